Source: an optimization exercise on an open RTL-to-GDS flow (aim: small area, a short achievable clock period and few clock cycles per item). Production flows keep margins and buffers that such runs may drop. Only simulation tests tie the RTL to the original design; equivalence was not proved. Runs are listed by start time; runs that overlapped did not see each other's results, and the first one shown may already differ from the original design. Not every run is shown, and edits may drop behaviour that the tests do not exercise.

[flow/design.v]
package spwm_pkg;
  localparam int ANGLE_W    = 16;
  localparam int MOD_W      = 16;
  localparam int CMP_W      = 16;
  localparam int PERIOD_W   = 16;
  localparam int DUTY_W     = 17;
  localparam int DUTY_S_W   = 19;
  localparam int CFG_DATA_W = 17;
  localparam int CFG_IDX_W  = 2;
  localparam int COS_TABLE_BITS_DEF = 10;
  localparam int COS_FRAC_BITS_DEF  = 15;
  localparam logic [CFG_IDX_W-1:0] CFG_TIMER_PERIOD = 2'd0;
  localparam logic [CFG_IDX_W-1:0] CFG_DUTY_FLOOR   = 2'd1;
  localparam logic [CFG_IDX_W-1:0] CFG_DUTY_CEILING = 2'd2;
  localparam logic [PERIOD_W-1:0] PERIOD_RESET  = 16'd1000;
  localparam logic [DUTY_W-1:0]   FLOOR_RESET   = 17'd0;
  localparam logic [DUTY_W-1:0]   CEILING_RESET = 17'd65536;
  localparam logic [ANGLE_W-1:0]          PHASE_120 = 16'd21845;
  localparam logic signed [DUTY_S_W-1:0] DUTY_HALF = 19'sd32768;
  typedef struct packed {
    logic [PERIOD_W-1:0] timer_period;
    logic [DUTY_W-1:0]   duty_floor;
    logic [DUTY_W-1:0]   duty_ceiling;
  } spwm_cfg_t;
endpackage
import spwm_pkg::*;
module spwm_phase #(
  parameter int COS_TABLE_BITS = spwm_pkg::COS_TABLE_BITS_DEF,
  parameter int COS_FRAC_BITS  = spwm_pkg::COS_FRAC_BITS_DEF
) (
  input  logic                            clk,
  input  logic                            adv,
  input  logic [spwm_pkg::ANGLE_W-1:0]    angle,
  input  logic [spwm_pkg::MOD_W-1:0]      mod_index,
  input  spwm_pkg::spwm_cfg_t             cfg,
  output logic [spwm_pkg::CMP_W-1:0]      compare
);
  localparam int ROM_LEN = (1 << COS_TABLE_BITS) + 1;
  localparam int ROM_W   = COS_FRAC_BITS + 1;
  localparam int AW      = COS_TABLE_BITS + 1;
  localparam int PW      = MOD_W + ROM_W;
  localparam int CPW     = DUTY_W + PERIOD_W;
  localparam logic [AW-1:0] LAST = AW'(ROM_LEN - 1);
  logic [ROM_W-1:0] COS_ROM [0:ROM_LEN-1];
  initial begin
    $readmemh("spwm_cos_rom.hex", COS_ROM);
  end
  logic [COS_TABLE_BITS-1:0] idx;
  logic [AW-1:0]             addr;
  logic                      neg_in;
  logic [ROM_W-1:0] cos_mag;
  logic             neg1;
  logic [MOD_W-1:0] mod1;
  logic [PW-1:0]    prod;
  logic             neg2;
  logic [DUTY_W-1:0] duty;
  logic [CPW-1:0]   cmp_prod;
  logic signed [PW:0]          prod_s;
  logic signed [PW:0]          prod_sh;
  logic signed [DUTY_S_W-1:0]  duty_raw;
  logic signed [DUTY_S_W-1:0]  floor_s;
  logic signed [DUTY_S_W-1:0]  ceil_s;
  logic [DUTY_W-1:0]           duty_next;
  assign idx    = angle[ANGLE_W-3 -: COS_TABLE_BITS];
  assign addr   = angle[ANGLE_W-2] ? (LAST - {1'b0, idx}) : {1'b0, idx};
  assign neg_in = angle[ANGLE_W-1] ^ angle[ANGLE_W-2];
  always_comb begin
    prod_s   = neg2 ? -$signed({1'b0, prod}) : $signed({1'b0, prod});
    prod_sh  = prod_s >>> COS_FRAC_BITS;
    duty_raw = DUTY_S_W'(prod_sh) + DUTY_HALF;
    floor_s  = $signed({2'b00, cfg.duty_floor});
    ceil_s   = $signed({2'b00, cfg.duty_ceiling});
    if (duty_raw < floor_s) begin
      duty_next = cfg.duty_floor;
    end else if (duty_raw > ceil_s) begin
      duty_next = cfg.duty_ceiling;
    end else begin
      duty_next = duty_raw[DUTY_W-1:0];
    end
  end
  always_ff @(posedge clk) begin
    if (adv) begin
      cos_mag  <= COS_ROM[addr];
      neg1     <= neg_in;
      mod1     <= mod_index;
      prod     <= PW'(mod1 * cos_mag);
      neg2     <= neg1;
      duty     <= duty_next;
      cmp_prod <= CPW'(duty * cfg.timer_period);
      compare  <= cmp_prod[CPW-1] ? {CMP_W{1'b1}} : cmp_prod[CPW-2 -: CMP_W];
    end
  end
endmodule
import spwm_pkg::*;
module three_phase_sine_pwm_compare (
  input  logic                            clk,
  input  logic                            rst,
  input  logic                            angle_valid,
  output logic                            angle_ready,
  input  logic [spwm_pkg::ANGLE_W-1:0]    elec_angle,
  input  logic [spwm_pkg::MOD_W-1:0]      mod_index,
  output logic                            cmp_valid,
  input  logic                            cmp_ready,
  output logic [spwm_pkg::CMP_W-1:0]      compare_u,
  output logic [spwm_pkg::CMP_W-1:0]      compare_v,
  output logic [spwm_pkg::CMP_W-1:0]      compare_w,
  input  logic                            cfg_we,
  input  logic [spwm_pkg::CFG_IDX_W-1:0]  cfg_index,
  input  logic [spwm_pkg::CFG_DATA_W-1:0] cfg_wdata
);
  localparam int COS_TABLE_BITS = spwm_pkg::COS_TABLE_BITS_DEF;
  localparam int COS_FRAC_BITS  = spwm_pkg::COS_FRAC_BITS_DEF;
  localparam int NUM_STAGES = 5;
  spwm_pkg::spwm_cfg_t     cfg;
  logic [NUM_STAGES-1:0]   vld;
  logic                    adv;
  logic [ANGLE_W-1:0]      angle_v;
  logic [ANGLE_W-1:0]      angle_w;
  assign adv         = !vld[NUM_STAGES-1] || cmp_ready;
  assign angle_ready = adv;
  assign cmp_valid   = vld[NUM_STAGES-1];
  assign angle_v     = elec_angle - PHASE_120;
  assign angle_w     = elec_angle + PHASE_120;
  always_ff @(posedge clk) begin
    if (rst) begin
      cfg.timer_period <= PERIOD_RESET;
      cfg.duty_floor   <= FLOOR_RESET;
      cfg.duty_ceiling <= CEILING_RESET;
    end else if (cfg_we) begin
      case (cfg_index)
        CFG_TIMER_PERIOD: cfg.timer_period <= cfg_wdata[PERIOD_W-1:0];
        CFG_DUTY_FLOOR:   cfg.duty_floor   <= cfg_wdata[DUTY_W-1:0];
        CFG_DUTY_CEILING: cfg.duty_ceiling <= cfg_wdata[DUTY_W-1:0];
        default: ;
      endcase
    end
  end
  always_ff @(posedge clk) begin
    if (rst) begin
      vld <= '0;
    end else if (adv) begin
      vld <= {vld[NUM_STAGES-2:0], angle_valid};
    end
  end
  spwm_phase #(
    .COS_TABLE_BITS(COS_TABLE_BITS),
    .COS_FRAC_BITS (COS_FRAC_BITS)
  ) u_phase_u (
    .clk      (clk),
    .adv      (adv),
    .angle    (elec_angle),
    .mod_index(mod_index),
    .cfg      (cfg),
    .compare  (compare_u)
  );
  spwm_phase #(
    .COS_TABLE_BITS(COS_TABLE_BITS),
    .COS_FRAC_BITS (COS_FRAC_BITS)
  ) u_phase_v (
    .clk      (clk),
    .adv      (adv),
    .angle    (angle_v),
    .mod_index(mod_index),
    .cfg      (cfg),
    .compare  (compare_v)
  );
  spwm_phase #(
    .COS_TABLE_BITS(COS_TABLE_BITS),
    .COS_FRAC_BITS (COS_FRAC_BITS)
  ) u_phase_w (
    .clk      (clk),
    .adv      (adv),
    .angle    (angle_w),
    .mod_index(mod_index),
    .cfg      (cfg),
    .compare  (compare_w)
  );
endmodule
[flow/spwm_cos_rom.hex]
8000
8000
8000
8000
7fff
7fff
7fff
7ffe
7ffe
7ffd
7ffc
7ffb
7ffa
7ff9
7ff8
7ff7
7ff6
7ff5
7ff4
7ff2
7ff1
7fef
7fed
7fec
7fea
7fe8
7fe6
7fe4
7fe2
7fe0
7fdd
7fdb
7fd9
7fd6
7fd3
7fd1
7fce
7fcb
7fc8
7fc5
7fc2
7fbf
7fbc
7fb9
7fb5
7fb2
7fae
7fab
7fa7
7fa3
7fa0
7f9c
7f98
7f94
7f90
7f8b
7f87
7f83
7f7e
7f7a
7f75
7f71
7f6c
7f67
7f62
7f5d
7f58
7f53
7f4e
7f49
7f43
7f3e
7f38
7f33
7f2d
7f27
7f22
7f1c
7f16
7f10
7f0a
7f03
7efd
7ef7
7ef0
7eea
7ee3
7edd
7ed6
7ecf
7ec8
7ec1
7eba
7eb3
7eac
7ea5
7e9d
7e96
7e8e
7e87
7e7f
7e78
7e70
7e68
7e60
7e58
7e50
7e48
7e3f
7e37
7e2f
7e26
7e1e
7e15
7e0c
7e03
7dfb
7df2
7de9
7de0
7dd6
7dcd
7dc4
7dba
7db1
7da7
7d9e
7d94
7d8a
7d81
7d77
7d6d
7d63
7d58
7d4e
7d44
7d3a
7d2f
7d25
7d1a
7d0f
7d05
7cfa
7cef
7ce4
7cd9
7cce
7cc2
7cb7
7cac
7ca0
7c95
7c89
7c7e
7c72
7c66
7c5a
7c4e
7c42
7c36
7c2a
7c1e
7c11
7c05
7bf9
7bec
7bdf
7bd3
7bc6
7bb9
7bac
7b9f
7b92
7b85
7b78
7b6a
7b5d
7b50
7b42
7b34
7b27
7b19
7b0b
7afd
7aef
7ae1
7ad3
7ac5
7ab7
7aa8
7a9a
7a8c
7a7d
7a6e
7a60
7a51
7a42
7a33
7a24
7a15
7a06
79f7
79e7
79d8
79c9
79b9
79aa
799a
798a
797a
796a
795b
794a
793a
792a
791a
790a
78f9
78e9
78d8
78c8
78b7
78a6
7895
7885
7874
7863
7851
7840
782f
781e
780c
77fb
77e9
77d8
77c6
77b4
77a2
7790
777e
776c
775a
7748
7736
7723
7711
76fe
76ec
76d9
76c7
76b4
76a1
768e
767b
7668
7655
7642
762e
761b
7608
75f4
75e1
75cd
75b9
75a6
7592
757e
756a
7556
7542
752d
7519
7505
74f0
74dc
74c7
74b3
749e
7489
7475
7460
744b
7436
7421
740b
73f6
73e1
73cb
73b6
73a0
738b
7375
735f
734a
7334
731e
7308
72f2
72dc
72c5
72af
7299
7282
726c
7255
723f
7228
7211
71fa
71e3
71cc
71b5
719e
7187
7170
7158
7141
712a
7112
70fa
70e3
70cb
70b3
709b
7083
706b
7053
703b
7023
700b
6ff2
6fda
6fc2
6fa9
6f90
6f78
6f5f
6f46
6f2d
6f14
6efb
6ee2
6ec9
6eb0
6e97
6e7d
6e64
6e4a
6e31
6e17
6dfe
6de4
6dca
6db0
6d96
6d7c
6d62
6d48
6d2e
6d14
6cf9
6cdf
6cc4
6caa
6c8f
6c75
6c5a
6c3f
6c24
6c09
6bee
6bd3
6bb8
6b9d
6b82
6b66
6b4b
6b30
6b14
6af8
6add
6ac1
6aa5
6a89
6a6e
6a52
6a36
6a1a
69fd
69e1
69c5
69a9
698c
6970
6953
6937
691a
68fd
68e0
68c4
68a7
688a
686d
6850
6832
6815
67f8
67da
67bd
67a0
6782
6764
6747
6729
670b
66ed
66d0
66b2
6693
6675
6657
6639
661b
65fc
65de
65c0
65a1
6582
6564
6545
6526
6507
64e9
64ca
64ab
648b
646c
644d
642e
640f
63ef
63d0
63b0
6391
6371
6351
6332
6312
62f2
62d2
62b2
6292
6272
6252
6232
6211
61f1
61d1
61b0
6190
616f
614e
612e
610d
60ec
60cb
60aa
6089
6068
6047
6026
6005
5fe4
5fc2
5fa1
5f80
5f5e
5f3c
5f1b
5ef9
5ed7
5eb6
5e94
5e72
5e50
5e2e
5e0c
5dea
5dc8
5da5
5d83
5d61
5d3e
5d1c
5cf9
5cd7
5cb4
5c91
5c6f
5c4c
5c29
5c06
5be3
5bc0
5b9d
5b7a
5b57
5b34
5b10
5aed
5ac9
5aa6
5a82
5a5f
5a3b
5a18
59f4
59d0
59ac
5988
5964
5940
591c
58f8
58d4
58b0
588c
5867
5843
581e
57fa
57d5
57b1
578c
5767
5743
571e
56f9
56d4
56af
568a
5665
5640
561b
55f6
55d0
55ab
5586
5560
553b
5515
54f0
54ca
54a4
547f
5459
5433
540d
53e7
53c1
539b
5375
534f
5329
5303
52dc
52b6
5290
5269
5243
521c
51f5
51cf
51a8
5181
515b
5134
510d
50e6
50bf
5098
5071
504a
5023
4ffb
4fd4
4fad
4f85
4f5e
4f37
4f0f
4ee8
4ec0
4e98
4e71
4e49
4e21
4df9
4dd1
4da9
4d81
4d59
4d31
4d09
4ce1
4cb9
4c91
4c68
4c40
4c17
4bef
4bc7
4b9e
4b75
4b4d
4b24
4afb
4ad3
4aaa
4a81
4a58
4a2f
4a06
49dd
49b4
498b
4962
4939
490f
48e6
48bd
4893
486a
4840
4817
47ed
47c4
479a
4770
4747
471d
46f3
46c9
469f
4675
464b
4621
45f7
45cd
45a3
4579
454f
4524
44fa
44d0
44a5
447b
4450
4426
43fb
43d1
43a6
437b
4351
4326
42fb
42d0
42a5
427a
424f
4224
41f9
41ce
41a3
4178
414d
4121
40f6
40cb
409f
4074
4048
401d
3ff1
3fc6
3f9a
3f6f
3f43
3f17
3eec
3ec0
3e94
3e68
3e3c
3e10
3de4
3db8
3d8c
3d60
3d34
3d08
3cdc
3caf
3c83
3c57
3c2a
3bfe
3bd2
3ba5
3b79
3b4c
3b20
3af3
3ac6
3a9a
3a6d
3a40
3a13
39e7
39ba
398d
3960
3933
3906
38d9
38ac
387f
3852
3825
37f7
37ca
379d
3770
3742
3715
36e8
36ba
368d
365f
3632
3604
35d7
35a9
357b
354e
3520
34f2
34c4
3497
3469
343b
340d
33df
33b1
3383
3355
3327
32f9
32cb
329d
326e
3240
3212
31e4
31b5
3187
3159
312a
30fc
30cd
309f
3070
3042
3013
2fe5
2fb6
2f87
2f59
2f2a
2efb
2ecc
2e9e
2e6f
2e40
2e11
2de2
2db3
2d84
2d55
2d26
2cf7
2cc8
2c99
2c6a
2c3b
2c0c
2bdc
2bad
2b7e
2b4f
2b1f
2af0
2ac1
2a91
2a62
2a32
2a03
29d3
29a4
2974
2945
2915
28e5
28b6
2886
2856
2827
27f7
27c7
2797
2768
2738
2708
26d8
26a8
2678
2648
2618
25e8
25b8
2588
2558
2528
24f8
24c8
2498
2467
2437
2407
23d7
23a7
2376
2346
2316
22e5
22b5
2284
2254
2224
21f3
21c3
2192
2162
2131
2101
20d0
209f
206f
203e
200e
1fdd
1fac
1f7b
1f4b
1f1a
1ee9
1eb8
1e88
1e57
1e26
1df5
1dc4
1d93
1d62
1d31
1d01
1cd0
1c9f
1c6e
1c3d
1c0c
1bda
1ba9
1b78
1b47
1b16
1ae5
1ab4
1a83
1a51
1a20
19ef
19be
198d
195b
192a
18f9
18c7
1896
1865
1833
1802
17d1
179f
176e
173c
170b
16da
16a8
1677
1645
1614
15e2
15b1
157f
154d
151c
14ea
14b9
1487
1455
1424
13f2
13c1
138f
135d
132b
12fa
12c8
1296
1265
1233
1201
11cf
119e
116c
113a
1108
10d6
10a4
1073
1041
100f
0fdd
0fab
0f79
0f47
0f15
0ee4
0eb2
0e80
0e4e
0e1c
0dea
0db8
0d86
0d54
0d22
0cf0
0cbe
0c8c
0c5a
0c28
0bf6
0bc4
0b92
0b60
0b2d
0afb
0ac9
0a97
0a65
0a33
0a01
09cf
099d
096b
0938
0906
08d4
08a2
0870
083e
080c
07d9
07a7
0775
0743
0711
06de
06ac
067a
0648
0616
05e3
05b1
057f
054d
051b
04e8
04b6
0484
0452
041f
03ed
03bb
0389
0356
0324
02f2
02c0
028d
025b
0229
01f7
01c4
0192
0160
012e
00fb
00c9
0097
0065
0032
0000
[flow/run.sh]
#!/bin/bash
# synth_recipe.tcl (not shown) runs the flow's synth.tcl, then flattens the netlist and writes it again
# the make line also repeats each setting of config.mk as NAME=value (left out here)
make -C /OpenROAD-flow-scripts/flow DESIGN_CONFIG=/design/flow/config.mk WORK_HOME=/design/flow/orfs CLKGATE_MAP_FILE= SYNTH_SCRIPT=/design/flow/synth_recipe.tcl finish
[flow/config.mk]
export PLATFORM = sky130hd
export DESIGN_NAME = three_phase_sine_pwm_compare
export DESIGN_NICKNAME = three_phase_sine_pwm_compare
export VERILOG_FILES = /design/flow/design.v
export SDC_FILE = /design/flow/constraint.sdc
export NUM_CORES = 4
export LEC_CHECK = 0
export CAP_MARGIN = 20
export CORE_MARGIN = 2
export CORE_UTILIZATION = 35
export SLEW_MARGIN = 20
export SYNTH_MEMORY_MAX_BITS = 65536
[flow/constraint.sdc]
create_clock -name core_clock -period 9.0 [get_ports {clk}]
set_input_delay 1.8000 -clock core_clock [delete_from_list [all_inputs] [get_ports {clk}]]
set_output_delay 1.8000 -clock core_clock [all_outputs]
set_load 0.01 [all_outputs]
==> notes.md, run 1 <==
* Min cycle time layout at 7.97 ns
* GRT Util Overall at 32.8%
* Met1 GRT Util at 42.4%
* Gpl congestion at 1.06
* Worst Path Buf+Inv at 5
* Post-CTS Hold Fix Bufs at 0
* Critical path's top delay family: compound AO/OA/AOI/OAI gates
* Crit path launch type: primary input
* Top cell type's share of synthesized area at 24.3%
* Die width at 536 um
* Largest family of logic cells by synthesized area: adder cells
* Fin crit share at 88.6%
* CTS sink count at 371
* Port bufs at 105
* Primary FF master, synth: edfxtp_1
* Core Util, Final at 38.3%
* CTS tree: done
* Req. time, crit path at 9.53 ns
* Vias in the first global route at 99,985
* Crit Path Class: in -> reg
* Synth area leaders: fa_1, ha_1, edfxtp_1, nand2_1, inv_1
* Hold Crit Class: reg -> reg
* Asr flop ratio synth at 0%
* Worst slew pin tran at 1.27 ns
* Worst-path maximum fanout at 38
* Grt total ovfl at 0
* Simple-gate share of the synthesized area at 19.5%
* XOR/XNOR share of the synthesized area at 1.98%
* Setup violators final at 0
* Mux cell area share after synthesis at 1.80%
* Die Span Y at 536 um
* Register area share after synthesis at 10.7%
* Routed len/inst at 30.0 um
* DRC violations left at 0
* Clock skew at 0.0546 ns
* CP endpoint kind: register
* Dpl ws at 0.871 ns
* Synth area leader: fa_1
* Area of the die at 287,000 um2
* Fin Setup TNS at 0 ns
* Max-Slew Margin vs Limit at 14.9%
* CTS root buf: clkbuf_16
* #FFs+latches synth at 371
* Mean Syn Cell Area at 7.85 um2
* I/O pin cnt at 106
* WHS at 0.454 ns
* Inserted Clock Buffers at 50
* Met2 Use GR at 48.8%
* Critical Path Max Stage Delay at 0.78 ns
* Via count at 102,355
* Critical path, cell by cell: clkdlybuf4s50_1, o211ai_1, a21oi_1, or2_2, ha_1, and4_1, a31oi_1, and3_1, xnor2_4, inv_4, buf_4, nand2_1, buf_12, o31ai_1, nor4_1, a311oi_1, buf_4, nor3_1, nor4_1
* Initial Util at 35.1%
* Total Wirelength at 483 mm
* Synthesized area at 99,000 um2
* Number of max-cap violations at 0
* Clock transition at path regs at 0.07 ns
* Iter 0 DRT Violations at 15,731
* RSZ-0062 raised after global routing: no
* TritonRoute pass-1 iters at 8
* Row cnt at 195
* Top Usage Layer GRT: met2
* Critical path's slowest cell: a311oi_1
* # nets final at 14,377
* Antenna violations before repair at 26
* Area delta synth->final at 9.00%
* Adder-cell share of the synthesized area at 34.4%
* Fin. max-slew vios at 0
* Net Count, Synth at 14,663
* Top cells by count, synth: nand2_1, inv_1, fa_1
* Core Region at 282,000 um2
* Mapped Cells at 12,605
* Post-DP HPWL at 353 mm
* Achievable frequency at 125 MHz
* Status: timing/DRC/antenna clean
* Post-CTS setup buffers at 0
* Number of synthesized flops with an enable pin at 316
* First-pass GRT wire length at 703 mm
* H-tree Lvls at 2
* Met3 usage at 8.51%
* Warnings, synthesis at 2
* Number of vias per cell at 6.35
* Most numerous cell in the Yosys netlist: nand2_1
* Hold Fails Final Rpt at 0
* ANT nets after route at 0
* Latest clock arrival within the worst-skew pair at 0.72 ns
* Largest net degree at the start of global routing at 159
* Post-CTS Resized at 0
* Final WS setup at 1.03 ns
* Clock buffer depth at 3
* Compound-cell area share of the yosys netlist at 21.9%
* Worst Path Arrival at 8.50 ns
* Layout cell share with drive strength beyond 1 at 7.66%
* Netlist cell types at 107
## worst paths after layout
path / slack (ns) / endpoint / from / cells past startpoint
max: 1.03 / u_phase_v.cos_mag[2]$_SDFFCE_PP0P_ / elec_angle[1] / 19
min: 0.45 / vld[0]$_SDFFE_PP0P_ / vld[0]$_SDFFE_PP0P_ / 2
max reg2reg: 1.10 / u_phase_w.cmp_prod[31]$_DFFE_PP_ / cfg[35]$_SDFFE_PP0P_ / 22
min reg2reg: 0.45 / vld[0]$_SDFFE_PP0P_ / vld[0]$_SDFFE_PP0P_ / 2
## per-layer routing
metal	wire length [um]	vias up
li1	-	42906
met1	187000	50333
met2	203000	7087
met3	55500	2009
met4	36900	20
met5	138	-
## sequential cells by signal, summed over array words and instances (netlist names), 17 cells and up
| register | count |
|---|---|
| cfg | 50 |
| u_phase_u.prod | 32 |
| u_phase_v.prod | 32 |
| u_phase_w.prod | 32 |
| u_phase_u.cmp_prod | 17 |
| u_phase_u.duty | 17 |
| u_phase_v.cmp_prod | 17 |
| u_phase_v.duty | 17 |
| u_phase_w.cmp_prod | 17 |
| u_phase_w.duty | 17 |
## placed cells by master, fill, tap and decap left out, drive strengths merged, types with 48 or more instances in the layout
cell type | synthesis | layout
nor3 | 244 | 244
a211oi | 179 | 179
xnor2 | 166 | 166
o211ai | 199 | 199
a221oi | 99 | 99
nor4 | 57 | 57
mux2i | 117 | 117
fa | 1203 | 1203
xor2 | 55 | 55
and2 | 809 | 809
a311oi | 99 | 99
a21o | 96 | 96
a31oi | 160 | 160
nand3 | 277 | 277
inv | 1436 | 1445
dfxtp | 55 | 55
nand4 | 72 | 72
o31ai | 69 | 69
edfxtp | 316 | 316
clkdlybuf4s50 | 0 | 103
o21a | 48 | 48
nand2b | 49 | 49
ha | 799 | 799
or2 | 68 | 68
nor2 | 713 | 713
clkbuf | 792 | 61
a21oi | 807 | 807
o311ai | 95 | 95
buf | 255 | 605
nand2 | 1595 | 1595
o221ai | 77 | 77
o22ai | 102 | 102
o21ai | 742 | 742
## per-stage QoR
| stage | instance area [um2] | std cells |
|---|---|---|
| floorplan | 99000 | 12605 |
| global placement | 106000 | 16007 |
| detailed placement | 106000 | 16008 |
| CTS | 108000 | 16101 |
| global route | 108000 | 16105 |
| finish | 108000 | 16121 |
## worst min-delay path: stages (launching register included)
cell	delay, ns
dfxtp_1	0.31
nand2_1	0.05
a21oi_1	0.05
## layout make-up
| cell class | count | area [um2] |
|---|---|---|
| fill | 29465 | 174000 |
| timing repair buffer | 709 | 5990 |
| sequential | 371 | 10600 |
| antenna | 18 | 45.0 |
| clock inverter | 33 | 318 |
| multi-input combinational | 9743 | 79400 |
| inverter | 1444 | 5450 |
| tap | 3743 | 4680 |
| clock buffer | 60 | 1370 |
## kinds of logic (layout without fill, tap and decap cells)
group / Yosys count / count (layout)
flops: 371 / 371
simple gates: 4089 / 4089
fa+ha+maj: 2003 / 2003
compound gates: 3281 / 3281
xor+xnor: 222 / 222
other cells: 0 / 18
buf+inv: 2491 / 2246
mux: 148 / 148
Testbench counts, summed over its fixed seeds: cycles 7,230, items 7,200.
Power of run 1 is left out: the tool's default activity adds up to more than one toggle a clock period on the data nets, which glitch-free logic cannot reach.
## Run 2: large edit since run 1, in outline
flow/design.v: 178 -> 4176 lines; modules unchanged: 0
  spwm_phase: edited, 67 -> 1459 lines, shown in part
  spwm_times3: new, 135 lines
  spwm_kh: new, 123 lines
  spwm_cos_a: new, 138 lines
  spwm_cos_b: new, 138 lines
  spwm_cos_e: new, 2058 lines, not shown
  three_phase_sine_pwm_compare: edited, 84 -> 107 lines
  code outside the modules changed too, not shown
==> module spwm_phase, changes in run 2, first 48 of 1521 lines <==
@@ -1,67 +1,1459 @@
 module spwm_phase #(
-  parameter int COS_TABLE_BITS = spwm_pkg::COS_TABLE_BITS_DEF,
-  parameter int COS_FRAC_BITS  = spwm_pkg::COS_FRAC_BITS_DEF
+  parameter logic [15:0] OFFSET = 16'd0
 ) (
-  input  logic                            clk,
-  input  logic                            adv,
-  input  logic [spwm_pkg::ANGLE_W-1:0]    angle,
-  input  logic [spwm_pkg::MOD_W-1:0]      mod_index,
-  input  spwm_pkg::spwm_cfg_t             cfg,
-  output logic [spwm_pkg::CMP_W-1:0]      compare
+  input  logic        clk,
+  input  logic        go,
+  input  logic [15:0] angle_in,    
+  input  logic [15:0] m2,          
+  input  logic [17:0] m3x2,        
+  input  logic [17:0] kh2,         
+  input  logic [15:0] tp,          
+  input  logic [17:0] tp3,         
+  input  logic [16:0] duty_floor,
+  input  logic [16:0] duty_ceiling,
+  output logic [15:0] compare      
 );
-  localparam int ROM_LEN = (1 << COS_TABLE_BITS) + 1;
-  localparam int ROM_W   = COS_FRAC_BITS + 1;
-  localparam int AW      = COS_TABLE_BITS + 1;
-  localparam int PW      = MOD_W + ROM_W;
-  localparam int CPW     = DUTY_W + PERIOD_W;
-  localparam logic [AW-1:0] LAST = AW'(ROM_LEN - 1);
-  logic [ROM_W-1:0] COS_ROM [0:ROM_LEN-1];
-  initial begin
-    $readmemh("spwm_cos_rom.hex", COS_ROM);
-  end
-  logic [COS_TABLE_BITS-1:0] idx;
-  logic [AW-1:0]             addr;
-  logic                      neg_in;
-  logic [ROM_W-1:0] cos_mag;
-  logic             neg1;
-  logic [MOD_W-1:0] mod1;
-  logic [PW-1:0]    prod;
-  logic             neg2;
-  logic [DUTY_W-1:0] duty;
-  logic [CPW-1:0]   cmp_prod;
-  logic signed [PW:0]          prod_s;
-  logic signed [PW:0]          prod_sh;
-  logic signed [DUTY_S_W-1:0]  duty_raw;
-  logic signed [DUTY_S_W-1:0]  floor_s;
==> module spwm_times3 as of run 2 <==
module spwm_times3 (
  input  logic [15:0] x,
  output logic [17:0] y
);
  logic h_1, h_2, h_3, h_4, h_5, h_6, h_7, h_8, h_9, h_10, h_11, h_12;
  logic h_13, h_14, h_15, h_16, h_17, h_18, h_19, h_20, h_21, h_22, h_23, h_24;
  logic h_25, h_26, h_27, h_28, h_29, h_30, h_31, h_32, h_33, h_34, h_35, h_36;
  logic h_37, h_38, h_39, h_40, h_41, h_42, h_43, h_44, h_45, h_46, h_47, h_48;
  logic h_49, h_50, h_51, h_52, h_53, h_54, h_55, h_56, h_57, h_58, h_59, h_60;
  logic h_61, h_62, h_63, h_64, h_65, h_66, h_67, h_68, h_69, h_70, h_71, h_72;
  logic h_73, h_74, h_75, h_76, h_77, h_78, h_79, h_80, h_81, h_82, h_83, h_84;
  logic h_85, h_86, h_87, h_88, h_89, h_90, h_91, h_92, h_93, h_94, h_95, h_96;
  logic h_97, h_98, h_99, h_100, h_101, h_102, h_103, h_104, h_105, h_106, h_107, h_108;
  logic h_109, h_110, h_111, h_112, h_113, h_114, h_115, h_116, h_117, h_118, h_119;
  assign h_1 = x[0] ^ 1'b0;
  assign h_2 = x[0] & 1'b0;
  assign h_3 = x[1] ^ x[0];
  assign h_4 = x[1] & x[0];
  assign h_5 = x[2] ^ x[1];
  assign h_6 = x[2] & x[1];
  assign h_7 = x[3] ^ x[2];
  assign h_8 = x[3] & x[2];
  assign h_9 = x[4] ^ x[3];
  assign h_10 = x[4] & x[3];
  assign h_11 = x[5] ^ x[4];
  assign h_12 = x[5] & x[4];
  assign h_13 = x[6] ^ x[5];
  assign h_14 = x[6] & x[5];
  assign h_15 = x[7] ^ x[6];
  assign h_16 = x[7] & x[6];
  assign h_17 = x[8] ^ x[7];
  assign h_18 = x[8] & x[7];
  assign h_19 = x[9] ^ x[8];
  assign h_20 = x[9] & x[8];
  assign h_21 = x[10] ^ x[9];
  assign h_22 = x[10] & x[9];
  assign h_23 = x[11] ^ x[10];
  assign h_24 = x[11] & x[10];
  assign h_25 = x[12] ^ x[11];
  assign h_26 = x[12] & x[11];
  assign h_27 = x[13] ^ x[12];
  assign h_28 = x[13] & x[12];
  assign h_29 = x[14] ^ x[13];
  assign h_30 = x[14] & x[13];
  assign h_31 = x[15] ^ x[14];
  assign h_32 = x[15] & x[14];
  assign h_33 = 1'b0 ^ x[15];
  assign h_34 = 1'b0 & x[15];
  assign h_35 = h_4 | (h_3 & h_2);
  assign h_36 = h_3 & h_1;
  assign h_37 = h_8 | (h_7 & h_6);
  assign h_38 = h_7 & h_5;
  assign h_39 = h_12 | (h_11 & h_10);
  assign h_40 = h_11 & h_9;
  assign h_41 = h_16 | (h_15 & h_14);
  assign h_42 = h_15 & h_13;
  assign h_43 = h_20 | (h_19 & h_18);
  assign h_44 = h_19 & h_17;
  assign h_45 = h_24 | (h_23 & h_22);
  assign h_46 = h_23 & h_21;
  assign h_47 = h_28 | (h_27 & h_26);
  assign h_48 = h_27 & h_25;
  assign h_49 = h_32 | (h_31 & h_30);
  assign h_50 = h_31 & h_29;
  assign h_51 = h_6 | (h_5 & h_35);
  assign h_52 = h_5 & h_36;
  assign h_53 = h_37 | (h_38 & h_35);
  assign h_54 = h_38 & h_36;
  assign h_55 = h_14 | (h_13 & h_39);
  assign h_56 = h_13 & h_40;
  assign h_57 = h_41 | (h_42 & h_39);
  assign h_58 = h_42 & h_40;
  assign h_59 = h_22 | (h_21 & h_43);
  assign h_60 = h_21 & h_44;
  assign h_61 = h_45 | (h_46 & h_43);
  assign h_62 = h_46 & h_44;
  assign h_63 = h_30 | (h_29 & h_47);
  assign h_64 = h_29 & h_48;
  assign h_65 = h_49 | (h_50 & h_47);
  assign h_66 = h_50 & h_48;
  assign h_67 = h_10 | (h_9 & h_53);
  assign h_68 = h_9 & h_54;
  assign h_69 = h_39 | (h_40 & h_53);
  assign h_70 = h_40 & h_54;
  assign h_71 = h_55 | (h_56 & h_53);
  assign h_72 = h_56 & h_54;
  assign h_73 = h_57 | (h_58 & h_53);
  assign h_74 = h_58 & h_54;
  assign h_75 = h_26 | (h_25 & h_61);
  assign h_76 = h_25 & h_62;
  assign h_77 = h_47 | (h_48 & h_61);
  assign h_78 = h_48 & h_62;
  assign h_79 = h_63 | (h_64 & h_61);
  assign h_80 = h_64 & h_62;
  assign h_81 = h_65 | (h_66 & h_61);
  assign h_82 = h_66 & h_62;
  assign h_83 = h_18 | (h_17 & h_73);
  assign h_84 = h_17 & h_74;
  assign h_85 = h_43 | (h_44 & h_73);
  assign h_86 = h_44 & h_74;
  assign h_87 = h_59 | (h_60 & h_73);
  assign h_88 = h_60 & h_74;
  assign h_89 = h_61 | (h_62 & h_73);
  assign h_90 = h_62 & h_74;
  assign h_91 = h_75 | (h_76 & h_73);
  assign h_92 = h_76 & h_74;
  assign h_93 = h_77 | (h_78 & h_73);
  assign h_94 = h_78 & h_74;
  assign h_95 = h_79 | (h_80 & h_73);
  assign h_96 = h_80 & h_74;
  assign h_97 = h_81 | (h_82 & h_73);
  assign h_98 = h_82 & h_74;
  assign h_99 = h_34 | (h_33 & h_97);
  assign h_100 = h_33 & h_98;
  assign h_101 = h_3 ^ h_2;
  assign h_102 = h_5 ^ h_35;
  assign h_103 = h_7 ^ h_51;
  assign h_104 = h_9 ^ h_53;
  assign h_105 = h_11 ^ h_67;
  assign h_106 = h_13 ^ h_69;
  assign h_107 = h_15 ^ h_71;
  assign h_108 = h_17 ^ h_73;
  assign h_109 = h_19 ^ h_83;
  assign h_110 = h_21 ^ h_85;
  assign h_111 = h_23 ^ h_87;
  assign h_112 = h_25 ^ h_89;
  assign h_113 = h_27 ^ h_91;
  assign h_114 = h_29 ^ h_93;
  assign h_115 = h_31 ^ h_95;
  assign h_116 = h_33 ^ h_97;
  assign h_117 = ~1'b0;
  assign h_118 = h_99 ? h_117 : 1'b0;
  assign h_119 = h_99 & 1'b0;
  assign y = {h_118, h_116, h_115, h_114, h_113, h_112, h_111, h_110, h_109, h_108, h_107, h_106, h_105, h_104, h_103, h_102, h_101, h_1};
endmodule
==> module spwm_kh as of run 2 <==
module spwm_kh (
  input  logic [15:0] x,
  output logic [17:0] y
);
  logic h_1, h_2, h_3, h_4, h_5, h_6, h_7, h_8, h_9, h_10, h_11, h_12;
  logic h_13, h_14, h_15, h_16, h_17, h_18, h_19, h_20, h_21, h_22, h_23, h_24;
  logic h_25, h_26, h_27, h_28, h_29, h_30, h_31, h_32, h_33, h_34, h_35, h_36;
  logic h_37, h_38, h_39, h_40, h_41, h_42, h_43, h_44, h_45, h_46, h_47, h_48;
  logic h_49, h_50, h_51, h_52, h_53, h_54, h_55, h_56, h_57, h_58, h_59, h_60;
  logic h_61, h_62, h_63, h_64, h_65, h_66, h_67, h_68, h_69, h_70, h_71, h_72;
  logic h_73, h_74, h_75, h_76, h_77, h_78, h_79, h_80, h_81, h_82, h_83, h_84;
  logic h_85, h_86, h_87, h_88, h_89, h_90, h_91, h_92, h_93, h_94, h_95, h_96;
  logic h_97, h_98, h_99, h_100, h_101, h_102, h_103, h_104, h_105, h_106, h_107, h_108;
  assign h_1 = ~x[0] ^ 1'b0;
  assign h_2 = (~x[0] & 1'b0) | (h_1 & 1'b1);
  assign h_3 = ~x[1] ^ 1'b0;
  assign h_4 = ~x[1] & 1'b0;
  assign h_5 = ~x[2] ^ 1'b0;
  assign h_6 = ~x[2] & 1'b0;
  assign h_7 = ~x[3] ^ 1'b0;
  assign h_8 = ~x[3] & 1'b0;
  assign h_9 = ~x[4] ^ 1'b0;
  assign h_10 = ~x[4] & 1'b0;
  assign h_11 = ~x[5] ^ 1'b0;
  assign h_12 = ~x[5] & 1'b0;
  assign h_13 = ~x[6] ^ 1'b0;
  assign h_14 = ~x[6] & 1'b0;
  assign h_15 = ~x[7] ^ 1'b0;
  assign h_16 = ~x[7] & 1'b0;
  assign h_17 = ~x[8] ^ 1'b0;
  assign h_18 = ~x[8] & 1'b0;
  assign h_19 = ~x[9] ^ 1'b0;
  assign h_20 = ~x[9] & 1'b0;
  assign h_21 = ~x[10] ^ 1'b0;
  assign h_22 = ~x[10] & 1'b0;
  assign h_23 = ~x[11] ^ 1'b0;
  assign h_24 = ~x[11] & 1'b0;
  assign h_25 = ~x[12] ^ 1'b0;
  assign h_26 = ~x[12] & 1'b0;
  assign h_27 = ~x[13] ^ 1'b0;
  assign h_28 = ~x[13] & 1'b0;
  assign h_29 = ~x[14] ^ 1'b1;
  assign h_30 = ~x[14] & 1'b1;
  assign h_31 = h_4 | (h_3 & h_2);
  assign h_32 = h_3 & h_1;
  assign h_33 = h_8 | (h_7 & h_6);
  assign h_34 = h_7 & h_5;
  assign h_35 = h_12 | (h_11 & h_10);
  assign h_36 = h_11 & h_9;
  assign h_37 = h_16 | (h_15 & h_14);
  assign h_38 = h_15 & h_13;
  assign h_39 = h_20 | (h_19 & h_18);
  assign h_40 = h_19 & h_17;
  assign h_41 = h_24 | (h_23 & h_22);
  assign h_42 = h_23 & h_21;
  assign h_43 = h_28 | (h_27 & h_26);
  assign h_44 = h_27 & h_25;
  assign h_45 = h_6 | (h_5 & h_31);
  assign h_46 = h_5 & h_32;
  assign h_47 = h_33 | (h_34 & h_31);
  assign h_48 = h_34 & h_32;
  assign h_49 = h_14 | (h_13 & h_35);
  assign h_50 = h_13 & h_36;
  assign h_51 = h_37 | (h_38 & h_35);
  assign h_52 = h_38 & h_36;
  assign h_53 = h_22 | (h_21 & h_39);
  assign h_54 = h_21 & h_40;
  assign h_55 = h_41 | (h_42 & h_39);
  assign h_56 = h_42 & h_40;
  assign h_57 = h_30 | (h_29 & h_43);
  assign h_58 = h_29 & h_44;
  assign h_59 = h_10 | (h_9 & h_47);
  assign h_60 = h_9 & h_48;
  assign h_61 = h_35 | (h_36 & h_47);
  assign h_62 = h_36 & h_48;
  assign h_63 = h_49 | (h_50 & h_47);
  assign h_64 = h_50 & h_48;
  assign h_65 = h_51 | (h_52 & h_47);
  assign h_66 = h_52 & h_48;
  assign h_67 = h_26 | (h_25 & h_55);
  assign h_68 = h_25 & h_56;
  assign h_69 = h_43 | (h_44 & h_55);
  assign h_70 = h_44 & h_56;
  assign h_71 = h_57 | (h_58 & h_55);
  assign h_72 = h_58 & h_56;
  assign h_73 = h_18 | (h_17 & h_65);
  assign h_74 = h_17 & h_66;
  assign h_75 = h_39 | (h_40 & h_65);
  assign h_76 = h_40 & h_66;
  assign h_77 = h_53 | (h_54 & h_65);
  assign h_78 = h_54 & h_66;
  assign h_79 = h_55 | (h_56 & h_65);
  assign h_80 = h_56 & h_66;
  assign h_81 = h_67 | (h_68 & h_65);
  assign h_82 = h_68 & h_66;
  assign h_83 = h_69 | (h_70 & h_65);
  assign h_84 = h_70 & h_66;
  assign h_85 = h_71 | (h_72 & h_65);
  assign h_86 = h_72 & h_66;
  assign h_87 = h_1 ^ 1'b1;
  assign h_88 = h_3 ^ h_2;
  assign h_89 = h_5 ^ h_31;
  assign h_90 = h_7 ^ h_45;
  assign h_91 = h_9 ^ h_47;
  assign h_92 = h_11 ^ h_59;
  assign h_93 = h_13 ^ h_61;
  assign h_94 = h_15 ^ h_63;
  assign h_95 = h_17 ^ h_65;
  assign h_96 = h_19 ^ h_73;
  assign h_97 = h_21 ^ h_75;
  assign h_98 = h_23 ^ h_77;
  assign h_99 = h_25 ^ h_79;
  assign h_100 = h_27 ^ h_81;
  assign h_101 = h_29 ^ h_83;
  assign h_102 = ~~x[15];
  assign h_103 = 1'b1 ^ (~x[15]);
  assign h_104 = 1'b1 ^ (~x[15] & 1'b1);
  assign h_105 = h_85 ? h_102 : ~x[15];
  assign h_106 = h_85 ? h_103 : 1'b1;
  assign h_107 = h_85 ? h_104 : 1'b1;
  assign h_108 = h_85 & ~x[15] & 1'b1 & 1'b1;
  assign y = {h_107, h_106, h_105, h_101, h_100, h_99, h_98, h_97, h_96, h_95, h_94, h_93, h_92, h_91, h_90, h_89, h_88, h_87};
endmodule
==> module spwm_cos_a as of run 2 <==
module spwm_cos_a (
  input  logic [6:0] a,
  output logic [15:0] q
);
  always_comb begin
    case (a)
      7'd0: q = 16'd32766;
      7'd1: q = 16'd32758;
      7'd2: q = 16'd32746;
      7'd3: q = 16'd32729;
      7'd4: q = 16'd32706;
      7'd5: q = 16'd32679;
      7'd6: q = 16'd32647;
      7'd7: q = 16'd32610;
      7'd8: q = 16'd32568;
      7'd9: q = 16'd32522;
      7'd10: q = 16'd32470;
      7'd11: q = 16'd32413;
      7'd12: q = 16'd32352;
      7'd13: q = 16'd32286;
      7'd14: q = 16'd32214;
      7'd15: q = 16'd32138;
      7'd16: q = 16'd32058;
      7'd17: q = 16'd31972;
      7'd18: q = 16'd31881;
      7'd19: q = 16'd31786;
      7'd20: q = 16'd31686;
      7'd21: q = 16'd31581;
      7'd22: q = 16'd31471;
      7'd23: q = 16'd31357;
      7'd24: q = 16'd31238;
      7'd25: q = 16'd31114;
      7'd26: q = 16'd30986;
      7'd27: q = 16'd30852;
      7'd28: q = 16'd30715;
      7'd29: q = 16'd30572;
      7'd30: q = 16'd30425;
      7'd31: q = 16'd30274;
      7'd32: q = 16'd30118;
      7'd33: q = 16'd29957;
      7'd34: q = 16'd29792;
      7'd35: q = 16'd29622;
      7'd36: q = 16'd29448;
      7'd37: q = 16'd29269;
      7'd38: q = 16'd29086;
      7'd39: q = 16'd28899;
      7'd40: q = 16'd28707;
      7'd41: q = 16'd28511;
      7'd42: q = 16'd28311;
      7'd43: q = 16'd28106;
      7'd44: q = 16'd27897;
      7'd45: q = 16'd27684;
      7'd46: q = 16'd27467;
      7'd47: q = 16'd27245;
      7'd48: q = 16'd27020;
      7'd49: q = 16'd26791;
      7'd50: q = 16'd26557;
      7'd51: q = 16'd26319;
      7'd52: q = 16'd26078;
      7'd53: q = 16'd25832;
      7'd54: q = 16'd25583;
      7'd55: q = 16'd25330;
      7'd56: q = 16'd25073;
      7'd57: q = 16'd24812;
      7'd58: q = 16'd24548;
      7'd59: q = 16'd24279;
      7'd60: q = 16'd24008;
      7'd61: q = 16'd23732;
      7'd62: q = 16'd23453;
      7'd63: q = 16'd23170;
      7'd64: q = 16'd22884;
      7'd65: q = 16'd22595;
      7'd66: q = 16'd22302;
      7'd67: q = 16'd22006;
      7'd68: q = 16'd21706;
      7'd69: q = 16'd21403;
      7'd70: q = 16'd21097;
      7'd71: q = 16'd20788;
      7'd72: q = 16'd20475;
      7'd73: q = 16'd20160;
      7'd74: q = 16'd19841;
      7'd75: q = 16'd19520;
      7'd76: q = 16'd19195;
      7'd77: q = 16'd18868;
      7'd78: q = 16'd18538;
      7'd79: q = 16'd18205;
      7'd80: q = 16'd17869;
      7'd81: q = 16'd17531;
      7'd82: q = 16'd17190;
      7'd83: q = 16'd16846;
      7'd84: q = 16'd16500;
      7'd85: q = 16'd16151;
      7'd86: q = 16'd15800;
      7'd87: q = 16'd15447;
      7'd88: q = 16'd15091;
      7'd89: q = 16'd14733;
      7'd90: q = 16'd14373;
      7'd91: q = 16'd14010;
      7'd92: q = 16'd13646;
      7'd93: q = 16'd13279;
      7'd94: q = 16'd12910;
      7'd95: q = 16'd12540;
      7'd96: q = 16'd12167;
      7'd97: q = 16'd11793;
      7'd98: q = 16'd11417;
      7'd99: q = 16'd11039;
      7'd100: q = 16'd10660;
      7'd101: q = 16'd10278;
      7'd102: q = 16'd9896;
      7'd103: q = 16'd9512;
      7'd104: q = 16'd9126;
      7'd105: q = 16'd8739;
      7'd106: q = 16'd8351;
      7'd107: q = 16'd7962;
      7'd108: q = 16'd7571;
      7'd109: q = 16'd7180;
      7'd110: q = 16'd6787;
      7'd111: q = 16'd6393;
      7'd112: q = 16'd5998;
      7'd113: q = 16'd5602;
      7'd114: q = 16'd5205;
      7'd115: q = 16'd4808;
      7'd116: q = 16'd4410;
      7'd117: q = 16'd4011;
      7'd118: q = 16'd3612;
      7'd119: q = 16'd3212;
      7'd120: q = 16'd2811;
      7'd121: q = 16'd2411;
      7'd122: q = 16'd2009;
      7'd123: q = 16'd1608;
      7'd124: q = 16'd1206;
      7'd125: q = 16'd804;
      7'd126: q = 16'd402;
      7'd127: q = 16'd0;
      default: q = 16'd0;
    endcase
  end
endmodule
==> module spwm_cos_b as of run 2 <==
module spwm_cos_b (
  input  logic [6:0] a,
  output logic [8:0] q
);
  always_comb begin
    case (a)
      7'd0: q = 9'd2;
      7'd1: q = 9'd8;
      7'd2: q = 9'd12;
      7'd3: q = 9'd17;
      7'd4: q = 9'd23;
      7'd5: q = 9'd27;
      7'd6: q = 9'd32;
      7'd7: q = 9'd37;
      7'd8: q = 9'd42;
      7'd9: q = 9'd46;
      7'd10: q = 9'd51;
      7'd11: q = 9'd57;
      7'd12: q = 9'd61;
      7'd13: q = 9'd66;
      7'd14: q = 9'd72;
      7'd15: q = 9'd76;
      7'd16: q = 9'd80;
      7'd17: q = 9'd86;
      7'd18: q = 9'd91;
      7'd19: q = 9'd95;
      7'd20: q = 9'd100;
      7'd21: q = 9'd105;
      7'd22: q = 9'd110;
      7'd23: q = 9'd114;
      7'd24: q = 9'd119;
      7'd25: q = 9'd124;
      7'd26: q = 9'd128;
      7'd27: q = 9'd134;
      7'd28: q = 9'd138;
      7'd29: q = 9'd143;
      7'd30: q = 9'd147;
      7'd31: q = 9'd151;
      7'd32: q = 9'd155;
      7'd33: q = 9'd161;
      7'd34: q = 9'd165;
      7'd35: q = 9'd170;
      7'd36: q = 9'd174;
      7'd37: q = 9'd179;
      7'd38: q = 9'd183;
      7'd39: q = 9'd187;
      7'd40: q = 9'd192;
      7'd41: q = 9'd196;
      7'd42: q = 9'd200;
      7'd43: q = 9'd205;
      7'd44: q = 9'd209;
      7'd45: q = 9'd213;
      7'd46: q = 9'd217;
      7'd47: q = 9'd222;
      7'd48: q = 9'd226;
      7'd49: q = 9'd229;
      7'd50: q = 9'd234;
      7'd51: q = 9'd238;
      7'd52: q = 9'd241;
      7'd53: q = 9'd246;
      7'd54: q = 9'd250;
      7'd55: q = 9'd253;
      7'd56: q = 9'd257;
      7'd57: q = 9'd261;
      7'd58: q = 9'd264;
      7'd59: q = 9'd269;
      7'd60: q = 9'd271;
      7'd61: q = 9'd275;
      7'd62: q = 9'd279;
      7'd63: q = 9'd283;
      7'd64: q = 9'd286;
      7'd65: q = 9'd289;
      7'd66: q = 9'd293;
      7'd67: q = 9'd296;
      7'd68: q = 9'd299;
      7'd69: q = 9'd303;
      7'd70: q = 9'd306;
      7'd71: q = 9'd309;
      7'd72: q = 9'd313;
      7'd73: q = 9'd315;
      7'd74: q = 9'd319;
      7'd75: q = 9'd321;
      7'd76: q = 9'd325;
      7'd77: q = 9'd327;
      7'd78: q = 9'd330;
      7'd79: q = 9'd333;
      7'd80: q = 9'd336;
      7'd81: q = 9'd338;
      7'd82: q = 9'd341;
      7'd83: q = 9'd344;
      7'd84: q = 9'd346;
      7'd85: q = 9'd349;
      7'd86: q = 9'd351;
      7'd87: q = 9'd353;
      7'd88: q = 9'd355;
      7'd89: q = 9'd358;
      7'd90: q = 9'd360;
      7'd91: q = 9'd362;
      7'd92: q = 9'd363;
      7'd93: q = 9'd367;
      7'd94: q = 9'd369;
      7'd95: q = 9'd370;
      7'd96: q = 9'd373;
      7'd97: q = 9'd374;
      7'd98: q = 9'd376;
      7'd99: q = 9'd378;
      7'd100: q = 9'd379;
      7'd101: q = 9'd382;
      7'd102: q = 9'd383;
      7'd103: q = 9'd384;
      7'd104: q = 9'd386;
      7'd105: q = 9'd387;
      7'd106: q = 9'd389;
      7'd107: q = 9'd389;
      7'd108: q = 9'd391;
      7'd109: q = 9'd391;
      7'd110: q = 9'd392;
      7'd111: q = 9'd393;
      7'd112: q = 9'd394;
      7'd113: q = 9'd395;
      7'd114: q = 9'd397;
      7'd115: q = 9'd397;
      7'd116: q = 9'd398;
      7'd117: q = 9'd399;
      7'd118: q = 9'd399;
      7'd119: q = 9'd400;
      7'd120: q = 9'd401;
      7'd121: q = 9'd400;
      7'd122: q = 9'd401;
      7'd123: q = 9'd401;
      7'd124: q = 9'd401;
      7'd125: q = 9'd402;
      7'd126: q = 9'd402;
      7'd127: q = 9'd402;
      default: q = 9'd0;
    endcase
  end
endmodule
==> module three_phase_sine_pwm_compare as of run 2 <==
module three_phase_sine_pwm_compare (
  input  logic                            clk,
  input  logic                            rst,
  input  logic                            angle_valid,
  output logic                            angle_ready,
  input  logic [spwm_pkg::ANGLE_W-1:0]    elec_angle,
  input  logic [spwm_pkg::MOD_W-1:0]      mod_index,
  output logic                            cmp_valid,
  input  logic                            cmp_ready,
  output logic [spwm_pkg::CMP_W-1:0]      compare_u,
  output logic [spwm_pkg::CMP_W-1:0]      compare_v,
  output logic [spwm_pkg::CMP_W-1:0]      compare_w,
  input  logic                            cfg_we,
  input  logic [spwm_pkg::CFG_IDX_W-1:0]  cfg_index,
  input  logic [spwm_pkg::CFG_DATA_W-1:0] cfg_wdata
);
  logic [15:0] tp;
  logic [17:0] tp3;
  logic [17:0] tp_x3;
  spwm_times3 u_tp3 (.x(tp), .y(tp_x3));
  logic [16:0] duty_floor;
  logic [16:0] duty_ceiling;
  always_ff @(posedge clk) begin
    if (rst) begin
      tp           <= PERIOD_RESET;
      duty_floor   <= FLOOR_RESET;
      duty_ceiling <= CEILING_RESET;
    end else if (cfg_we) begin
      case (cfg_index)
        CFG_TIMER_PERIOD: tp           <= cfg_wdata[PERIOD_W-1:0];
        CFG_DUTY_FLOOR:   duty_floor   <= cfg_wdata[DUTY_W-1:0];
        CFG_DUTY_CEILING: duty_ceiling <= cfg_wdata[DUTY_W-1:0];
        default: ;
      endcase
    end
  end
  always_ff @(posedge clk) tp3 <= tp_x3;
  logic       go;
  logic [5:0] vld;           
  logic       sk_valid;      
  logic       push, pop;
  logic [1:0] count_next;
  assign angle_ready = go;
  assign push        = go && vld[5];
  assign pop         = cmp_valid && cmp_ready;
  assign count_next  = 2'(cmp_valid) + 2'(sk_valid) + 2'(push) - 2'(pop);
  always_ff @(posedge clk) begin
    if (rst) begin
      go  <= 1'b1;
      vld <= '0;
    end else begin
      go <= (count_next <= 2'd1);
      if (go) vld <= {vld[4:0], angle_valid};
    end
  end
  logic [15:0] mod0;
  logic [15:0] mod1;
  logic [15:0] mod2;
  logic [17:0] mod3x2;
  logic [17:0] kh2;
  logic [17:0] mod1_x3;
  logic [17:0] mod1_kh;
  spwm_times3 u_mod3 (.x(mod1), .y(mod1_x3));
  spwm_kh     u_modk (.x(mod1), .y(mod1_kh));
  always_ff @(posedge clk) begin
    if (go) begin
      mod0   <= mod_index;
      mod1   <= mod0;
      mod2   <= mod1;
      mod3x2 <= mod1_x3;
      kh2    <= mod1_kh;
    end
  end
  logic [15:0] res_u, res_v, res_w;
  spwm_phase #(.OFFSET(16'd0)) u_phase_u (
    .clk(clk), .go(go), .angle_in(elec_angle), .m2(mod2), .m3x2(mod3x2), .kh2(kh2), .tp(tp), .tp3(tp3),
    .duty_floor(duty_floor), .duty_ceiling(duty_ceiling), .compare(res_u));
  spwm_phase #(.OFFSET(16'd0 - PHASE_120)) u_phase_v (
    .clk(clk), .go(go), .angle_in(elec_angle), .m2(mod2), .m3x2(mod3x2), .kh2(kh2), .tp(tp), .tp3(tp3),
    .duty_floor(duty_floor), .duty_ceiling(duty_ceiling), .compare(res_v));
  spwm_phase #(.OFFSET(PHASE_120)) u_phase_w (
    .clk(clk), .go(go), .angle_in(elec_angle), .m2(mod2), .m3x2(mod3x2), .kh2(kh2), .tp(tp), .tp3(tp3),
    .duty_floor(duty_floor), .duty_ceiling(duty_ceiling), .compare(res_w));
  logic [47:0] sk_data;
  logic [47:0] res;
  assign res = {res_w, res_v, res_u};
  always_ff @(posedge clk) begin
    if (rst) begin
      cmp_valid <= 1'b0;
      sk_valid  <= 1'b0;
    end else begin
      if (!cmp_valid || pop) begin
        cmp_valid <= sk_valid || push;
        sk_valid  <= sk_valid && push;
      end else if (push) begin
        sk_valid  <= 1'b1;
      end
    end
  end
  always_ff @(posedge clk) begin
    if (!cmp_valid || pop) begin
      if (sk_valid) {compare_w, compare_v, compare_u} <= sk_data;
      else          {compare_w, compare_v, compare_u} <= res;
    end
    if (push) sk_data <= res;
  end
endmodule
removed: flow/spwm_cos_rom.hex
--- a/flow/config.mk
+++ b/flow/config.mk
@@ -6,7 +6,9 @@
 export NUM_CORES = 4
 export LEC_CHECK = 0
+export ABC_AREA = 1
 export CAP_MARGIN = 20
 export CORE_MARGIN = 2
 export CORE_UTILIZATION = 35
+export SETUP_SLACK_MARGIN = 5
 export SLEW_MARGIN = 20
 export SYNTH_MEMORY_MAX_BITS = 65536
==> run 2 against run 1 <==
Die area down 17%. Largest cell class unchanged. Synthesized cell count down 20%. Flip-flop and latch count up 359. Hold slack worse by 0.058 ns. Global-route usage down 6.1 points. Still clean on timing, DRC and antenna. Sequential share of layout area up 14 points. Routed wire length down 33%. Count of clock-buffer cells in the layout up 46. Maximum frequency up 99%. Setup slack better by 4.0 ns.
==> notes.md, run 2 <==
* Hold Crit Class: reg -> reg
* Achievable frequency at 249 MHz (+99%)
* Top cell type's share of synthesized area at 23.9% (-0.46 points)
* Hold Fails Final Rpt at 0 (unchanged)
* H-tree Lvls at 3 (+1)
* Total Wirelength at 325 mm (-33%)
* Net Count, Synth at 11,385 (-22%)
* Mean Syn Cell Area at 8.19 um2 (+4.3%)
* Inserted Clock Buffers at 91 (+82%)
* Synthesized area at 82,100 um2 (-17%)
* Row cnt at 177 (-9.2%)
* Clock buffer depth at 3 (unchanged)
* Worst Path Arrival at 4.52 ns (-3.98 ns)
* Via count at 76,133 (-26%)
* Seq. cell area at 21,200 um2 (+99%)
* Core Region at 233,000 um2 (-17%)
* WHS at 0.396 ns (-0.0579 ns)
* # diodes at 0 (-18)
* Crit Path Class: reg -> reg
* Number of vias per cell at 5.81 (-8.5%)
* Worst-path maximum fanout at 16 (-58%)
* Top cells by count, synth: nand2_1, inv_1, fa_1
* Vias in the first global route at 76,508 (-23%)
* Max reg flops at 48 (-4.0%)
* Multi-input gate area at 52,100 um2 (-34%)
* Post-DP HPWL at 233 mm (-34%)
* Min cycle time layout at 4.01 ns (-3.96 ns)
* Mapped Cells at 10,028 (-20%)
* Fin crit share at 44.6% (-44 points)
* Die Span Y at 488 um (-8.8%)
* Antenna violations before repair at 5 (-81%)
* Latest clock arrival within the worst-skew pair at 0.76 ns (+0.04 ns)
* Top Usage Layer GRT: met2
* Routed len/inst at 24.8 um (-17%)
* CTS sink count at 730 (+97%)
* Primary FF master, synth: edfxtp_1
* Top reg by flops: sk_data
* Gpl congestion at 0.996 (-5.9%)
* Initial Util at 35.2% (+0.13 points)
* RSZ-0062 raised after global routing: yes
* Req. time, crit path at 9.51 ns (-0.02 ns)
* Number of max-cap violations at 0 (unchanged)
* Met2 Use GR at 42.7% (-6.1 points)
* Area delta synth->final at 10.4%
* # nets final at 11,255 (-22%)
* Clock skew at 0.0408 ns (-0.0139 ns)
* Post-placement cell area at 86,100 um2 (-19%)
* Asr flop ratio synth at 0% (unchanged)
* CP endpoint kind: register
* Area of the die at 239,000 um2 (-17%)
* Max-Slew Margin vs Limit at 27.0% (+12 points)
* Fin Setup TNS at 0 ns (unchanged)
* Commonest non-fill, non-tap cell in the layout: nand2_1
* Final Cell Area at 90,600 um2 (-16%)
* Met1 GRT Util at 33.7% (-8.8 points)
* Commonest non-fill, non-tap cells in the layout: nand2_1, inv_1, fa_1
* #FFs+latches synth at 730 (+97%)
* Port bufs at 105 (unchanged)
* ANT nets after route at 0 (unchanged)
* Layout cell share with drive strength beyond 1 at 7.47% (-0.19 points)
* Iter 0 DRT Violations at 9,094 (-42%)
* Crit path launch type: register
* Dpl ws at 4.47 ns (+3.60 ns)
* First-pass GRT wire length at 486 mm (-31%)
* Status: timing/DRC/antenna clean
* Clock transition at path regs at 0.06 ns (about the same)
* Largest net degree at the start of global routing at 150 (-5.7%)
* Fin. max-slew vios at 0 (unchanged)
* DRC violations left at 0 (unchanged)
* TritonRoute pass-1 iters at 9 (+1)
* Grt total ovfl at 0 (unchanged)
* Setup violators final at 0 (unchanged)
* Die width at 488 um (-8.8%)
* Register area share after synthesis at 25.8% (+15 points)
* Netlist cell types at 77 (-28%)
* GRT Util Overall at 26.7% (-6.1 points)
* Most numerous cell in the Yosys netlist: nand2_1
* Met3 usage at 5.09% (-3.4 points)
* Final WS setup at 4.99 ns (+3.96 ns)
* Synth area leader: edfxtp_1
* I/O pin cnt at 106 (unchanged)
* Warnings, synthesis at 7 (+5)
* Worst slew pin tran at 1.08 ns (-0.189 ns)
* CTS tree: done
* Number of synthesized flops with an enable pin at 653 (+110%)
* CTS root buf: clkbuf_16
* Fillers at 23,838 (-19%)
* Synth area leaders: edfxtp_1, fa_1, nand2_1, inv_1, ha_1
-- run 2: changes by cell type in the layout (fill, tap and decap cells not counted), moves of 116 or more --
cell      before   now
o21ai_0      720   382
o221ai_1      77   519
inv_1       1427  1735
edfxtp_1     316   653
o22ai_1      102   334
nand2_1     1591  2011
a21oi_1      803   517
fa_1        1203   826
mux2i_1      116     0
ha_1         798   461
nor3_1       240    42
buf_4        570   233
a211oi_1     177    39
and2_1       802     0
-- run 2: metal layers --
layer | up-vias | wire [um]
met1 | 36726 | 126000
met2 | 4794 | 147000
met3 | 1377 | 31000
met4 | 2 | 22100
li1 | 33234 | -
met5 | - | 10
-- run 2: final timing paths --
kind	from	endpoint	slack (ns)	depth (start not counted)
setup / recovery	u_phase_w.duty4[15]$_DFFE_PP_	u_phase_w.s5_cn[4]$_DFFE_PP_	4.99	9
hold / removal	mod0[11]$_DFFE_PP_	mod1[11]$_DFFE_PP_	0.40	0
setup reg to reg	u_phase_w.duty4[15]$_DFFE_PP_	u_phase_w.s5_cn[4]$_DFFE_PP_	4.99	9
hold reg to reg	mod0[11]$_DFFE_PP_	mod1[11]$_DFFE_PP_	0.40	0
-- run 2: cells by family (layout without fill, tap and decap cells) --
group | after synthesis | count (layout) | share of synthesized area (%)
AOI/OAI and AO/OA | 2164 | 2164 | 17.3
buffers and inverters | 2423 | 2372 | 11.4
xor gates and xnor gates | 175 | 175 | 2.00
DFF | 730 | 730 | 25.8
and+or+nand+nor | 3235 | 3235 | 16.1
adders and majority gates | 1301 | 1301 | 27.4
-- run 2: worst max-delay path: stages, from the launching register on --
cell and delay [ns]:
edfxtp_1 0.63, nand2_1 0.58, o22ai_1 0.40, a31oi_1 0.15
fa_1 0.55, inv_1 0.06, fa_1 0.41, fa_1 0.51
inv_1 0.05, fa_1 0.44
-- run 2: through the flow --
step	util (%)	std cells
finish	38.9	13109
global route	38.9	13109
CTS	38.5	13064
detailed placement	37.0	12859
global placement	37.0	12859
floorplan	-	10028
-- run 2: area by class of cell --
class                      count  share of cell area, %
sequential                   730                   23.3
inverter                    1827                   7.69
clock buffer                 106                   2.62
timing repair buffer         370                   3.59
multi-input combinational   6875                   57.5
clock inverter                66                  0.929
timing repair inverter         3                 0.0249
tap                         3132                   4.32
-- run 2: repair_timing --
action	CTS	global route
setup endpoints to repair	122	204
pin swaps	6	36
setup buffers	31	42
hold buffers	0	0
cloned	2	2
gates resized for setup	49	168
Testbench counts for the RTL of run 2, summed over its fixed seeds: cycles 7,242, items 7,200.
Power of run 2 is not shown: the default activity estimate is doubtful for this run.
==> run 3, diff against run 2 <==
--- a/flow/config.mk
+++ b/flow/config.mk
@@ -9,5 +9,5 @@
 export CAP_MARGIN = 20
 export CORE_MARGIN = 2
-export CORE_UTILIZATION = 35
+export CORE_UTILIZATION = 45
 export SETUP_SLACK_MARGIN = 5
 export SLEW_MARGIN = 20
==> run 3 against run 2 <==
Critical endpoint is now u_phase_v.s3_cn[4]$_DFFE_PP_. Routed wire length down 0.90%. Maximum frequency up 1.0%. Die area down 22%. Largest cell class unchanged. Synthesized cell count unchanged. Count of clock-buffer cells in the layout down 1. Critical path type unchanged.
==> notes.md, run 3 <==
* Asr flop ratio synth at 0% (unchanged)
* Row cnt at 156 (-12%)
* Setup violators final at 0 (unchanged)
* Core Region at 181,000 um2 (-22%)
* Top cells by count, synth: nand2_1, inv_1, fa_1
* Routed len/inst at 26.1 um (+5.1%)
* Grt total ovfl at 0 (unchanged)
* Status: timing/DRC/antenna clean
* Top cell type's share of synthesized area at 23.9% (unchanged)
* ANT nets after route at 0 (unchanged)
* CTS tree: done
* Total Wirelength at 322 mm (-0.90%)
* Synthesized area at 82,100 um2 (unchanged)
* Max-Slew Margin vs Limit at 27.7% (+0.63 points)
* Area delta synth->final at 9.59%
* Top reg by flops: sk_data
* Flop2flop setup slack at 5.03 ns (+0.04 ns)
* Layout cell share with drive strength beyond 1 at 7.72% (+0.25 points)
* Post-DP HPWL at 229 mm (-1.7%)
* Max reg flops at 48 (unchanged)
* Req. time, crit path at 9.46 ns (-0.05 ns)
* Via count at 76,894 (+1.0%)
* Worst-path maximum fanout at 28 (+12)
* Fin. max-slew vios at 0 (unchanged)
* Fin Setup TNS at 0 ns (unchanged)
* Fin crit share at 44.2% (-0.44 points)
* Commonest non-fill, non-tap cells in the layout: nand2_1, inv_1, fa_1
* Gpl congestion at 1.00 (+0.45%)
* Latest clock arrival within the worst-skew pair at 0.79 ns (+0.03 ns)
* Antenna violations before repair at 6 (+1)
* Vias in the first global route at 77,046 (+0.70%)
* Post-placement cell area at 85,200 um2 (-1.1%)
* Critical path origin: mod2[14]$_DFFE_PP_
* CP endpoint kind: register
* FF-to-FF End: u_phase_v.s3_cn[4]$_DFFE_PP_
* Hold Fails Final Rpt at 0 (unchanged)
* Number of max-cap violations at 0 (unchanged)
* Most numerous cell in the Yosys netlist: nand2_1
* First-pass GRT wire length at 482 mm (-0.70%)
* Net Count, Synth at 11,385 (unchanged)
* Reg-to-Reg Start: mod2[14]$_DFFE_PP_
* Hold path cells at 0 (unchanged)
* Inserted Clock Buffers at 91 (unchanged)
* HP Start: mod0[14]$_DFFE_PP_
* Mean Syn Cell Area at 8.19 um2 (unchanged)
* Worst Path Arrival at 4.44 ns (-0.08 ns)
* Final Cell Area at 90,000 um2 (-0.70%)
* Clock buffer depth at 3 (unchanged)
* Synth area leaders: edfxtp_1, fa_1, nand2_1, inv_1, ha_1
* Number of synthesized flops with an enable pin at 653 (unchanged)
* TritonRoute pass-1 iters at 9 (unchanged)
* Iter 0 DRT Violations at 9,991 (+9.9%)
* Synth area leader: edfxtp_1
* Crit Path Class: reg -> reg
* Mapped Cells at 10,028 (unchanged)
* CTS root buf: clkbuf_16
* Area of the die at 186,000 um2 (-22%)
* # nets final at 11,272 (+0.15%)
* Hold Path Sink: mod1[14]$_DFFE_PP_
* DRC violations left at 0 (unchanged)
* GRT Util Overall at 34.0% (+7.3 points)
* H-tree Lvls at 3 (unchanged)
* #FFs+latches synth at 730 (unchanged)
* Achievable frequency at 252 MHz (+1.0%)
* Initial Util at 45.3% (+10 points)
* Crit path launch type: register
* Clock skew at 0.0651 ns (+0.0244 ns)
* Met1 GRT Util at 42.5% (+8.9 points)
* Commonest non-fill, non-tap cell in the layout: nand2_1
* Die Span Y at 431 um (-12%)
* CTS sink count at 730 (unchanged)
* Met2 Use GR at 54.4% (+12 points)
* FF-to-FF path depth at 9 (unchanged)
* RSZ-0062 raised after global routing: yes
* Top Usage Layer GRT: met2
* Register area share after synthesis at 25.8% (unchanged)
* Hold Crit Class: reg -> reg
* I/O pin cnt at 106 (unchanged)
* Clock transition at path regs at 0.05 ns (about the same)
* Largest net degree at the start of global routing at 135 (-10%)
* Primary FF master, synth: edfxtp_1
* Die width at 431 um (-12%)
* Netlist cell types at 77 (unchanged)
* Met3 usage at 6.79% (+1.7 points)
* Warnings, synthesis at 7 (unchanged)
* Port bufs at 105 (unchanged)
* Number of vias per cell at 6.22 (+7.1%)
* Worst slew pin tran at 1.09 ns (+0.00428 ns)
* Min cycle time layout at 3.97 ns (-0.0397 ns)
run 3: cell counts after synthesis:
No cell type changed its count.
run 3: final cells by class:
type                            instances  area [um2]
Fill cell                           17459       91100
Multi-Input combinational cell       6875       52200
Sequential cell                       730       21200
Inverter                             1827        6980
Timing Repair Buffer                  385        3450
Tap cell                             2370        2970
Clock buffer                          105        2360
Clock inverter                         63         808
Timing Repair inverter                  5        36.3
Antenna cell                            4        10.0
run 3: worst max-delay path by stage:
| stage | end | slack [ns] |
|---|---|---|
| after floorplan | go$_SDFF_PP1_ | 2.86 |
| after global placement | u_phase_v.s3_g[3]$_DFFE_PP_ | 4.62 |
| after detailed placement | u_phase_v.s3_g[3]$_DFFE_PP_ | 4.62 |
| after CTS | u_phase_v.s3_g[3]$_DFFE_PP_ | 4.94 |
| after global routing | u_phase_u.s3_g[3]$_DFFE_PP_ | 4.92 |
| final | u_phase_v.s3_cn[4]$_DFFE_PP_ | 5.03 |
run 3: cells by family after synthesis:
family	synth area share, %
AO/OA/AOI/OAI	17.3
adder cells (fa/ha/maj)	27.4
AND/OR/NAND/NOR	16.1
flip-flops	25.8
XOR/XNOR	2.00
buffers and inverters	11.4
run 3: critical path: stages (launching register included):
cell and delay, ns:
edfxtp_1 0.33, buf_6 0.35, clkinvlp_4 0.36, buf_4 0.32, o221ai_1 0.30, fa_1 0.49, fa_1 0.48, fa_1 0.52
inv_1 0.05, fa_1 0.44
run 3: per-stage QoR:
stage | cells | utilization, % | hold WS [ns] | worst slack, ns
final | 12364 | 49.7 | 0.420 | 5.03
after global routing | 12361 | 49.7 | 0.425 | 4.92
after CTS | 12293 | 49.0 | 0.422 | 4.94
after detailed placement | 12103 | 47.0 | 0.409 | 4.62
after global placement | 12101 | 47.0 | 0.403 | 4.62
after floorplan | 10028 | - | 0.353 | 2.86
run 3: per-layer routing:
metal | vias to the layer above | wire length, um
li1 | 33285 | -
met1 | 36891 | 121000
met5 | - | 22
met4 | 4 | 23300
met3 | 1580 | 32000
met2 | 5134 | 146000
run 3: timing repair:
item	in CTS	in global routing
setup buffers	19	62
endpoints found under the setup margin	145	228
hold buffers	0	0
pin swaps	3	42
cloned	3	5
gates resized for setup	53	208
Power of run 3 is not shown: the default activity estimate is doubtful for this run.
==> run 4, diff against run 3 <==
==> flow/flow/run.sh (new file) <==
#!/bin/bash
set -euo pipefail
MARGIN=5.2
bash standard.sh synth > log_synth.txt 2>&1
bash standard.sh SETUP_SLACK_MARGIN=$MARGIN finish > log_layout.txt 2>&1
==> flow/standard.sh (new file) <==
#!/bin/bash
# synth_recipe.tcl (not shown) runs the flow's synth.tcl, then flattens the netlist and writes it again
# the make line also repeats each setting of config.mk as NAME=value (left out here)
make -C /OpenROAD-flow-scripts/flow DESIGN_CONFIG=/design/flow/config.mk WORK_HOME=/design/flow/orfs CLKGATE_MAP_FILE= SYNTH_SCRIPT=/design/flow/synth_recipe.tcl "${@:-finish}"
--- a/flow/config.mk
+++ b/flow/config.mk
@@ -10,5 +10,4 @@
 export CORE_MARGIN = 2
 export CORE_UTILIZATION = 45
-export SETUP_SLACK_MARGIN = 5
 export SLEW_MARGIN = 20
 export SYNTH_MEMORY_MAX_BITS = 65536
removed: flow/run.sh
==> run 4 against run 3 <==
Register-to-register slack better by 0.095 ns. Count of clock-buffer cells in the layout up 1. Synthesized cell count is the same. Maximum frequency up 2.5%. Routed wire length rose by 2.1%. Setup slack improved by 0.095 ns. First-iteration DRC count shrank 3.0%. Final area rose by 1.5%. Global-route usage is 0.45 points higher. Critical endpoint is now u_phase_u.v2[5]$_DFFE_PP_. Highest routed layer unchanged.
==> notes.md, run 4 <==
* DRC violations left at 0 (unchanged)
* Worst path most repeated cell: inv_2
* Area delta synth->final at 11.3%
* Warnings, synthesis at 7 (unchanged)
* Post-placement cell area at 85,200 um2 (about the same)
* Largest net degree at the start of global routing at 156 (+16%)
* Achievable frequency at 258 MHz (+2.5%)
* Status: timing/DRC/antenna clean
* Register area share after synthesis at 25.8% (unchanged)
* Worst-path maximum fanout at 3 (-89%)
* Grt total ovfl at 0 (unchanged)
* CTS root buf: clkbuf_16
* Inserted Clock Buffers at 90 (-1.1%)
* Netlist cell types at 77 (unchanged)
* Clock transition at path regs at 0.06 ns (about the same)
* Mapped Cells at 10,028 (unchanged)
* HP Start: mod0[3]$_DFFE_PP_
* Synth area leaders: edfxtp_1, fa_1, nand2_1, inv_1, ha_1
* Number of max-cap violations at 0 (unchanged)
* CTS sink count at 730 (unchanged)
* I/O pin cnt at 106 (unchanged)
* Die width at 431 um (unchanged)
* Number of synthesized flops with an enable pin at 653 (unchanged)
* Net Count, Synth at 11,385 (unchanged)
* Die Span Y at 431 um (unchanged)
* Final Cell Area at 91,400 um2 (+1.5%)
* Hold Path Sink: mod1[3]$_DFFE_PP_
* Synthesized area at 82,100 um2 (unchanged)
* TritonRoute pass-1 iters at 7 (-2)
* Port bufs at 105 (unchanged)
* Setup violators final at 0 (unchanged)
* Fin crit share at 43.1% (-1.1 points)
* Primary FF master, synth: edfxtp_1
* Critical path's slowest cell: edfxtp_1
* Vias in the first global route at 77,954 (+1.2%)
* Fin Setup TNS at 0 ns (unchanged)
* ANT nets after route at 0 (unchanged)
* Gpl congestion at 1.00 (+0.32%)
* Clock buffer depth at 3 (unchanged)
* Worst Path Buf+Inv at 5 (+1)
* Multi-input gate area at 52,600 um2 (+0.81%)
* Min cycle time layout at 3.88 ns (-0.0953 ns)
* Top cells by count, synth: nand2_1, inv_1, fa_1
* Hold Fails Final Rpt at 0 (unchanged)
* Total Wirelength at 329 mm (+2.1%)
* Top cell type's share of synthesized area at 23.9% (unchanged)
* Via count at 77,784 (+1.2%)
* Critical path, cell by cell: buf_6, nand2_2, inv_2, fa_2, inv_2, fa_1, inv_2, fa_2, ha_4, a21oi_2, inv_2, a31oi_4, nor2_4, o22ai_4, fa_2, xnor2_1
* Number of vias per cell at 6.25 (+0.48%)
* Hold path cells at 0 (unchanged)
* Initial Util at 45.3% (unchanged)
* Mean Syn Cell Area at 8.19 um2 (unchanged)
* Fillers at 17,325 (-0.77%)
* # nets final at 11,352 (+0.71%)
* FF-to-FF path depth at 16 (+7)
* #FFs+latches synth at 730 (unchanged)
* Commonest non-fill, non-tap cells in the layout: nand2_1, inv_1, fa_1
* Top reg by flops: sk_data
* Req. time, crit path at 9.44 ns (-0.02 ns)
* Asr flop ratio synth at 0% (unchanged)
* Seq. cell area at 21,200 um2 (about the same)
* Placed Instances at 12,102 (-0.0083%)
* CTS tree: done
* Critical Path Max Stage Delay at 0.49 ns (-0.03 ns)
* Max reg flops at 48 (unchanged)
* Post-DP HPWL at 230 mm (+0.25%)
* Clock skew at 0.0556 ns (-0.00957 ns)
* First-pass GRT wire length at 487 mm (+1.0%)
* Antenna violations before repair at 7 (+1)
* Row cnt at 156 (unchanged)
* Latest clock arrival within the worst-skew pair at 0.77 ns (-0.02 ns)
* Worst Path Arrival at 4.32 ns (-0.12 ns)
* Fin. max-slew vios at 0 (unchanged)
* Reg-to-Reg Start: u_phase_u.t1[0]$_DFFE_PP_
* Max-Slew Margin vs Limit at 28.2% (+0.52 points)
* Crit path launch type: register
* Iter 0 DRT Violations at 9,694 (-3.0%)
* Commonest non-fill, non-tap cell in the layout: nand2_1
* Routed len/inst at 26.5 um (+1.5%)
* Hold Crit Class: reg -> reg
* Area of the die at 186,000 um2 (unchanged)
* RSZ-0062 raised after global routing: yes
* GRT Util Overall at 34.4% (+0.45 points)
* Synth area leader: edfxtp_1
* Critical path origin: u_phase_u.t1[0]$_DFFE_PP_
* H-tree Lvls at 3 (unchanged)
* Crit Path Class: reg -> reg
* FF-to-FF End: u_phase_u.v2[5]$_DFFE_PP_
* Worst slew pin tran at 1.08 ns (-0.00779 ns)
* Most numerous cell in the Yosys netlist: nand2_1
* Core Region at 181,000 um2 (unchanged)
* Layout cell share with drive strength beyond 1 at 9.48% (+1.8 points)
* Flop2flop setup slack at 5.12 ns (+0.10 ns)
* CP endpoint kind: register
* Post-Layout Cell Count at 12,447 (+0.67%)
* Critical path's top delay family: adder cells
## run 4: changes by cell type in the layout (fill, tap and decap cells not counted), moves of 14 or more
cell / before / now
buf_6: 20 / 41
buf_4: 239 / 277
inv_1: 1727 / 1711
nand2_2: 78 / 106
nand2_1: 2007 / 1966
buf_12: 10 / 27
clkinvlp_4: 23 / 37
## run 4: how the worst max path moves through the flow
stage	end	slack, ns	depth (start not counted)
6_report	u_phase_u.v2[5]$_DFFE_PP_	5.12	16
5_1_grt	u_phase_u.v2[5]$_DFFE_PP_	4.99	16
4_1_cts	u_phase_u.v2[5]$_DFFE_PP_	5.15	16
3_5_place_dp	u_phase_w.s3_g[3]$_DFFE_PP_	4.47	14
3_3_place_gp	u_phase_w.s3_g[3]$_DFFE_PP_	4.45	14
2_1_floorplan	go$_SDFF_PP1_	2.86	6
## run 4: cell families (layout without fill, tap and decap cells)
kind of cell	after synthesis	count (layout)	share of synthesized area, %
fa+ha+maj	1301	1301	27.4
other cells	0	6	0
flops	730	730	25.8
compound gates	2164	2164	17.3
buf+inv	2423	2466	11.4
simple gates	3235	3235	16.1
xor+xnor	175	175	2.00
## run 4: layer usage
layer / vias to the layer above / share of wire (%) / global-route usage, %
met3: 1621 / 10 / 7.14
met2: 5410 / 45 / 55.3
met4: 2 / 7.6 / 21.6
met5: - / 0.0039 / 0
li1: 33417 / - / -
met1: 37334 / 37 / 42.4
## run 4: what timing repair did
action                     4_1_cts  5_1_grt
hold buffers                     0        0
pin swaps                       49       74
resized for setup              203      272
hold endpoints to repair         0        0
setup buffers                   60       95
gates cloned                     7        9
setup endpoints to repair      305      223
## run 4: stage by stage
| stage | hold WS, ns | setup WS, ns | util, % |
|---|---|---|---|
| global route | 0.438 | 4.99 | 50.4 |
| floorplan | 0.353 | 2.86 | - |
| global placement | 0.405 | 4.45 | 47.0 |
| CTS | 0.423 | 5.15 | 49.4 |
| finish | 0.422 | 5.12 | 50.4 |
| detailed placement | 0.406 | 4.47 | 47.0 |
## run 4: layout make-up
| type | count | share of cell area, % |
|---|---|---|
| diodes | 6 | 0.0164 |
| clock buffers | 106 | 2.55 |
| clock inverters | 62 | 0.775 |
| inverters | 1827 | 7.68 |
| multi-input cells | 6875 | 57.6 |
| flip-flops and latches | 730 | 23.2 |
| well taps | 2370 | 3.25 |
| repair buffers | 465 | 4.88 |
| repair inverters | 6 | 0.0438 |
Power of run 4 is not shown: the default activity estimate is doubtful for this run.
==> run 5, diff against run 4 <==
--- a/flow/design.v
+++ b/flow/design.v
@@ -155,5 +155,5 @@
   assign pp = {s0_111, s0_110, s0_109, s0_108, s0_107, s0_106, s0_105, s0_104, s0_103, s0_102, s0_101, s0_100, s0_99, s0_98, s0_97, s0_1};
   logic [11:0] p0;
-  always_ff @(posedge clk) if (go) p0 <= pp[15:4];
+  assign p0 = pp[15:4];
   logic [6:0]  k1d;
   logic [3:0]  t1d;
@@ -4123,4 +4123,5 @@
     end
   end
+  logic [15:0] angle0;
   logic [15:0] mod0;
   logic [15:0] mod1;
@@ -4134,4 +4135,5 @@
   always_ff @(posedge clk) begin
     if (go) begin
+      angle0 <= elec_angle;
       mod0   <= mod_index;
       mod1   <= mod0;
@@ -4143,11 +4145,11 @@
   logic [15:0] res_u, res_v, res_w;
   spwm_phase #(.OFFSET(16'd0)) u_phase_u (
-    .clk(clk), .go(go), .angle_in(elec_angle), .m2(mod2), .m3x2(mod3x2), .kh2(kh2), .tp(tp), .tp3(tp3),
+    .clk(clk), .go(go), .angle_in(angle0), .m2(mod2), .m3x2(mod3x2), .kh2(kh2), .tp(tp), .tp3(tp3),
     .duty_floor(duty_floor), .duty_ceiling(duty_ceiling), .compare(res_u));
   spwm_phase #(.OFFSET(16'd0 - PHASE_120)) u_phase_v (
-    .clk(clk), .go(go), .angle_in(elec_angle), .m2(mod2), .m3x2(mod3x2), .kh2(kh2), .tp(tp), .tp3(tp3),
+    .clk(clk), .go(go), .angle_in(angle0), .m2(mod2), .m3x2(mod3x2), .kh2(kh2), .tp(tp), .tp3(tp3),
     .duty_floor(duty_floor), .duty_ceiling(duty_ceiling), .compare(res_v));
   spwm_phase #(.OFFSET(PHASE_120)) u_phase_w (
-    .clk(clk), .go(go), .angle_in(elec_angle), .m2(mod2), .m3x2(mod3x2), .kh2(kh2), .tp(tp), .tp3(tp3),
+    .clk(clk), .go(go), .angle_in(angle0), .m2(mod2), .m3x2(mod3x2), .kh2(kh2), .tp(tp), .tp3(tp3),
     .duty_floor(duty_floor), .duty_ceiling(duty_ceiling), .compare(res_w));
   logic [47:0] sk_data;
==> flow/run.sh (new file) <==
#!/bin/bash
# synth_recipe.tcl (not shown) runs the flow's synth.tcl, then flattens the netlist and writes it again
# the make line also repeats each setting of config.mk as NAME=value (left out here)
make -C /OpenROAD-flow-scripts/flow DESIGN_CONFIG=/design/flow/config.mk WORK_HOME=/design/flow/orfs CLKGATE_MAP_FILE= SYNTH_SCRIPT=/design/flow/synth_recipe.tcl finish
--- a/flow/config.mk
+++ b/flow/config.mk
@@ -10,4 +10,5 @@
 export CORE_MARGIN = 2
 export CORE_UTILIZATION = 45
+export SETUP_SLACK_MARGIN = 5
 export SLEW_MARGIN = 20
 export SYNTH_MEMORY_MAX_BITS = 65536
removed: flow/flow/run.sh
removed: flow/standard.sh
==> run 5 against run 4 <==
Cell count decreased by 0.37%. Core utilization decreased by 0.37 points. Global-route usage increased by 0.088 points. Non-clock buffer count decreased by 42. Largest cell class unchanged. Highest routed layer unchanged.
==> notes.md, run 5 <==
* Status: timing/DRC/antenna clean
* Mapped Cells at 10,032 (+0.040%)
* Seq. cell area at 20,600 um2 (-2.9%)
* Routed len/inst at 26.5 um (about the same)
* DRC violations left at 0 (unchanged)
* Gpl congestion at 0.991 (-1.3%)
* Post-placement cell area at 84,600 um2 (-0.70%)
* Die Span Y at 429 um (-0.43%)
* Synthesized area at 81,400 um2 (-0.86%)
* Register area share after synthesis at 25.2% (-0.51 points)
* CTS tree: done
* Fillers at 17,477 (+0.88%)
* H-tree Lvls at 3 (unchanged)
* Port bufs at 105 (unchanged)
* Core Util, Final at 50.1% (-0.37 points)
* Netlist cell types at 63 (-18%)
* Initial Util at 45.1% (-0.19 points)
* # nets final at 11,325 (-0.24%)
* Number of max-cap violations at 0 (unchanged)
* First-pass GRT wire length at 486 mm (-0.19%)
* TritonRoute pass-1 iters at 9 (+2)
* Warnings, synthesis at 7 (unchanged)
* Commonest non-fill, non-tap cells in the layout: nand2_1, inv_1, fa_1
* Synth area leaders: edfxtp_1, fa_1, nand2_1, inv_1, ha_1
* Mean Syn Cell Area at 8.12 um2 (-0.90%)
* Synth area leader: edfxtp_1
* Most numerous cell in the Yosys netlist: nand2_1
* Area of the die at 184,000 um2 (-0.85%)
* ANT nets after route at 0 (unchanged)
* Core Region at 180,000 um2 (-0.43%)
* Largest net degree at the start of global routing at 146 (-6.4%)
* Fin Setup TNS at 0 ns (unchanged)
* CTS root buf: clkbuf_16
* GRT Util Overall at 34.5% (+0.088 points)
* Multi-input gate area at 53,100 um2 (+0.90%)
* CTS sink count at 710 (-2.7%)
* Fin crit share at 44.4% (+1.3 points)
* Min cycle time layout at 4.00 ns (+0.119 ns)
* Net Count, Synth at 11,405 (+0.18%)
* Latest clock arrival within the worst-skew pair at 0.80 ns (+0.03 ns)
* Max reg flops at 48 (unchanged)
* Total Wirelength at 328 mm (-0.39%)
* #FFs+latches synth at 710 (-2.7%)
* Fin. max-slew vios at 0 (unchanged)
* Asr flop ratio synth at 0% (unchanged)
* Top reg by flops: sk_data
* Crit path launch type: register
* Hold Crit Class: reg -> reg
* Iter 0 DRT Violations at 9,609 (-0.88%)
* Top cell type's share of synthesized area at 23.3% (-0.53 points)
* CP endpoint kind: register
* Number of synthesized flops with an enable pin at 633 (-3.1%)
* Placed Instances at 12,104 (+0.017%)
* Worst slew pin tran at 1.08 ns (+0.00624 ns)
* Req. time, crit path at 9.45 ns (about the same)
* Worst Path Arrival at 4.44 ns (+0.12 ns)
* Setup violators final at 0 (unchanged)
* Via count at 77,147 (-0.82%)
* Worst-path maximum fanout at 19 (+16)
* Commonest non-fill, non-tap cell in the layout: nand2_1
* Clock transition at path regs at 0.06 ns (about the same)
* Area delta synth->final at 10.9%
* Antenna violations before repair at 5 (-2)
* Die width at 429 um (-0.43%)
* Top cells by count, synth: nand2_1, inv_1, fa_1
* Clock skew at 0.0702 ns (+0.0147 ns)
* Final Cell Area at 90,300 um2 (-1.2%)
* Vias in the first global route at 76,064 (-2.4%)
* Max-Slew Margin vs Limit at 27.8% (-0.42 points)
* Clock buffer depth at 3 (unchanged)
* Post-DP HPWL at 228 mm (-0.86%)
* Post-Layout Cell Count at 12,401 (-0.37%)
* Layout cell share with drive strength beyond 1 at 8.73% (-0.76 points)
* Row cnt at 156 (unchanged)
* Primary FF master, synth: edfxtp_1
* Crit Path Class: reg -> reg
* Inserted Clock Buffers at 92 (+2.2%)
* Achievable frequency at 250 MHz (-3.0%)
* Hold Fails Final Rpt at 0 (unchanged)
* Grt total ovfl at 0 (unchanged)
* I/O pin cnt at 106 (unchanged)
* RSZ-0062 raised after global routing: yes
* Number of vias per cell at 6.22 (-0.45%)
==> run 5: path summary, 6_finish.rpt <==
path | from | end | slack (ns) | cells after the start
max | angle0[14]$_DFFE_PP_ | u_phase_u.a1[8]$_DFFE_PP_ | 5.00 | 11
min | mod0[9]$_DFFE_PP_ | mod1[9]$_DFFE_PP_ | 0.39 | 0
min reg2reg | mod0[9]$_DFFE_PP_ | mod1[9]$_DFFE_PP_ | 0.39 | 0
max reg2reg | angle0[14]$_DFFE_PP_ | u_phase_u.a1[8]$_DFFE_PP_ | 5.00 | 11
==> run 5: cells by family after synthesis <==
kind of cell | Yosys count | synth area share (%)
buffers and inverters | 2362 | 11.1
flip-flops | 710 | 25.2
AND/OR/NAND/NOR | 3285 | 16.3
XOR/XNOR | 191 | 2.20
adder cells (fa/ha/maj) | 1317 | 27.9
AO/OA/AOI/OAI | 2167 | 17.3
==> run 5: critical path: stages (launching register included) <==
cell and delay (ns):
edfxtp_1 0.54, buf_4 0.23, buf_4 0.17, xnor2_1 0.17, buf_6 0.26, inv_1 0.06
buf_4 0.24, ha_1 0.29, o21ai_0 0.76, o221ai_1 0.19, o21ai_0 0.55, o21ai_0 0.22
==> run 5: cell type report <==
type | count | share of cell area [%]
multi-input combinational | 6966 | 58.8
tap | 2370 | 3.28
sequential | 710 | 22.8
clock buffer | 122 | 2.89
timing repair buffer | 423 | 4.21
timing repair inverter | 2 | 0.0139
clock inverter | 47 | 0.518
antenna | 4 | 0.0111
inverter | 1757 | 7.49
==> run 5: metal layers <==
layer	share of wire [%]	global-route usage (%)
met1	39	45.4
met2	44	52.9
met3	11	8.24
met4	6.1	17.8
met5	0.0085	0
==> run 5: stage by stage <==
| stage | setup slack, ns | hold WS (ns) |
|---|---|---|
| 2_1_floorplan | 3.02 | 0.353 |
| 3_3_place_gp | 4.00 | 0.401 |
| 3_5_place_dp | 3.89 | 0.406 |
| 4_1_cts | 4.99 | 0.390 |
| 5_1_grt | 4.90 | 0.393 |
| 6_report | 5.00 | 0.389 |
==> run 5: repair_timing <==
| action | 4_1_cts | 5_1_grt |
|---|---|---|
| setup buffers | 32 | 74 |
| setup endpoints to repair | 310 | 263 |
| cloned | 3 | 15 |
| hold buffers | 0 | 0 |
| resized for setup | 142 | 343 |
| pin swaps | 9 | 98 |
| hold endpoints to repair | 0 | 0 |
Testbench counts for the RTL of run 5, summed over its fixed seeds: cycles 7,242, items 7,200.
Power of run 5 is not shown: the default activity estimate is doubtful for this run.

-- what the ideal ports hide --
The results above use ideal ports. As a check the final layouts listed here were re-extracted and re-timed, cells and wires unchanged.
Step 1 assumes that a clkbuf_16 drives the clock port and a buf_2 every other input.
Step 2 moves the port delays by t, midway between the first and last clock arrival at a register: inputs arrive t later, outputs are due t later. That takes back most of the time a late clock gives input paths.
a / b / c = ideal ports / drivers / drivers and shift; a / b = the first two.
run	shift t [ns]	setup slack, ns	worst setup path after step 2	cell pins on the clock port's net
run 1	0.778	1.027 / 1.087 / 0.309	input to register	1
run 2	0.834	4.986 / 4.986 / 4.760	input to register	1
run 3	0.841	5.025 / 5.025 / 4.938	input to register	1
run 4	0.825	5.121 / 5.121 / 4.745	input to register	1
run 5	0.856	5.001 / 5.001 / 4.754	input to register	1
After both steps setup and hold are still met in every run listed. The setup slack of run 1, which loses most, moves by +0.060 ns with the drivers and by -0.718 ns with both steps.
